Context: an optimization exercise on an open-source flow, tuned for a short achievable clock period and few clock cycles per item. The choices shown serve that exercise and are no tape-out recipe.
Where RTL was checked, it was by simulation tests only, not by an equivalence proof against the original.
Order is by start time. A run may have started before the one above it ended, and the first run may already hold edits.
Not every run is shown, and edits may drop behaviour that the tests do not exercise.
For runs 2, 3 and 5, only the layout was checked, not whether the RTL still works.
Power figures rest on the tool's default switching activity, not on a simulated workload.

==> flow/design.v <==
package asws_pkg;
    localparam int DEPTH_DEFAULT = 64;
    localparam int WORD_W = 32;
    localparam logic [2:0] CMD_PUSH   = 3'd0;
    localparam logic [2:0] CMD_POP    = 3'd1;
    localparam logic [2:0] CMD_PEEK   = 3'd2;
    localparam logic [2:0] CMD_SEARCH = 3'd3;
    localparam logic [2:0] CMD_SET    = 3'd4;
    localparam logic [2:0] CMD_CLEAR  = 3'd5;
    localparam logic [2:0] ST_OK      = 3'd0;
    localparam logic [2:0] ST_EMPTY   = 3'd1;
    localparam logic [2:0] ST_FULL    = 3'd2;
    localparam logic [2:0] ST_BADPOS  = 3'd3;
    localparam logic [2:0] ST_NOMATCH = 3'd4;
    typedef struct packed {
        logic        [2:0]        command;
        logic signed [WORD_W-1:0] value;
        logic        [6:0]        position;
    } t_in_item;
    typedef struct packed {
        logic        [2:0]        status;
        logic signed [WORD_W-1:0] data;
        logic        [6:0]        match_position;
        logic                     last;
    } t_out_item;
endpackage
module asws_ram #(
    parameter  int WIDTH = 32,
    parameter  int DEPTH = 64,
    localparam int AW    = (DEPTH > 1) ? $clog2(DEPTH) : 1
) (
    input  logic             i_clk,
    input  logic             i_we,
    input  logic [AW-1:0]    i_waddr,
    input  logic [WIDTH-1:0] i_wdata,
    input  logic [AW-1:0]    i_raddr,
    output logic [WIDTH-1:0] o_rdata
);
    logic [WIDTH-1:0] r_mem [DEPTH];
    logic [WIDTH-1:0] r_rdata;
    always_ff @(posedge i_clk) begin
        if (i_we) begin
            r_mem[i_waddr] <= i_wdata;
        end
        r_rdata <= r_mem[i_raddr];
    end
    assign o_rdata = r_rdata;
endmodule
module array_stack_with_search_top #(
    parameter int DEPTH = asws_pkg::DEPTH_DEFAULT
) (
    input  logic                 i_clk,
    input  logic                 i_rst_n,
    input  logic                 start,
    output logic                 busy,
    input  logic [41:0]          i_item_bits,
    output logic                 o_strobe,
    output logic [42:0]          o_result_bits
);
    asws_pkg::t_in_item  i_item;
    asws_pkg::t_out_item o_result;
    assign i_item        = asws_pkg::t_in_item'(i_item_bits);
    assign o_result_bits = o_result;
    localparam int AW = (DEPTH > 1) ? $clog2(DEPTH) : 1;
    localparam int CW = $clog2(DEPTH + 1);
    logic [CW-1:0] r_count;
    logic          r_s1_valid;
    logic [2:0]    r_s1_status;
    logic          r_s1_use_q;
    logic                            r_scan;
    logic [CW-1:0]                   r_scan_addr;
    logic                            r_cmp_valid;
    logic [6:0]                      r_cmp_pos;
    logic                            r_cmp_final;
    logic signed [asws_pkg::WORD_W-1:0] r_key;
    logic                            r_pend_valid;
    logic [6:0]                      r_pend_pos;
    logic                            r_flush;
    logic                 r_strobe;
    logic                 n_strobe;
    asws_pkg::t_out_item  r_out;
    asws_pkg::t_out_item  n_out;
    logic                         ram_we;
    logic [AW-1:0]                ram_waddr;
    logic [AW-1:0]                ram_raddr;
    logic [asws_pkg::WORD_W-1:0]  ram_q;
    logic          accept;
    logic          full;
    logic          empty;
    logic          pos_ok;
    logic          hit;
    logic [CW-1:0] cnt_m1;
    logic [6:0]    pos_m1;
    logic [CW-1:0] scan_next;
    assign accept    = start && !busy;
    assign full      = (r_count == CW'(DEPTH));
    assign empty     = (r_count == '0);
    assign pos_ok    = (i_item.position != 7'd0) && (i_item.position <= 7'(r_count));
    assign cnt_m1    = r_count - CW'(1);
    assign pos_m1    = i_item.position - 7'd1;
    assign scan_next = r_scan_addr + CW'(1);
    assign hit       = (ram_q == r_key);
    assign busy      = r_scan || r_cmp_valid || r_flush;
    always_comb begin
        ram_we    = 1'b0;
        ram_waddr = r_count[AW-1:0];
        ram_raddr = r_scan_addr[AW-1:0];
        if (accept) begin
            case (i_item.command)
                asws_pkg::CMD_PUSH: begin
                    ram_we    = !full;
                    ram_waddr = r_count[AW-1:0];
                end
                asws_pkg::CMD_POP, asws_pkg::CMD_PEEK: begin
                    ram_raddr = cnt_m1[AW-1:0];
                end
                asws_pkg::CMD_SEARCH: begin
                    ram_raddr = '0;
                end
                asws_pkg::CMD_SET: begin
                    ram_we    = pos_ok;
                    ram_waddr = pos_m1[AW-1:0];
                end
                default: begin
                    ram_we = 1'b0;
                end
            endcase
        end
    end
    asws_ram #(
        .WIDTH (asws_pkg::WORD_W),
        .DEPTH (DEPTH)
    ) u_ram (
        .i_clk   (i_clk),
        .i_we    (ram_we),
        .i_waddr (ram_waddr),
        .i_wdata (i_item.value),
        .i_raddr (ram_raddr),
        .o_rdata (ram_q)
    );
    always_ff @(posedge i_clk) begin
        if (!i_rst_n) begin
            r_count    <= '0;
            r_s1_valid <= 1'b0;
        end else begin
            r_s1_valid <= 1'b0;
            if (accept) begin
                case (i_item.command)
                    asws_pkg::CMD_PUSH: begin
                        r_s1_valid  <= 1'b1;
                        r_s1_use_q  <= 1'b0;
                        r_s1_status <= full ? asws_pkg::ST_FULL : asws_pkg::ST_OK;
                        if (!full) begin
                            r_count <= r_count + CW'(1);
                        end
                    end
                    asws_pkg::CMD_POP, asws_pkg::CMD_PEEK: begin
                        r_s1_valid  <= 1'b1;
                        r_s1_use_q  <= !empty;
                        r_s1_status <= empty ? asws_pkg::ST_EMPTY : asws_pkg::ST_OK;
                        if (!empty && i_item.command == asws_pkg::CMD_POP) begin
                            r_count <= cnt_m1;
                        end
                    end
                    asws_pkg::CMD_SEARCH: begin
                        r_s1_valid  <= empty;
                        r_s1_use_q  <= 1'b0;
                        r_s1_status <= asws_pkg::ST_NOMATCH;
                    end
                    asws_pkg::CMD_SET: begin
                        r_s1_valid  <= 1'b1;
                        r_s1_use_q  <= 1'b0;
                        r_s1_status <= pos_ok ? asws_pkg::ST_OK : asws_pkg::ST_BADPOS;
                    end
                    asws_pkg::CMD_CLEAR: begin
                        r_s1_valid  <= 1'b1;
                        r_s1_use_q  <= 1'b0;
                        r_s1_status <= asws_pkg::ST_OK;
                        r_count     <= '0;
                    end
                    default: begin
                        r_s1_valid <= 1'b0;
                    end
                endcase
            end
        end
    end
    always_ff @(posedge i_clk) begin
        if (!i_rst_n) begin
            r_scan       <= 1'b0;
            r_cmp_valid  <= 1'b0;
            r_pend_valid <= 1'b0;
            r_flush      <= 1'b0;
        end else begin
            r_cmp_valid <= 1'b0;
            r_flush     <= 1'b0;
            if (accept && i_item.command == asws_pkg::CMD_SEARCH && !empty) begin
                r_key        <= i_item.value;
                r_cmp_valid  <= 1'b1;
                r_cmp_pos    <= 7'd1;
                r_cmp_final  <= (r_count == CW'(1));
                r_scan_addr  <= CW'(1);
                r_scan       <= (r_count != CW'(1));
                r_pend_valid <= 1'b0;
            end else if (r_scan) begin
                r_cmp_valid <= 1'b1;
                r_cmp_pos   <= 7'(r_scan_addr) + 7'd1;
                r_cmp_final <= (scan_next == r_count);
                r_scan_addr <= scan_next;
                r_scan      <= (scan_next != r_count);
            end
            if (r_cmp_valid) begin
                if (hit) begin
                    r_pend_valid <= 1'b1;
                    r_pend_pos   <= r_cmp_pos;
                end
                r_flush <= r_cmp_final;
            end
            if (r_flush) begin
                r_pend_valid <= 1'b0;
            end
        end
    end
    always_comb begin
        n_strobe = 1'b0;
        n_out    = '0;
        if (r_s1_valid) begin
            n_strobe      = 1'b1;
            n_out.status  = r_s1_status;
            n_out.data    = r_s1_use_q ? ram_q : '0;
            n_out.last    = 1'b1;
        end else if (r_cmp_valid && hit && r_pend_valid) begin
            n_strobe             = 1'b1;
            n_out.status         = asws_pkg::ST_OK;
            n_out.match_position = r_pend_pos;
            n_out.last           = 1'b0;
        end else if (r_flush) begin
            n_strobe             = 1'b1;
            n_out.status         = r_pend_valid ? asws_pkg::ST_OK : asws_pkg::ST_NOMATCH;
            n_out.match_position = r_pend_valid ? r_pend_pos : 7'd0;
            n_out.last           = 1'b1;
        end
    end
    always_ff @(posedge i_clk) begin
        if (!i_rst_n) begin
            r_strobe <= 1'b0;
        end else begin
            r_strobe <= n_strobe;
        end
        r_out <= n_out;
    end
    assign o_strobe = r_strobe;
    assign o_result = r_out;
endmodule
==> flow/run.sh <==
#!/bin/bash
# synth_recipe.tcl (not shown) runs the flow's synth.tcl, then flattens the netlist and writes it again
# the make line also repeats each setting of config.mk as NAME=value (left out here)
make -C /OpenROAD-flow-scripts/flow DESIGN_CONFIG=/design/flow/config.mk WORK_HOME=/design/flow/orfs CLKGATE_MAP_FILE= SYNTH_SCRIPT=/design/flow/synth_recipe.tcl finish
==> flow/config.mk <==
export PLATFORM = sky130hd
export DESIGN_NAME = array_stack_with_search_top
export DESIGN_NICKNAME = array_stack_with_search_top
export VERILOG_FILES = /design/flow/design.v
export SDC_FILE = /design/flow/constraint.sdc
export NUM_CORES = 4
export LEC_CHECK = 0
export CAP_MARGIN = 20
export CORE_MARGIN = 2
export CORE_UTILIZATION = 40
export SLEW_MARGIN = 20
==> flow/constraint.sdc <==
create_clock -name core_clock -period 6.0 [get_ports {i_clk}]
set_input_delay 1.2000 -clock core_clock [delete_from_list [all_inputs] [get_ports {i_clk}]]
set_output_delay 1.2000 -clock core_clock [all_outputs]
set_load 0.01 [all_outputs]
==> results of run 1 <==
-- registers in the layout (all words and copies together), names as in the netlist --
register,flops
u_ram.r_mem,2048
r_out,43
r_key,32
u_ram.r_rdata,32
r_cmp_pos,7
r_count,7
r_pend_pos,7
r_s1_status,3
r_cmp_final,1
r_cmp_valid,1
r_flush,1
r_pend_valid,1
r_s1_use_q,1
r_s1_valid,1
r_scan,1
r_strobe,1
-- final timing paths --
check                                      from                to  depth (start not counted)
worst max-delay path            i_item_bits[39]  u_ram.r_rdata[9]                         10
worst min register to register    r_pend_pos[3]          r_out[4]                          1
worst max register to register       r_count[0]  u_ram.r_rdata[9]                         13
worst min-delay path              r_pend_pos[3]          r_out[4]                          1
-- per-stage QoR --
step,std cells,total power [mW],util [%],worst slack (ns)
after global routing,9193,33.5,46.4,1.03
final,9197,32.7,46.4,0.995
after floorplan,5976,18.4,-,1.37
after detailed placement,8791,19.7,43.2,0.254
after CTS,9192,32.8,46.4,1.16
after global placement,8788,19.7,43.1,-0.714
-- report_power, final --
group | switching, mW | internal (mW) | total, mW
Sequential | 0.144 | 16.8 | 16.9
Combinational | 1.78 | 0.729 | 2.50
Clock | 5.73 | 7.50 | 13.2
Total | 7.65 | 25.0 | 32.7
-- worst reg2reg max path: cells and delay by family, from the launching register on --
family / cells / cell delay, ns
AND/OR/NAND/NOR: 4 / 1.06
AO/OA/AOI/OAI: 3 / 1.28
flip-flops: 1 / 0.64
adder cells (fa/ha/maj): 1 / 0.43
buffers and inverters: 5 / 1.40
-- kinds of logic (layout without fill, tap and decap cells) --
kind of cell / count (synthesis) / in the layout
compound gates: 979 / 979
flops: 2187 / 2187
fa+ha+maj: 13 / 13
buf+inv: 428 / 806
other cells: 0 / 5
simple gates: 2093 / 2093
xor+xnor: 55 / 55
mux: 221 / 221
-- per-layer routing --
metal	part of all wire, %	wire, um
met1	40	107000
met2	46	122000
met3	9.9	26300
met4	4.1	10800
met5	0.010	27
-- area by class of cell --
cell class	count	area [um2]	area share, %
Timing Repair Buffer	389	4380	4.42
Multi-Input combinational cell	3361	19600	19.7
Inverter	16	60.1	0.0605
Clock inverter	95	816	0.822
Antenna cell	5	12.5	0.0126
Sequential cell	2187	64800	65.3
Tap cell	2838	3550	3.58
Clock buffer	306	6070	6.12
-- placed cells by master (no fill, tap or decap), drive strengths merged, types with 15 or more instances in the layout --
cell type	instances
nor4	79
clkdlybuf4s50	57
dfxtp	88
edfxtp	2099
and3	209
clkbuf	306
a21o	22
o21ai	23
o22ai	105
nand4	21
a311oi	163
inv	24
nand3	307
a21oi	234
xnor2	42
a31oi	126
o32ai	29
clkinv	74
nor2	151
a211oi	173
mux2i	220
a32oi	15
nor3	15
nand2	1276
buf	332
==> key figures, run 1 <==
Placement
  • Port-buffer cells: 89
  • GP Congestion: roughly 0.88
  • Detailed-placement wirelength estimate: 142000 um
  • Post-DP Area: between 90000 and 100000 um2

Logic synthesis
  • Largest family of logic cells by synthesized area: simple AND/OR/NAND/NOR gates
  • Post-synth EDFFs: between 2000 and 2500
  • Post-synthesis sequential area ratio: about three quarters
  • Post-Syn Area: between 80000 and 90000 um2
  • Avg Synthesized Cell Area: ~14 um2
  • Mux cell area share after synthesis: 2.58%
  • Synth Instances: ~6000
  • Synth Warn #: 2
  • Post-synthesis adder-cell area fraction: less than 1%
  • Post-synth ARST share: 0%
  • Largest cells by area after synthesis: edfxtp_1 73%, nand2_1 5.6%, mux2i_1 2.6%
  • Most frequent cell after synthesis: edfxtp_1
  • Post-synthesis xor/xnor area fraction: less than 1%
  • #FFs+latches synth: 2187
  • Complex-gate fraction of the synthesized area: 7.96%
  • Main flop type after synthesis: edfxtp_1
  • Simple-Gate Fraction of Synth Area: 10.7%
  • Post-synth top area cell: edfxtp_1
  • Share of the synthesized area in the top cell type: 73.4%
  • Syn Nets: 6034
  • Distinct cell type count after synthesis: 75
  • Leading cell types by count after synthesis: 2099 x edfxtp_1, 1274 x nand2_1, 307 x nand3_1

GRT
  • First-pass GRT wire length: between 300000 and 400000 um
  • Largest net degree at the start of global routing: 95
  • GRT busiest layer: met2
  • Met2 Track Usage GR: 37.7%
  • GRT Total Usage: 23.9%
  • Met1 Use GR: approximately 33%
  • GRT overflow: 0
  • GRT met3 Usage: just over 4%
  • Initial antenna violation count: 20
  • Vias in the first global route: approximately 52000

Critical path
  • Max stage delay on crit path: between 1 and 1.5 ns
  • Critical Path RT: 6.80 ns
  • CP Launch Type: input port
  • R2R setup slack: roughly 1.1 ns
  • Arr. time, crit path: slightly below 6 ns
  • Top fanout value on the critical path: 18
  • CP Class: input port to flop
  • Crit path buffers/inverters: 3
  • CP max-delay cell: o22ai_1
  • Family with the most delay on the worst path: compound AO/OA/AOI/OAI gates
  • Critical-path cell list: clkdlybuf4s50_1 > xor2_1 > nand2_1 > a21oi_1 > mux2_2 > nand2_1 > buf_4 > o22ai_1 > buf_4 > a21o_1
  • Crit end category: flop

Floorplan
  • DIE HEIGHT: 467 um
  • Core ar.: 214000 um2
  • Row Count: between 150 and 200
  • Die area: around 220000 um2
  • Io pins: 90
  • Starting Density: 40.1%
  • Die width: ~470 um

Drt
  • Residual DRC: 0
  • Vias: between 50000 and 60000
  • Final WL: 266000 um
  • Vias per cell: approximately 5.9
  • Antenna-violating nets left: 0
  • Wire length per cell: just under 30 um
  • Initial DRT Pass Iterations: 8
  • DRT iter0 DRCs: ~7600

CTS
  • CTS max path bufs: 3
  • # resized after CTS: 0
  • H-tree levels: 4
  • TritonCTS Buffers: approximately 220
  • Worst skew pair latency: about 0.86 ns
  • Number of post-CTS setup repair buffers: 0
  • Root buffer cell: clkbuf_16
  • # hold bufs at CTS: 0
  • CTS tree: built
  • CTS clk-pin slew, worst paths: 0.06 ns
  • Clk sinks: 2187

Timing
  • Post-route setup TNS: 0 ns
  • Slew headroom: between 10% and 20%
  • Final setup fails: 0
  • Final Slew Violations: 0
  • Min Clock Period, post-route: ~5.0 ns
  • Fin crit share: between 80% and 90%
  • Hold Slack: 0.438 ns
  • Clock skew: roughly 0.024 ns
  • Slew of the pin with the lowest slew margin: 1.27 ns
  • RSZ-0062 raised after global routing: false
  • Fmax: 200 MHz
  • Hold Vio Cnt, Final: 0

Worst hold path
  • Hold Crit Class: flop to flop

Finish
  • # nets final: 6232
  • # fillers: 18650
  • Area Growth Syn to Fin: 15.5%
  • Share of layout cells above drive strength 1: a little under an eighth
  • Fin area: between 90000 and 100000 um2

Power and ir drop
  • Maximum VDD drop: between 0.2 and 0.3 mV
  • Pwr dens: approximately 330 nW/um2
  • Cell leakage power: about 33 nW

Run status
  • Status: no timing/DRC/antenna violations

Flow run
  • Maxcap violations: 0
Testbench counts, summed over its fixed seeds: cycles 67,643, items 4,800.
==> run 2: changes to the inputs <==
==> flow/design.v (replaced) <==
package asws_pkg;
    localparam int DEPTH_DEFAULT = 64;
    localparam int WORD_W = 32;
    localparam logic [2:0] CMD_PUSH   = 3'd0;
    localparam logic [2:0] CMD_POP    = 3'd1;
    localparam logic [2:0] CMD_PEEK   = 3'd2;
    localparam logic [2:0] CMD_SEARCH = 3'd3;
    localparam logic [2:0] CMD_SET    = 3'd4;
    localparam logic [2:0] CMD_CLEAR  = 3'd5;
    localparam logic [2:0] ST_OK      = 3'd0;
    localparam logic [2:0] ST_EMPTY   = 3'd1;
    localparam logic [2:0] ST_FULL    = 3'd2;
    localparam logic [2:0] ST_BADPOS  = 3'd3;
    localparam logic [2:0] ST_NOMATCH = 3'd4;
    typedef struct packed {
        logic        [2:0]        command;
        logic signed [WORD_W-1:0] value;
        logic        [6:0]        position;
    } t_in_item;
    typedef struct packed {
        logic        [2:0]        status;
        logic signed [WORD_W-1:0] data;
        logic        [6:0]        match_position;
        logic                     last;
    } t_out_item;
endpackage
module asws_ram #(
    parameter  int WIDTH = 32,
    parameter  int DEPTH = 64,
    localparam int AW    = (DEPTH > 1) ? $clog2(DEPTH) : 1
) (
    input  logic             i_clk,
    input  logic             i_we,
    input  logic [AW-1:0]    i_waddr,
    input  logic [WIDTH-1:0] i_wdata,
    input  logic [AW-1:0]    i_raddr,
    output logic [WIDTH-1:0] o_rdata
);
    logic [WIDTH-1:0] r_mem [DEPTH];
    logic [WIDTH-1:0] r_rdata;
    always_ff @(posedge i_clk) begin
        if (i_we) begin
            r_mem[i_waddr] <= i_wdata;
        end
        r_rdata <= r_mem[i_raddr];
    end
    assign o_rdata = r_rdata;
endmodule
module array_stack_with_search_top #(
    parameter int DEPTH = asws_pkg::DEPTH_DEFAULT
) (
    input  logic                 i_clk,
    input  logic                 i_rst_n,
    input  logic                 start,
    output logic                 busy,
    input  logic [41:0]          i_item_bits,
    output logic                 o_strobe,
    output logic [42:0]          o_result_bits
);
    localparam int W  = asws_pkg::WORD_W;
    localparam int QN = 14;           
    localparam int QT = 8;            
    localparam int PW = (DEPTH > W) ? DEPTH : W;   
    logic          r_busy;
    logic          s0_v;
    logic [41:0]   s0_item;
    always_ff @(posedge i_clk) begin
        s0_item <= i_item_bits;
        if (!i_rst_n) begin
            s0_v <= 1'b0;
        end else begin
            s0_v <= start && !r_busy;
        end
    end
    assign busy = r_busy;
    logic [2:0]       s0_cmd;
    logic [W-1:0]     s0_val;
    logic [6:0]       s0_pos;
    assign s0_cmd = s0_item[41:39];
    assign s0_val = s0_item[38:7];
    assign s0_pos = s0_item[6:0];
    logic             s1_v;
    logic             s1_push, s1_pop, s1_peek, s1_search, s1_set, s1_clear;
    logic [W-1:0]     s1_val;
    logic [DEPTH-1:0] s1_posoh;
    always_ff @(posedge i_clk) begin
        s1_val <= s0_val;
        for (int i = 0; i < DEPTH; i++) begin
            s1_posoh[i] <= (s0_pos == 7'(i + 1));
        end
        s1_push   <= (s0_cmd == asws_pkg::CMD_PUSH);
        s1_pop    <= (s0_cmd == asws_pkg::CMD_POP);
        s1_peek   <= (s0_cmd == asws_pkg::CMD_PEEK);
        s1_search <= (s0_cmd == asws_pkg::CMD_SEARCH);
        s1_set    <= (s0_cmd == asws_pkg::CMD_SET);
        s1_clear  <= (s0_cmd == asws_pkg::CMD_CLEAR);
        if (!i_rst_n) begin
            s1_v <= 1'b0;
        end else begin
            s1_v <= s0_v;
        end
    end
    logic [W-1:0]     r_mem [DEPTH];
    logic [DEPTH-1:0] r_occ;          
    logic             full, empty;
    logic [DEPTH-1:0] free_oh;        
    logic [DEPTH-1:0] top_oh;         
    logic [DEPTH-1:0] we;
    logic [DEPTH-1:0] hit;
    logic [DEPTH-1:0] set_hit;
    logic [W-1:0]     top_word;
    logic             do_push, do_pop, set_ok;
    assign full  = r_occ[DEPTH-1];
    assign empty = !r_occ[0];
    always_comb begin
        for (int i = 0; i < DEPTH; i++) begin
            free_oh[i] = !r_occ[i] && ((i == 0) ? 1'b1 : r_occ[(i == 0) ? 0 : i - 1]);
            top_oh[i]  = r_occ[i] && ((i == DEPTH - 1) ? 1'b1 : !r_occ[(i == DEPTH - 1) ? i : i + 1]);
        end
    end
    assign do_push = s1_v && s1_push && !full;
    assign do_pop  = s1_v && s1_pop && !empty;
    assign set_hit = s1_posoh & r_occ;
    assign set_ok  = |set_hit;
    always_comb begin
        top_word = '0;
        for (int i = 0; i < DEPTH; i++) begin
            top_word = top_word | ({W{top_oh[i]}} & r_mem[i]);
        end
    end
    always_comb begin
        for (int i = 0; i < DEPTH; i++) begin
            we[i]  = (do_push && free_oh[i]) || (s1_v && s1_set && set_hit[i]);
            hit[i] = r_occ[i] && (r_mem[i] == s1_val);
        end
    end
    always_ff @(posedge i_clk) begin
        for (int i = 0; i < DEPTH; i++) begin
            if (we[i]) begin
                r_mem[i] <= s1_val;
            end
        end
    end
    always_ff @(posedge i_clk) begin
        if (!i_rst_n) begin
            r_occ <= '0;
        end else if (s1_v && s1_clear) begin
            r_occ <= '0;
        end else if (do_push) begin
            r_occ <= {r_occ[DEPTH-2:0], 1'b1};
        end else if (do_pop) begin
            r_occ <= {1'b0, r_occ[DEPTH-1:1]};
        end
    end
    logic          s3_v;
    logic          s3_srch;
    logic [2:0]    s3_status;
    logic [PW-1:0] s3_pay;
    always_ff @(posedge i_clk) begin
        s3_srch   <= s1_search;
        s3_status <= asws_pkg::ST_OK;
        s3_pay    <= '0;
        if (s1_push) begin
            s3_status <= full ? asws_pkg::ST_FULL : asws_pkg::ST_OK;
        end
        if (s1_pop || s1_peek) begin
            s3_status <= empty ? asws_pkg::ST_EMPTY : asws_pkg::ST_OK;
            s3_pay    <= PW'(top_word);
        end
        if (s1_search) begin
            s3_pay    <= PW'(hit);
        end
        if (s1_set) begin
            s3_status <= set_ok ? asws_pkg::ST_OK : asws_pkg::ST_BADPOS;
        end
        if (!i_rst_n) begin
            s3_v <= 1'b0;
        end else begin
            s3_v <= s1_v && (s1_push || s1_pop || s1_peek || s1_search || s1_set || s1_clear);
        end
    end
    function automatic logic [DEPTH-1:0] below_any(input logic [DEPTH-1:0] m);
        logic [DEPTH-1:0] p;
        p = m;
        for (int s = 1; s < DEPTH; s = s * 2) begin
            p = p | (p << s);
        end
        below_any = p << 1;
    endfunction
    function automatic logic at_most_one(input logic [DEPTH-1:0] m);
        at_most_one = ~|(m & below_any(m));
    endfunction
    function automatic logic at_most_two(input logic [DEPTH-1:0] m);
        logic [DEPTH-1:0] a, b, c, an, bn, cn;
        a = m;
        b = '0;
        c = '0;
        for (int n = DEPTH; n > 1; n = n / 2) begin
            an = '0;
            bn = '0;
            cn = '0;
            for (int i = 0; i < n / 2; i++) begin
                an[i] = a[2*i] | a[2*i+1];
                bn[i] = b[2*i] | b[2*i+1] | (a[2*i] & a[2*i+1]);
                cn[i] = c[2*i] | c[2*i+1] | (b[2*i] & a[2*i+1]) | (a[2*i] & b[2*i+1]);
            end
            a = an;
            b = bn;
            c = cn;
        end
        at_most_two = !c[0];
    endfunction
    logic          s4_v;
    logic          s4_srch;
    logic          s4_le1;        
    logic [2:0]    s4_status;
    logic [PW-1:0] s4_pay;
    always_ff @(posedge i_clk) begin
        s4_srch   <= s3_srch;
        s4_pay    <= s3_pay;
        s4_status <= (s3_srch && !(|s3_pay[DEPTH-1:0])) ? asws_pkg::ST_NOMATCH : s3_status;
        s4_le1    <= !s3_srch || at_most_one(s3_pay[DEPTH-1:0]);
        if (!i_rst_n) begin
            s4_v <= 1'b0;
        end else begin
            s4_v <= s3_v;
        end
    end
    logic [QN-1:0] q_v;
    logic          q_srch   [QN];
    logic          q_le1    [QN];
    logic [2:0]    q_status [QN];
    logic [PW-1:0] q_pay    [QN];
    logic             pop_q;
    logic [DEPTH-1:0] head_m;
    logic [DEPTH-1:0] head_low;
    logic [DEPTH-1:0] head_next;
    logic [6:0]       head_pos;
    assign pop_q     = q_v[0] && q_le1[0];
    assign head_m    = q_pay[0][DEPTH-1:0];
    assign head_next = head_m & below_any(head_m);
    assign head_low  = head_m & ~below_any(head_m);
    always_comb begin
        head_pos = '0;
        for (int i = 0; i < DEPTH; i++) begin
            head_pos = head_pos | (head_low[i] ? 7'(i + 1) : 7'd0);
        end
    end
    always_ff @(posedge i_clk) begin
        for (int k = 0; k < QN; k++) begin
            if (pop_q) begin
                if (s4_v && q_v[k] && ((k == QN - 1) ? 1'b1 : !q_v[(k == QN - 1) ? k : k + 1])) begin
                    q_srch[k]   <= s4_srch;
                    q_le1[k]    <= s4_le1;
                    q_status[k] <= s4_status;
                    q_pay[k]    <= s4_pay;
                end else if (k < QN - 1) begin
                    q_srch[k]   <= q_srch[(k < QN - 1) ? k + 1 : k];
                    q_le1[k]    <= q_le1[(k < QN - 1) ? k + 1 : k];
                    q_status[k] <= q_status[(k < QN - 1) ? k + 1 : k];
                    q_pay[k]    <= q_pay[(k < QN - 1) ? k + 1 : k];
                end
            end else begin
                if (s4_v && !q_v[k] && ((k == 0) ? 1'b1 : q_v[(k == 0) ? 0 : k - 1])) begin
                    q_srch[k]   <= s4_srch;
                    q_le1[k]    <= s4_le1;
                    q_status[k] <= s4_status;
                    q_pay[k]    <= s4_pay;
                end else if (k == 0 && q_v[0]) begin
                    q_le1[k] <= at_most_two(head_m);
                    q_pay[k] <= PW'(head_next);
                end
            end
        end
        if (!i_rst_n) begin
            q_v <= '0;
        end else begin
            for (int k = 0; k < QN; k++) begin
                if (pop_q) begin
                    q_v[k] <= (k == QN - 1) ? 1'b0 : q_v[(k < QN - 1) ? k + 1 : k];
                    if (s4_v && q_v[k] && ((k == QN - 1) ? 1'b1 : !q_v[(k == QN - 1) ? k : k + 1])) begin
                        q_v[k] <= 1'b1;
                    end
                end else begin
                    if (s4_v && !q_v[k] && ((k == 0) ? 1'b1 : q_v[(k == 0) ? 0 : k - 1])) begin
                        q_v[k] <= 1'b1;
                    end
                end
            end
        end
    end
    always_ff @(posedge i_clk) begin
        if (!i_rst_n) begin
            r_busy <= 1'b0;
        end else begin
            r_busy <= q_v[QT-1];
        end
    end
    logic        r_strobe;
    logic [42:0] r_out;
    always_ff @(posedge i_clk) begin
        r_out[42:40] <= q_status[0];
        r_out[39:8]  <= q_srch[0] ? '0 : q_pay[0][W-1:0];
        r_out[7:1]   <= q_srch[0] ? head_pos : 7'd0;
        r_out[0]     <= q_le1[0];
        if (!i_rst_n) begin
            r_strobe <= 1'b0;
        end else begin
            r_strobe <= q_v[0];
        end
    end
    assign o_strobe      = r_strobe;
    assign o_result_bits = r_out;
endmodule
--- a/flow/config.mk
+++ b/flow/config.mk
@@ -6,6 +6,9 @@
 export NUM_CORES = 4
 export LEC_CHECK = 0
+export ABC_CLOCK_PERIOD_IN_PS = 2500
 export CAP_MARGIN = 20
 export CORE_MARGIN = 2
 export CORE_UTILIZATION = 40
+export SETUP_SLACK_MARGIN = 3.0
 export SLEW_MARGIN = 20
+export TNS_END_PERCENT = 100
==> key figures, run 2 <==
Run status
  • Status: stopped before the end (was no timing/DRC/antenna violations)
  • Stopped at: global routing (5_1_grt)
  • Run Error: [ERROR GRT-0116] Global routing finished with congestion. Check the congestion regions in the DRC Viewer.

Logic synthesis
  • Post-synthesis sequential area ratio: 64.7% (was 75.4%)
  • Syn Nets: 10683 (was 6034)
  • Largest cells by area after synthesis: edfxtp_1 59%, xor2_1 7.6%, mux2_2 6.1% (was edfxtp_1 73%, nand2_1 5.6%, mux2i_1 2.6%)
  • #FFs+latches synth: 3421 (was 2187)
  • Main flop type after synthesis: edfxtp_1 (unchanged)
  • Leading cell types by count after synthesis: 3014 x edfxtp_1, 1323 x xor2_1, 832 x mux2_2 (was 2099 x edfxtp_1, 1274 x nand2_1, 307 x nand3_1)
  • Synth Warn #: 6 (was 2)
  • Synth Instances: 10638 (was 5976)
  • Distinct cell type count after synthesis: 78 (was 75)
  • Share of the synthesized area in the top cell type: 59.4% (was 73.4%)
  • Post-synth EDFFs: 3014 (was 2099)
  • Most frequent cell after synthesis: edfxtp_1 (unchanged)
  • Post-synth ARST share: 0% (unchanged)
  • Post-Syn Area: 152000 um2 (was 85900 um2)
  • Avg Synthesized Cell Area: 14.3 um2 (was 14.4 um2)
  • Post-synth top area cell: edfxtp_1 (unchanged)

GRT
  • GRT Total Usage: between 60% and 70%
  • Largest net degree at the start of global routing: between 100 and 150
  • Vias in the first global route: ~140k
  • First-pass GRT wire length: between 1500000 and 2000000 um
  • GRT overflow: 17

Floorplan
  • Starting Density: 40.2% (was 40.1%)
  • DIE HEIGHT: 621 um (was 467 um)
  • Die width: 621 um (was 467 um)
  • Io pins: 90 (unchanged)
  • Row Count: 226 (was 170)

Placement
  • GP Congestion: 1.34 (was 0.882)
  • Worst slack, placed: 1.13 ns (was 0.254 ns)
  • Port-buffer cells: 89 (unchanged)
  • Detailed-placement wirelength estimate: 868000 um (was 142000 um)
  • Post-DP Area: 167000 um2 (was 92300 um2)

CTS
  • H-tree levels: 5 (was 4)
  • CTS max path bufs: 4 (was 3)
  • Clk sinks: 3421 (was 2187)
  • # hold bufs at CTS: 0 (unchanged)
  • TritonCTS Buffers: 378 (was 219)
  • Root buffer cell: clkbuf_16 (unchanged)
## run 2: cell count changes after synthesis, moves of 319 or more
cell      change
xor2_1     +1310
clkbuf_1    +380
xnor2_1     +658
nor4_1      +337
a22o_1      +382
nand2_1     -998
dfxtp_1     +319
nand4_1     +426
a221oi_1    +382
mux2_2      +831
edfxtp_1    +915
## run 2: layer usage
| metal | GRT overflow | GRT usage (%) |
|---|---|---|
| met1 | 0 | 70.2 |
| met2 | 12 | 84.0 |
| met3 | 0 | 57.8 |
| met4 | 5 | 65.9 |
| met5 | 0 | 37.2 |
## run 2: stage by stage
step                      instances  util, %  TNS [ns]  hold WS [ns]
after floorplan               10638        -         0         0.309
after global placement        15746     43.7    -0.359         0.311
after detailed placement      15790     43.9         0         0.312
after CTS                     17087     50.6         0         0.324
## run 2: power groups by stage
| stage | Clock (mW) | Sequential (mW) | Combinational, mW |
|---|---|---|---|
| 2_1_floorplan | 0 | 26.6 | 1.45 |
| 3_3_place_gp | 0 | 26.9 | 3.30 |
| 3_5_place_dp | 0 | 26.9 | 3.31 |
| 4_1_cts | 24.4 | 26.2 | 4.35 |
## run 2: cell families after synthesis
group                    after synthesis  share of synthesized area, %
AO/OA/AOI/OAI                       1615                          8.25
XOR/XNOR                            2023                          11.6
adder cells (fa/ha/maj)               19                         0.125
buffers and inverters                846                          2.10
flip-flops                          3421                          64.7
multiplexers                         893                          6.55
AND/OR/NAND/NOR                     1821                          6.65
## run 2: repair_timing
action | CTS
setup endpoints to repair | 2864
setup buffers | 553
cloned | 40
pin swaps | 287
resized for setup | 1224
## run 2: worst max-delay path by stage
| stage | start | end | cells past startpoint |
|---|---|---|---|
| 3_5_place_dp | q_pay[0][13] | q_pay[0][49] | 7 |
| 2_1_floorplan | s1_v | r_mem[1][0] | 4 |
| 3_3_place_gp | s1_val[0] | s3_pay[52] | 8 |
| 4_1_cts | s1_val[9] | s3_pay[44] | 7 |
==> run 3: changes to the inputs <==
--- a/flow/design.v
+++ b/flow/design.v
@@ -59,6 +59,8 @@
 );
     localparam int W  = asws_pkg::WORD_W;
-    localparam int QN = 14;           
-    localparam int QT = 8;            
+    localparam int G  = 8;              
+    localparam int NG = DEPTH / G;      
+    localparam int QN = 15;             
+    localparam int QT = 8;              
     localparam int PW = (DEPTH > W) ? DEPTH : W;   
     logic          r_busy;
@@ -80,5 +82,4 @@
     assign s0_val = s0_item[38:7];
     assign s0_pos = s0_item[6:0];
-    logic             s1_v;
     logic             s1_push, s1_pop, s1_peek, s1_search, s1_set, s1_clear;
     logic [W-1:0]     s1_val;
@@ -89,14 +90,18 @@
             s1_posoh[i] <= (s0_pos == 7'(i + 1));
         end
-        s1_push   <= (s0_cmd == asws_pkg::CMD_PUSH);
-        s1_pop    <= (s0_cmd == asws_pkg::CMD_POP);
-        s1_peek   <= (s0_cmd == asws_pkg::CMD_PEEK);
-        s1_search <= (s0_cmd == asws_pkg::CMD_SEARCH);
-        s1_set    <= (s0_cmd == asws_pkg::CMD_SET);
-        s1_clear  <= (s0_cmd == asws_pkg::CMD_CLEAR);
         if (!i_rst_n) begin
-            s1_v <= 1'b0;
+            s1_push   <= 1'b0;
+            s1_pop    <= 1'b0;
+            s1_peek   <= 1'b0;
+            s1_search <= 1'b0;
+            s1_set    <= 1'b0;
+            s1_clear  <= 1'b0;
         end else begin
-            s1_v <= s0_v;
+            s1_push   <= s0_v && (s0_cmd == asws_pkg::CMD_PUSH);
+            s1_pop    <= s0_v && (s0_cmd == asws_pkg::CMD_POP);
+            s1_peek   <= s0_v && (s0_cmd == asws_pkg::CMD_PEEK);
+            s1_search <= s0_v && (s0_cmd == asws_pkg::CMD_SEARCH);
+            s1_set    <= s0_v && (s0_cmd == asws_pkg::CMD_SET);
+            s1_clear  <= s0_v && (s0_cmd == asws_pkg::CMD_CLEAR);
         end
     end
@@ -107,8 +112,6 @@
     logic [DEPTH-1:0] top_oh;         
     logic [DEPTH-1:0] we;
-    logic [DEPTH-1:0] hit;
     logic [DEPTH-1:0] set_hit;
-    logic [W-1:0]     top_word;
-    logic             do_push, do_pop, set_ok;
+    logic             set_ok;
     assign full  = r_occ[DEPTH-1];
     assign empty = !r_occ[0];
@@ -119,18 +122,9 @@
         end
     end
-    assign do_push = s1_v && s1_push && !full;
-    assign do_pop  = s1_v && s1_pop && !empty;
     assign set_hit = s1_posoh & r_occ;
     assign set_ok  = |set_hit;
     always_comb begin
-        top_word = '0;
-        for (int i = 0; i < DEPTH; i++) begin
-            top_word = top_word | ({W{top_oh[i]}} & r_mem[i]);
-        end
-    end
-    always_comb begin
         for (int i = 0; i < DEPTH; i++) begin
-            we[i]  = (do_push && free_oh[i]) || (s1_v && s1_set && set_hit[i]);
-            hit[i] = r_occ[i] && (r_mem[i] == s1_val);
+            we[i] = (s1_push && free_oh[i]) || (s1_set && set_hit[i]);
         end
     end
@@ -145,73 +139,97 @@
         if (!i_rst_n) begin
             r_occ <= '0;
-        end else if (s1_v && s1_clear) begin
+        end else if (s1_clear) begin
             r_occ <= '0;
-        end else if (do_push) begin
+        end else if (s1_push) begin
             r_occ <= {r_occ[DEPTH-2:0], 1'b1};
-        end else if (do_pop) begin
+        end else if (s1_pop) begin
             r_occ <= {1'b0, r_occ[DEPTH-1:1]};
         end
     end
+    logic [3:0]       s2_eqb  [DEPTH];    
+    logic [DEPTH-1:0] s2_occ;
+    logic [W-1:0]     s2_part [NG];       
+    logic             s2_v;
+    logic             s2_srch;
+    logic             s2_data;
+    logic [2:0]       s2_status;
+    always_ff @(posedge i_clk) begin
+        for (int i = 0; i < DEPTH; i++) begin
+            for (int b = 0; b < 4; b++) begin
+                s2_eqb[i][b] <= (r_mem[i][8*b +: 8] == s1_val[8*b +: 8]);
+            end
+        end
+        for (int g = 0; g < NG; g++) begin
+            logic [W-1:0] acc;
+            acc = '0;
+            for (int j = 0; j < G; j++) begin
+                acc = acc | ({W{top_oh[g*G+j]}} & r_mem[g*G+j]);
+            end
+            s2_part[g] <= acc;
+        end
+        s2_occ    <= r_occ;
+        s2_srch   <= s1_search;
+        s2_data   <= (s1_pop || s1_peek) && !empty;
+        s2_status <= asws_pkg::ST_OK;
+        if (s1_push && full) begin
+            s2_status <= asws_pkg::ST_FULL;
+        end
+        if ((s1_pop || s1_peek) && empty) begin
+            s2_status <= asws_pkg::ST_EMPTY;
+        end
+        if (s1_set && !set_ok) begin
+            s2_status <= asws_pkg::ST_BADPOS;
+        end
+        if (!i_rst_n) begin
+            s2_v <= 1'b0;
+        end else begin
+            s2_v <= s1_push || s1_pop || s1_peek || s1_search || s1_set || s1_clear;
+        end
+    end
+    logic [DEPTH-1:0] hit;
+    logic [W-1:0]     top_word;
+    always_comb begin
+        for (int i = 0; i < DEPTH; i++) begin
+            hit[i] = s2_occ[i] && (&s2_eqb[i]);
+        end
+        top_word = '0;
+        for (int g = 0; g < NG; g++) begin
+            top_word = top_word | s2_part[g];
+        end
+    end
     logic          s3_v;
     logic          s3_srch;
     logic [2:0]    s3_status;
     logic [PW-1:0] s3_pay;
+    logic [3:0]    s3_gcnt [NG];
     always_ff @(posedge i_clk) begin
-        s3_srch   <= s1_search;
-        s3_status <= asws_pkg::ST_OK;
-        s3_pay    <= '0;
-        if (s1_push) begin
-            s3_status <= full ? asws_pkg::ST_FULL : asws_pkg::ST_OK;
-        end
-        if (s1_pop || s1_peek) begin
-            s3_status <= empty ? asws_pkg::ST_EMPTY : asws_pkg::ST_OK;
-            s3_pay    <= PW'(top_word);
-        end
-        if (s1_search) begin
-            s3_pay    <= PW'(hit);
-        end
-        if (s1_set) begin
-            s3_status <= set_ok ? asws_pkg::ST_OK : asws_pkg::ST_BADPOS;
+        s3_srch   <= s2_srch;
+        s3_status <= s2_status;
+        s3_pay    <= s2_srch ? PW'(hit) : (s2_data ? PW'(top_word) : '0);
+        for (int g = 0; g < NG; g++) begin
+            logic [3:0] c;
+            c = '0;
+            for (int j = 0; j < G; j++) begin
+                c = c + 4'(hit[g*G+j]);
+            end
+            s3_gcnt[g] <= c;
         end
         if (!i_rst_n) begin
             s3_v <= 1'b0;
         end else begin
-            s3_v <= s1_v && (s1_push || s1_pop || s1_peek || s1_search || s1_set || s1_clear);
+            s3_v <= s2_v;
         end
     end
-    function automatic logic [DEPTH-1:0] below_any(input logic [DEPTH-1:0] m);
-        logic [DEPTH-1:0] p;
-        p = m;
-        for (int s = 1; s < DEPTH; s = s * 2) begin
-            p = p | (p << s);
-        end
-        below_any = p << 1;
-    endfunction
-    function automatic logic at_most_one(input logic [DEPTH-1:0] m);
-        at_most_one = ~|(m & below_any(m));
-    endfunction
-    function automatic logic at_most_two(input logic [DEPTH-1:0] m);
-        logic [DEPTH-1:0] a, b, c, an, bn, cn;
-        a = m;
-        b = '0;
-        c = '0;
-        for (int n = DEPTH; n > 1; n = n / 2) begin
-            an = '0;
-            bn = '0;
-            cn = '0;
-            for (int i = 0; i < n / 2; i++) begin
-                an[i] = a[2*i] | a[2*i+1];
-                bn[i] = b[2*i] | b[2*i+1] | (a[2*i] & a[2*i+1]);
-                cn[i] = c[2*i] | c[2*i+1] | (b[2*i] & a[2*i+1]) | (a[2*i] & b[2*i+1]);
-            end
-            a = an;
-            b = bn;
-            c = cn;
+    logic [6:0] s3_total;
+    always_comb begin
+        s3_total = '0;
+        for (int g = 0; g < NG; g++) begin
+            s3_total = s3_total + 7'(s3_gcnt[g]);
         end
-        at_most_two = !c[0];
-    endfunction
+    end
     logic          s4_v;
     logic          s4_srch;
     logic          s4_le1;        
+    logic [6:0]    s4_cnt;
     logic [2:0]    s4_status;
     logic [PW-1:0] s4_pay;
@@ -219,6 +237,7 @@
         s4_srch   <= s3_srch;
         s4_pay    <= s3_pay;
-        s4_status <= (s3_srch && !(|s3_pay[DEPTH-1:0])) ? asws_pkg::ST_NOMATCH : s3_status;
-        s4_le1    <= !s3_srch || at_most_one(s3_pay[DEPTH-1:0]);
+        s4_cnt    <= s3_total;
+        s4_status <= (s3_srch && s3_total == 7'd0) ? asws_pkg::ST_NOMATCH : s3_status;
+        s4_le1    <= !s3_srch || (s3_total <= 7'd1);
         if (!i_rst_n) begin
             s4_v <= 1'b0;
@@ -227,18 +246,27 @@
         end
     end
+    function automatic logic [DEPTH-1:0] below_any(input logic [DEPTH-1:0] m);
+        logic [DEPTH-1:0] p;
+        p = m;
+        for (int s = 1; s < DEPTH; s = s * 2) begin
+            p = p | (p << s);
+        end
+        below_any = p << 1;
+    endfunction
     logic [QN-1:0] q_v;
     logic          q_srch   [QN];
     logic          q_le1    [QN];
+    logic [6:0]    q_cnt    [QN];
     logic [2:0]    q_status [QN];
     logic [PW-1:0] q_pay    [QN];
     logic             pop_q;
     logic [DEPTH-1:0] head_m;
+    logic [DEPTH-1:0] head_below;
     logic [DEPTH-1:0] head_low;
-    logic [DEPTH-1:0] head_next;
     logic [6:0]       head_pos;
-    assign pop_q     = q_v[0] && q_le1[0];
-    assign head_m    = q_pay[0][DEPTH-1:0];
-    assign head_next = head_m & below_any(head_m);
-    assign head_low  = head_m & ~below_any(head_m);
+    assign pop_q      = q_v[0] && q_le1[0];
+    assign head_m     = q_pay[0][DEPTH-1:0];
+    assign head_below = below_any(head_m);
+    assign head_low   = head_m & ~head_below;
     always_comb begin
         head_pos = '0;
@@ -253,4 +281,5 @@
                     q_srch[k]   <= s4_srch;
                     q_le1[k]    <= s4_le1;
+                    q_cnt[k]    <= s4_cnt;
                     q_status[k] <= s4_status;
                     q_pay[k]    <= s4_pay;
@@ -258,4 +287,5 @@
                     q_srch[k]   <= q_srch[(k < QN - 1) ? k + 1 : k];
                     q_le1[k]    <= q_le1[(k < QN - 1) ? k + 1 : k];
+                    q_cnt[k]    <= q_cnt[(k < QN - 1) ? k + 1 : k];
                     q_status[k] <= q_status[(k < QN - 1) ? k + 1 : k];
                     q_pay[k]    <= q_pay[(k < QN - 1) ? k + 1 : k];
@@ -265,9 +295,11 @@
                     q_srch[k]   <= s4_srch;
                     q_le1[k]    <= s4_le1;
+                    q_cnt[k]    <= s4_cnt;
                     q_status[k] <= s4_status;
                     q_pay[k]    <= s4_pay;
                 end else if (k == 0 && q_v[0]) begin
-                    q_le1[k] <= at_most_two(head_m);
-                    q_pay[k] <= PW'(head_next);
+                    q_le1[k] <= (q_cnt[0] == 7'd2);
+                    q_cnt[k] <= q_cnt[0] - 7'd1;
+                    q_pay[k] <= PW'(head_m & head_below);
                 end
             end
--- a/flow/config.mk
+++ b/flow/config.mk
@@ -6,9 +6,9 @@
 export NUM_CORES = 4
 export LEC_CHECK = 0
-export ABC_CLOCK_PERIOD_IN_PS = 2500
+export ABC_CLOCK_PERIOD_IN_PS = 3000
 export CAP_MARGIN = 20
 export CORE_MARGIN = 2
-export CORE_UTILIZATION = 40
-export SETUP_SLACK_MARGIN = 3.0
+export CORE_UTILIZATION = 30
+export SETUP_SLACK_MARGIN = 2.5
 export SLEW_MARGIN = 20
 export TNS_END_PERCENT = 100
==> key figures, run 3 <==
GRT
  • Largest net degree at the start of global routing: 129
  • GRT Total Usage: about 16%
  • GRT overflow: 0
  • Initial antenna violation count: 35
  • Vias in the first global route: roughly 97000
  • First-pass GRT wire length: 702000 um

Floorplan
  • Row Count: 278 (was 226)
  • Core ar.: 574000 um2
  • Starting Density: 30.1% (was 40.2%)
  • Die width: 763 um (was 621 um)
  • Io pins: 90 (unchanged)
  • DIE HEIGHT: 763 um (was 621 um)
  • Die area: between 500000 and 600000 um2

Logic synthesis
  • Share of the synthesized area in the top cell type: 55.4% (was 59.4%)
  • Largest family of logic cells by synthesized area: XOR/XNOR gates (unchanged)
  • Avg Synthesized Cell Area: 14.6 um2 (was 14.3 um2)
  • Distinct cell type count after synthesis: 79 (was 78)
  • Synth Instances: 11868 (was 10638)
  • Post-synth ARST share: 0% (unchanged)
  • Leading cell types by count after synthesis: 3188 x edfxtp_1, 2058 x xnor2_1, 1027 x dfxtp_1 (was 3014 x edfxtp_1, 1323 x xor2_1, 832 x mux2_2)
  • Mux cell area share after synthesis: 6.80% (was 6.55%)
  • Simple-Gate Fraction of Synth Area: 6.38% (was 6.65%)
  • Syn Nets: 12001 (was 10683)
  • Post-synth EDFFs: 3188 (was 3014)
  • Post-synthesis sequential area ratio: 67.2% (was 64.7%)
  • Most frequent cell after synthesis: edfxtp_1 (unchanged)
  • Post-synth top area cell: edfxtp_1 (unchanged)
  • Largest cells by area after synthesis: edfxtp_1 55%, dfxtp_1 12%, xnor2_1 10% (was edfxtp_1 59%, xor2_1 7.6%, mux2_2 6.1%)
  • Synth Warn #: 10 (was 6)
  • Post-synthesis xor/xnor area fraction: 10.4% (was 11.6%)
  • Post-synthesis adder-cell area fraction: 0.875% (was 0.125%)
  • Post-Syn Area: 173000 um2 (was 152000 um2)
  • Main flop type after synthesis: edfxtp_1 (unchanged)
  • #FFs+latches synth: 4215 (was 3421)
  • Complex-gate fraction of the synthesized area: 6.34% (was 8.25%)

Timing
  • RSZ-0062 raised after global routing: true
  • Hold Vio Cnt, Final: 0
  • Final Slew Violations: 0
  • Clock skew: between 0.1 and 0.15 ns
  • Min Clock Period, post-route: between 4 and 5 ns
  • Fin crit share: between 70% and 80%
  • Final worst slack: ~1.5 ns
  • Post-route setup TNS: 0 ns
  • Slew headroom: 19.9%
  • Final setup fails: 0
  • Slew of the pin with the lowest slew margin: roughly 1.2 ns
  • Fmax: 222 MHz

Worst hold path
  • Worst min-delay path endpoint: r_out[42]
  • Hold path cells: 0
  • Hold Crit Class: flop to flop
  • Hold Startpoint: q_status[0][2]

Finish
  • # fillers: roughly 55000
  • Area Growth Syn to Fin: 13.8%
  • Post-layout util: roughly a third
  • Share of layout cells above drive strength 1: 16.9%
  • # nets final: approximately 12000
  • Largest reg by FF count: r_mem
  • Max reg flops: just over 2000
  • Layout Cells excl Fill: just under 20000
  • Most frequent cells in the layout: 3188 x edfxtp_1, 2055 x xnor2_1, 1002 x a22oi_1
  • Most common cell after layout, fill and taps aside: edfxtp_1
  • Largest registers: r_mem x2048, q_pay x960

Drt
  • Antenna-violating nets left: 0
  • DRT iter0 DRCs: approximately 11000
  • Wire length per cell: 24.7 um
  • Vias: 100298
  • Vias per cell: ~5.1
  • Initial DRT Pass Iterations: 8
  • Residual DRC: 0
  • Final WL: 489000 um

Placement
  • GP Congestion: 0.929 (was 1.34)
  • Worst slack, placed: 1.50 ns (was 1.13 ns)
  • Port-buffer cells: 89 (unchanged)
  • Detailed-placement wirelength estimate: 323000 um (was 868000 um)
  • DP Cell Count: 18925 (was 15790)

CTS
  • # hold bufs at CTS: 0 (unchanged)
  • CTS tree: built
  • H-tree levels: 5 (unchanged)
  • TritonCTS Buffers: 411 (was 378)
  • Root buffer cell: clkbuf_16 (unchanged)
  • Clk sinks: 4215 (was 3421)
  • Worst skew pair latency: 1.04 ns
  • CTS max path bufs: 4 (unchanged)
  • CTS clk-pin slew, worst paths: 0.07 ns

Power and ir drop
  • Cell leakage power: approximately 64 nW
  • Maximum VDD drop: around 0.25 mV
  • Power Total: around 59 mW
  • Pwr dens: roughly 300 nW/um2

Critical path
  • Arr. time, crit path: about 5.4 ns
  • CP Class: flop to flop
  • RR Startpoint: s3_gcnt[3][2]
  • Top fanout value on the critical path: 3
  • Worst R2R Path Depth: 14
  • Critical Path RT: approximately 6.9 ns
  • Crit end category: flop
  • R2R setup slack: between 1 and 1.5 ns
  • Reg2reg end: s4_status[1]
  • CP Launch Type: flop

Run status
  • Status: no timing/DRC/antenna violations (was stopped before the end)

Flow run
  • Maxcap violations: 0
[run 3: worst max path at each step]
stage                              from            to  cells past startpoint
after floorplan           s3_gcnt[3][2]  s4_status[0]                     14
after global placement    s3_gcnt[3][1]  s4_status[0]                     16
after detailed placement  s3_gcnt[3][1]  s4_status[1]                     16
after CTS                 s3_gcnt[5][1]  s4_status[0]                     16
after global routing      s3_gcnt[3][2]  s4_status[1]                     14
final                     s3_gcnt[3][2]  s4_status[1]                     14
[run 3: logic make-up after synthesis]
family | after synthesis
muxes | 1051
xor gates and xnor gates | 2063
buffers and inverters | 874
AOI/OAI and AO/OA | 1505
adders and majority gates | 88
DFF | 4215
and+or+nand+nor | 2072
[run 3: cell type report]
class | instances | area (um2) | area share, %
Clock inverter | 178 | 1710 | 0.871
Timing Repair Buffer | 282 | 2660 | 1.35
Inverter | 97 | 364 | 0.185
Antenna cell | 54 | 135 | 0.0687
Clock buffer | 592 | 11900 | 6.05
Sequential cell | 4215 | 116000 | 59.2
Tap cell | 7560 | 9460 | 4.81
Multi-Input combinational cell | 6779 | 54100 | 27.5
[run 3: metal layers]
| metal | vias up | global-route usage [%] | routed length (um) |
|---|---|---|---|
| met3 | 827 | 2.14 | 32800 |
| li1 | 44584 | - | - |
| met1 | 50938 | 22.6 | 214000 |
| met4 | 2 | 6.59 | 22400 |
| met2 | 3947 | 25.0 | 219000 |
| met5 | - | 0 | 11 |
[run 3: what timing repair did]
item	in CTS	in global routing
endpoints found under the setup margin	6	10
resized for setup	13	8
pin swaps	3	7
hold endpoints to repair	0	0
setup buffers	3	2
[run 3: per-stage QoR]
stage / hold WS (ns) / cell area, um2
floorplan: 0.310 / 173000
global route: 0.309 / 197000
CTS: 0.303 / 196000
finish: 0.306 / 197000
global placement: 0.310 / 183000
detailed placement: 0.312 / 183000
[run 3: power breakdown]
part | internal (mW) | total [mW] | leakage [nW] | switching (mW)
clock network | 14.6 | 26.1 | 6.68 | 11.5
registers | 31.2 | 31.5 | 38.4 | 0.254
logic | 0.567 | 1.40 | 18.7 | 0.833
total | 46.4 | 59.0 | 63.7 | 12.6
[run 3: worst max-delay path, stage by stage, from the launching register on]
cell     delay (ns)
dfxtp_2        0.32
fa_1           0.54
inv_2          0.04
fa_1           0.49
fa_1           0.52
fa_1           0.42
inv_1          0.08
ha_2           0.19
inv_2          0.04
fa_1           0.54
inv_2          0.04
or3_1          0.33
or4_4          0.46
nor3b_4        0.24
nor2b_1        0.08
==> run 4: changes to the inputs <==
==> flow/design.v (replaced) <==
package asws_pkg;
    localparam int DEPTH_DEFAULT = 64;
    localparam int WORD_W = 32;
    localparam logic [2:0] CMD_PUSH   = 3'd0;
    localparam logic [2:0] CMD_POP    = 3'd1;
    localparam logic [2:0] CMD_PEEK   = 3'd2;
    localparam logic [2:0] CMD_SEARCH = 3'd3;
    localparam logic [2:0] CMD_SET    = 3'd4;
    localparam logic [2:0] CMD_CLEAR  = 3'd5;
    localparam logic [2:0] ST_OK      = 3'd0;
    localparam logic [2:0] ST_EMPTY   = 3'd1;
    localparam logic [2:0] ST_FULL    = 3'd2;
    localparam logic [2:0] ST_BADPOS  = 3'd3;
    localparam logic [2:0] ST_NOMATCH = 3'd4;
    typedef struct packed {
        logic        [2:0]        command;
        logic signed [WORD_W-1:0] value;
        logic        [6:0]        position;
    } t_in_item;
    typedef struct packed {
        logic        [2:0]        status;
        logic signed [WORD_W-1:0] data;
        logic        [6:0]        match_position;
        logic                     last;
    } t_out_item;
endpackage
module asws_ram #(
    parameter  int WIDTH = 32,
    parameter  int DEPTH = 64,
    localparam int AW    = (DEPTH > 1) ? $clog2(DEPTH) : 1
) (
    input  logic             i_clk,
    input  logic             i_we,
    input  logic [AW-1:0]    i_waddr,
    input  logic [WIDTH-1:0] i_wdata,
    input  logic [AW-1:0]    i_raddr,
    output logic [WIDTH-1:0] o_rdata
);
    logic [WIDTH-1:0] r_mem [DEPTH];
    logic [WIDTH-1:0] r_rdata;
    always_ff @(posedge i_clk) begin
        if (i_we) begin
            r_mem[i_waddr] <= i_wdata;
        end
        r_rdata <= r_mem[i_raddr];
    end
    assign o_rdata = r_rdata;
endmodule
module array_stack_with_search_top #(
    parameter int DEPTH = asws_pkg::DEPTH_DEFAULT
) (
    input  logic                 i_clk,
    input  logic                 i_rst_n,
    input  logic                 start,
    output logic                 busy,
    input  logic [41:0]          i_item_bits,
    output logic                 o_strobe,
    output logic [42:0]          o_result_bits
);
    localparam int W  = asws_pkg::WORD_W;
    localparam int G  = 8;                  
    localparam int MW = DEPTH + 1;          
    localparam int NG = (MW + G - 1) / G;   
    localparam int PW = NG * G;             
    localparam int NT = DEPTH / G;          
    localparam int QK = 11;                 
    localparam int QN = QK + 1;             
    logic          r_busy;
    logic          s0_v;
    logic [41:0]   s0_item;
    always_ff @(posedge i_clk) begin
        s0_item <= i_item_bits;
        if (!i_rst_n) begin
            s0_v <= 1'b0;
        end else begin
            s0_v <= start && !r_busy;
        end
    end
    assign busy = r_busy;
    logic [2:0]       s0_cmd;
    logic [W-1:0]     s0_val;
    logic [6:0]       s0_pos;
    assign s0_cmd = s0_item[41:39];
    assign s0_val = s0_item[38:7];
    assign s0_pos = s0_item[6:0];
    logic [W-1:0]     r_mem [DEPTH];
    logic [DEPTH-1:0] r_occ;          
    logic [DEPTH-1:0] r_free;         
    logic [DEPTH-1:0] occ_next;
    logic [DEPTH-1:0] free_next;
    logic             s1_push, s1_pop, s1_peek, s1_search, s1_set, s1_clear;
    logic [W-1:0]     s1_val;
    logic [DEPTH-1:0] s1_we_set;      
    logic             s1_set_ok;
    always_comb begin
        occ_next = r_occ;
        if (s1_clear) begin
            occ_next = '0;
        end else if (s1_push) begin
            occ_next = {r_occ[DEPTH-2:0], 1'b1};
        end else if (s1_pop) begin
            occ_next = {1'b0, r_occ[DEPTH-1:1]};
        end
        for (int i = 0; i < DEPTH; i++) begin
            free_next[i] = !occ_next[i] && ((i == 0) ? 1'b1 : occ_next[(i == 0) ? 0 : i - 1]);
        end
    end
    logic [DEPTH-1:0] s0_posoh;
    logic [DEPTH-1:0] s0_set_hit;
    always_comb begin
        for (int i = 0; i < DEPTH; i++) begin
            s0_posoh[i] = (s0_pos == 7'(i + 1));
        end
        s0_set_hit = s0_posoh & occ_next;
    end
    always_ff @(posedge i_clk) begin
        s1_val    <= s0_val;
        s1_set_ok <= |s0_set_hit;
        if (!i_rst_n) begin
            s1_push   <= 1'b0;
            s1_pop    <= 1'b0;
            s1_peek   <= 1'b0;
            s1_search <= 1'b0;
            s1_set    <= 1'b0;
            s1_clear  <= 1'b0;
            s1_we_set <= '0;
        end else begin
            s1_push   <= s0_v && (s0_cmd == asws_pkg::CMD_PUSH);
            s1_pop    <= s0_v && (s0_cmd == asws_pkg::CMD_POP);
            s1_peek   <= s0_v && (s0_cmd == asws_pkg::CMD_PEEK);
            s1_search <= s0_v && (s0_cmd == asws_pkg::CMD_SEARCH);
            s1_set    <= s0_v && (s0_cmd == asws_pkg::CMD_SET);
            s1_clear  <= s0_v && (s0_cmd == asws_pkg::CMD_CLEAR);
            s1_we_set <= (s0_v && (s0_cmd == asws_pkg::CMD_SET)) ? s0_set_hit : '0;
        end
    end
    logic             full, empty;
    logic [DEPTH-1:0] top_oh;         
    assign full  = r_occ[DEPTH-1];
    assign empty = !r_occ[0];
    always_comb begin
        for (int i = 0; i < DEPTH; i++) begin
            top_oh[i] = r_occ[i] && ((i == DEPTH - 1) ? 1'b1 : !r_occ[(i == DEPTH - 1) ? i : i + 1]);
        end
    end
    always_ff @(posedge i_clk) begin
        for (int i = 0; i < DEPTH; i++) begin
            if ((s1_push && r_free[i]) || s1_we_set[i]) begin
                r_mem[i] <= s1_val;
            end
        end
    end
    always_ff @(posedge i_clk) begin
        if (!i_rst_n) begin
            r_occ  <= '0;
            r_free <= DEPTH'(1);
        end else begin
            r_occ  <= occ_next;
            r_free <= free_next;
        end
    end
    logic [3:0]       s2_eqb  [DEPTH];    
    logic [DEPTH-1:0] s2_occ;
    logic [W-1:0]     s2_part [NT];       
    logic             s2_v;
    logic             s2_srch;
    logic             s2_data;
    logic [2:0]       s2_status;
    always_ff @(posedge i_clk) begin
        for (int i = 0; i < DEPTH; i++) begin
            for (int b = 0; b < 4; b++) begin
                s2_eqb[i][b] <= (r_mem[i][8*b +: 8] == s1_val[8*b +: 8]);
            end
        end
        for (int g = 0; g < NT; g++) begin
            logic [W-1:0] acc;
            acc = '0;
            for (int j = 0; j < G; j++) begin
                acc = acc | ({W{top_oh[g*G+j]}} & r_mem[g*G+j]);
            end
            s2_part[g] <= acc;
        end
        s2_occ    <= r_occ;
        s2_srch   <= s1_search;
        s2_data   <= (s1_pop || s1_peek) && !empty;
        s2_status <= asws_pkg::ST_OK;
        if (s1_push && full) begin
            s2_status <= asws_pkg::ST_FULL;
        end
        if ((s1_pop || s1_peek) && empty) begin
            s2_status <= asws_pkg::ST_EMPTY;
        end
        if (s1_set && !s1_set_ok) begin
            s2_status <= asws_pkg::ST_BADPOS;
        end
        if (!i_rst_n) begin
            s2_v <= 1'b0;
        end else begin
            s2_v <= s1_push || s1_pop || s1_peek || s1_search || s1_set || s1_clear;
        end
    end
    logic [PW-1:0] hit;
    logic [W-1:0]  top_word;
    always_comb begin
        hit = '0;
        for (int i = 0; i < DEPTH; i++) begin
            hit[i+1] = s2_occ[i] && (&s2_eqb[i]);
        end
        top_word = '0;
        for (int g = 0; g < NT; g++) begin
            top_word = top_word | s2_part[g];
        end
    end
    logic          s3_v;
    logic          s3_srch;
    logic [2:0]    s3_status;
    logic [PW-1:0] s3_pay;
    always_ff @(posedge i_clk) begin
        s3_srch   <= s2_srch;
        s3_status <= s2_status;
        s3_pay    <= s2_srch ? hit : (s2_data ? PW'(top_word) : '0);
        if (!i_rst_n) begin
            s3_v <= 1'b0;
        end else begin
            s3_v <= s2_v;
        end
    end
    logic          s4_v,    s5_v,    s6_v,    s7_v;
    logic          s4_srch, s5_srch, s6_srch, s7_srch;
    logic [2:0]    s4_status, s5_status, s6_status, s7_status;
    logic [PW-1:0] s4_pay,  s5_pay,  s6_pay,  s7_pay;
    logic [NG-1:0] s4_gnz,  s5_gnz,  s6_gnz,  s7_gnz;
    logic [3:0]    s4_c [NG];
    logic [4:0]    s5_c [(NG + 1) / 2];
    logic [6:0]    s6_c [2];
    logic [6:0]    s7_cnt;
    logic          s7_le1;
    always_ff @(posedge i_clk) begin
        s4_srch   <= s3_srch;
        s4_status <= s3_status;
        s4_pay    <= s3_pay;
        for (int g = 0; g < NG; g++) begin
            logic [3:0] c;
            c = '0;
            for (int j = 0; j < G; j++) begin
                c = c + 4'(s3_pay[g*G+j]);
            end
            s4_c[g]   <= c;
            s4_gnz[g] <= |s3_pay[g*G +: G];
        end
        s5_srch   <= s4_srch;
        s5_status <= s4_status;
        s5_pay    <= s4_pay;
        s5_gnz    <= s4_gnz;
        for (int k = 0; k < (NG + 1) / 2; k++) begin
            s5_c[k] <= 5'(s4_c[2*k]) + ((2*k + 1 < NG) ? 5'(s4_c[(2*k + 1 < NG) ? 2*k + 1 : 0]) : 5'd0);
        end
        s6_srch   <= s5_srch;
        s6_status <= s5_status;
        s6_pay    <= s5_pay;
        s6_gnz    <= s5_gnz;
        s6_c[0]   <= 7'(s5_c[0]) + 7'(s5_c[1]);
        s6_c[1]   <= 7'(s5_c[2]) + 7'(s5_c[3]) + ((NG > 8) ? 7'(s5_c[(NG > 8) ? 4 : 0]) : 7'd0);
        s7_srch   <= s6_srch;
        s7_pay    <= s6_pay;
        s7_gnz    <= s6_gnz;
        s7_cnt    <= s6_c[0] + s6_c[1];
        s7_status <= (s6_srch && !(|s6_gnz)) ? asws_pkg::ST_NOMATCH : s6_status;
        s7_le1    <= !s6_srch || ((s6_c[0] + s6_c[1]) <= 7'd1);
        if (!i_rst_n) begin
            s4_v <= 1'b0;
            s5_v <= 1'b0;
            s6_v <= 1'b0;
            s7_v <= 1'b0;
        end else begin
            s4_v <= s3_v;
            s5_v <= s4_v;
            s6_v <= s5_v;
            s7_v <= s6_v;
        end
    end
    logic [QN-1:0] q_v;
    logic          q_srch   [QN];
    logic          q_le1    [QN];
    logic [6:0]    q_cnt    [QN];
    logic [2:0]    q_status [QN];
    logic [NG-1:0] q_gnz    [QN];
    logic [PW-1:0] q_pay    [QN];
    logic          pop_q;
    logic [NG-1:0] head_first;               
    logic [G-1:0]  head_grp   [NG];
    logic [G-1:0]  head_rest  [NG];          
    logic [2:0]    head_idx   [NG];          
    logic [PW-1:0] head_next;
    logic [NG-1:0] head_gnz_next;
    logic [6:0]    head_pos;
    assign pop_q = q_v[0] && q_le1[0];
    always_comb begin
        logic seen;
        seen = 1'b0;
        for (int g = 0; g < NG; g++) begin
            head_first[g] = q_gnz[0][g] && !seen;
            seen          = seen || q_gnz[0][g];
        end
        for (int g = 0; g < NG; g++) begin
            logic below;
            head_grp[g]  = q_pay[0][g*G +: G];
            head_idx[g]  = '0;
            below        = 1'b0;
            for (int j = 0; j < G; j++) begin
                head_rest[g][j] = head_grp[g][j] && below;
                below           = below || head_grp[g][j];
            end
            for (int j = G - 1; j >= 0; j--) begin
                if (head_grp[g][j]) begin
                    head_idx[g] = 3'(j);
                end
            end
        end
        head_pos = '0;
        for (int g = 0; g < NG; g++) begin
            head_next[g*G +: G] = head_first[g] ? head_rest[g] : head_grp[g];
            head_gnz_next[g]    = head_first[g] ? (|head_rest[g]) : q_gnz[0][g];
            head_pos            = head_pos | (head_first[g] ? {4'(g), head_idx[g]} : 7'd0);
        end
    end
    always_ff @(posedge i_clk) begin
        for (int k = 0; k < QN; k++) begin
            if (pop_q) begin
                if (s7_v && q_v[k] && ((k == QN - 1) ? 1'b1 : !q_v[(k == QN - 1) ? k : k + 1])) begin
                    q_srch[k]   <= s7_srch;
                    q_le1[k]    <= s7_le1;
                    q_cnt[k]    <= s7_cnt;
                    q_status[k] <= s7_status;
                    q_gnz[k]    <= s7_gnz;
                    q_pay[k]    <= s7_pay;
                end else if (k < QN - 1) begin
                    q_srch[k]   <= q_srch[(k < QN - 1) ? k + 1 : k];
                    q_le1[k]    <= q_le1[(k < QN - 1) ? k + 1 : k];
                    q_cnt[k]    <= q_cnt[(k < QN - 1) ? k + 1 : k];
                    q_status[k] <= q_status[(k < QN - 1) ? k + 1 : k];
                    q_gnz[k]    <= q_gnz[(k < QN - 1) ? k + 1 : k];
                    q_pay[k]    <= q_pay[(k < QN - 1) ? k + 1 : k];
                end
            end else begin
                if (s7_v && !q_v[k] && ((k == 0) ? 1'b1 : q_v[(k == 0) ? 0 : k - 1])) begin
                    q_srch[k]   <= s7_srch;
                    q_le1[k]    <= s7_le1;
                    q_cnt[k]    <= s7_cnt;
                    q_status[k] <= s7_status;
                    q_gnz[k]    <= s7_gnz;
                    q_pay[k]    <= s7_pay;
                end else if (k == 0 && q_v[0]) begin
                    q_le1[k] <= (q_cnt[0] == 7'd2);
                    q_cnt[k] <= q_cnt[0] - 7'd1;
                    q_gnz[k] <= head_gnz_next;
                    q_pay[k] <= head_next;
                end
            end
        end
        if (!i_rst_n) begin
            q_v <= '0;
        end else begin
            for (int k = 0; k < QN; k++) begin
                if (pop_q) begin
                    q_v[k] <= (k == QN - 1) ? 1'b0 : q_v[(k < QN - 1) ? k + 1 : k];
                    if (s7_v && q_v[k] && ((k == QN - 1) ? 1'b1 : !q_v[(k == QN - 1) ? k : k + 1])) begin
                        q_v[k] <= 1'b1;
                    end
                end else begin
                    if (s7_v && !q_v[k] && ((k == 0) ? 1'b1 : q_v[(k == 0) ? 0 : k - 1])) begin
                        q_v[k] <= 1'b1;
                    end
                end
            end
        end
    end
    logic [4:0] r_held;
    logic [4:0] held_next;
    logic       s0_takes;
    assign s0_takes  = s0_v && (s0_cmd <= asws_pkg::CMD_CLEAR);
    assign held_next = r_held + 5'(s0_takes) - 5'(pop_q);
    always_ff @(posedge i_clk) begin
        if (!i_rst_n) begin
            r_held <= '0;
            r_busy <= 1'b0;
        end else begin
            r_held <= held_next;
            r_busy <= (held_next >= 5'(QK));
        end
    end
    logic        r_strobe;
    logic [42:0] r_out;
    always_ff @(posedge i_clk) begin
        r_out[42:40] <= q_status[0];
        r_out[39:8]  <= q_srch[0] ? '0 : q_pay[0][W-1:0];
        r_out[7:1]   <= q_srch[0] ? head_pos : 7'd0;
        r_out[0]     <= q_le1[0];
        if (!i_rst_n) begin
            r_strobe <= 1'b0;
        end else begin
            r_strobe <= q_v[0];
        end
    end
    assign o_strobe      = r_strobe;
    assign o_result_bits = r_out;
endmodule
--- a/flow/config.mk
+++ b/flow/config.mk
@@ -6,9 +6,9 @@
 export NUM_CORES = 4
 export LEC_CHECK = 0
-export ABC_CLOCK_PERIOD_IN_PS = 3000
+export ABC_CLOCK_PERIOD_IN_PS = 2500
 export CAP_MARGIN = 20
 export CORE_MARGIN = 2
 export CORE_UTILIZATION = 30
-export SETUP_SLACK_MARGIN = 2.5
+export SETUP_SLACK_MARGIN = 3.5
 export SLEW_MARGIN = 20
 export TNS_END_PERCENT = 100
==> key figures, run 4 <==
Timing
  • Final Slew Violations: 0 (unchanged)
  • Clock skew: 0.132 ns (was 0.109 ns)
  • Slew of the pin with the lowest slew margin: 1.23 ns (was 1.20 ns)
  • Slew headroom: 17.0% (was 19.9%)
  • Fin crit share: 47.1% (was 75.1%)
  • RSZ-0062 raised after global routing: true (unchanged)
  • Hold Slack: 0.316 ns (was 0.306 ns)
  • Post-route setup TNS: 0 ns (unchanged)
  • Hold Vio Cnt, Final: 0 (unchanged)
  • Min Clock Period, post-route: 2.82 ns (was 4.51 ns)
  • Fmax: 354 MHz (was 222 MHz)
  • Final setup fails: 0 (unchanged)

Finish
  • Share of layout cells above drive strength 1: 17.4% (was 16.9%)
  • Largest registers: r_mem x2048, q_pay x776 (was r_mem x2048, q_pay x960)
  • Most common cell after layout, fill and taps aside: edfxtp_1 (unchanged)
  • # nets final: 12338 (was 11919)
  • Area Growth Syn to Fin: 14.8% (was 13.8%)
  • Layout Cells excl Fill: 20376 (was 19757)
  • Post-layout util: 34.6% (was 34.3%)
  • Largest reg by FF count: r_mem (unchanged)
  • Most frequent cells in the layout: 3076 x edfxtp_1, 2077 x xnor2_1, 1286 x dfxtp_1 (was 3188 x edfxtp_1, 2055 x xnor2_1, 1002 x a22oi_1)
  • Max reg flops: 2048 (unchanged)

CTS
  • Clk sinks: 4444 (was 4215)
  • CTS max path bufs: 4 (unchanged)
  • CTS tree: built (unchanged)
  • CTS clk-pin slew, worst paths: 0.06 ns (was 0.07 ns)
  • Root buffer cell: clkbuf_16 (unchanged)
  • Worst skew pair latency: 1.08 ns (was 1.04 ns)
  • H-tree levels: 5 (unchanged)
  • TritonCTS Buffers: 430 (was 411)

Critical path
  • Crit end category: flop (unchanged)
  • Arr. time, crit path: 3.67 ns (was 5.36 ns)
  • R2R setup slack: 3.18 ns (was 1.49 ns)
  • RR Startpoint: s3_pay[0] (was s3_gcnt[3][2])
  • Critical Path RT: 6.84 ns (was 6.85 ns)
  • CP Launch Type: flop (unchanged)
  • CP Class: flop to flop (unchanged)
  • Top fanout value on the critical path: 2 (was 3)
  • Critical Path Start: s3_pay[0] (was s3_gcnt[3][2])

Worst hold path
  • Hold Startpoint: s5_pay[35] (was q_status[0][2])
  • Hold Crit Class: flop to flop (unchanged)

Power and ir drop
  • P_sw: 13.6 mW (was 12.6 mW)
  • Pwr dens: 310 nW/um2 (was 300 nW/um2)
  • Power Total: 62.9 mW (was 59.0 mW)
  • Combinational power share: 3.1% (was 2.4%)
  • Clock power frac: 44.3% (was 44.2%)
  • Register share of total power: 52.6% (was 53.4%)
  • Maximum VDD drop: 0.267 mV (was 0.251 mV)
  • Design internal power: 49.3 mW (was 46.4 mW)
  • Cell leakage power: 64.8 nW (was 63.7 nW)
  • Switching Share: 21.6% (was 21.3%)

Floorplan
  • Die width: 771 um (was 763 um)
  • Die area: 595000 um2 (was 583000 um2)
  • Core ar.: 586000 um2 (was 574000 um2)
  • DIE HEIGHT: 771 um (was 763 um)
  • Row Count: 281 (was 278)
  • Starting Density: 30.1% (about the same)
  • Io pins: 90 (unchanged)

Logic synthesis
  • Syn Nets: 12278 (was 12001)
  • Leading cell types by count after synthesis: 3076 x edfxtp_1, 2077 x xnor2_1, 1368 x dfxtp_1 (was 3188 x edfxtp_1, 2058 x xnor2_1, 1027 x dfxtp_1)
  • Post-synth EDFFs: 3076 (was 3188)
  • Avg Synthesized Cell Area: 14.6 um2 (about the same)
  • Post-Syn Area: 177000 um2 (was 173000 um2)
  • Distinct cell type count after synthesis: 86 (was 79)
  • Most frequent cell after synthesis: edfxtp_1 (unchanged)
  • #FFs+latches synth: 4444 (was 4215)
  • Share of the synthesized area in the top cell type: 52.3% (was 55.4%)
  • Post-synth ARST share: 0% (unchanged)
  • Synth Warn #: 16 (was 10)
  • Synth Instances: 12118 (was 11868)
  • Largest cells by area after synthesis: edfxtp_1 52%, dfxtp_1 16%, xnor2_1 10% (was edfxtp_1 55%, dfxtp_1 12%, xnor2_1 10%)
  • Main flop type after synthesis: edfxtp_1 (unchanged)
  • Post-synthesis sequential area ratio: 67.8% (was 67.2%)
  • Post-synth top area cell: edfxtp_1 (unchanged)

Drt
  • Initial DRT Pass Iterations: 6 (was 8)
  • Antenna-violating nets left: 0 (unchanged)
  • DRT iter0 DRCs: 10694 (was 11029)
  • Residual DRC: 0 (unchanged)
  • Vias: 101137 (was 100298)
  • DR top layer: met5 (unchanged)
  • DR WL met2: 226000 um (was 219000 um)
  • Final WL: 492000 um (was 489000 um)
  • Met3 WL post-DR: 34000 um (was 32800 um)
  • Vias per cell: 4.96 (was 5.08)
  • Wire length per cell: 24.2 um (was 24.7 um)
  • Routed length on met1: 213000 um (was 214000 um)

GRT
  • Vias in the first global route: 98285 (was 96994)
  • GRT overflow: 0 (unchanged)
  • First-pass GRT wire length: 704000 um (was 702000 um)
  • Initial antenna violation count: 43 (was 35)
  • Largest net degree at the start of global routing: 129 (unchanged)
  • GRT Total Usage: 15.8% (was 16.1%)

Placement
  • Port-buffer cells: 89 (unchanged)
  • GP Congestion: 0.896 (was 0.929)
  • DP Cell Count: 19457 (was 18925)
  • Detailed-placement wirelength estimate: 330000 um (was 323000 um)

Flow run
  • Maxcap violations: 0 (unchanged)

Run status
  • Status: no timing/DRC/antenna violations (unchanged)
run 4: changes by cell type after synthesis, sizes merged, moves of 42 or more:
cell	previous run	this run
dfxtp	1027	1368
a21o	3	81
a32o	62	0
nor2b	117	183
nand4	762	815
inv	96	174
edfxtp	3188	3076
buf	100	200
and2	9	51
a31oi	53	4
nor2	561	444
nand3	172	51
mux2	988	864
clkbuf	677	570
run 4: cells by family (layout without fill, tap and decap cells):
kind of cell	Yosys count	count (layout)	share of synthesized area [%]
AO/OA/AOI/OAI	1577	1578	6.53
XOR/XNOR	2082	2082	10.3
adder cells (fa/ha/maj)	126	126	1.05
buffers and inverters	945	1379	2.11
flip-flops	4444	4444	67.8
multiplexers	925	925	5.86
other	0	36	0
AND/OR/NAND/NOR	2019	2024	6.31
run 4: path summary, 6_finish.rpt:
path	cells past startpoint	end
worst min register to register	0	s6_pay[35]
worst min-delay path	0	s6_pay[35]
worst max register to register	9	s4_c[0][2]
worst max-delay path	9	s4_c[0][2]
run 4: repair_timing:
| item | 4_1_cts | 5_1_grt |
|---|---|---|
| endpoints found under the setup margin | 2600 | 520 |
| pin swaps | 27 | 29 |
| gates resized for setup | 327 | 74 |
| hold buffers | 0 | 0 |
| setup buffers | 26 | 33 |
| cloned | 3 | 6 |
run 4: area by class of cell:
| cell class | count | area, um2 |
|---|---|---|
| fill | 56105 | 383000 |
| clock inverter | 196 | 1970 |
| clock buffer | 616 | 12700 |
| inverter | 175 | 697 |
| antenna | 36 | 90.1 |
| timing repair inverter | 2 | 27.5 |
| tap | 7782 | 9740 |
| sequential | 4444 | 120000 |
| multi-input combinational | 6735 | 54000 |
| timing repair buffer | 390 | 3500 |
run 4: per-layer routing:
layer	global-route usage, %	vias up
li1	-	45436
met1	21.7	51127
met2	25.2	3748
met3	2.48	816
met4	5.97	10
met5	0	-
run 4: metrics by stage:
step / area, um2 / setup slack, ns
2_1_floorplan: 177000 / 3.05
3_3_place_gp: 187000 / 2.06
3_5_place_dp: 187000 / 2.24
4_1_cts: 202000 / 3.17
5_1_grt: 203000 / 3.12
6_report: 203000 / 3.18
run 4: power groups by stage:
stage          Clock [mW]  Sequential [mW]  Combinational (mW)
3_5_place_dp            0             33.7                1.90
6_report             27.9             33.0                1.94
2_1_floorplan           0             33.5                1.19
5_1_grt              29.5             33.0                2.05
4_1_cts              28.4             33.0                1.91
3_3_place_gp            0             33.7                1.90
run 4: worst max-delay path: stages (launching register included):
cell and delay (ns):
dfxtp_4 0.35, fa_1 0.53, inv_1 0.05, fa_1 0.52, fa_1 0.42, inv_1 0.07
ha_2 0.18, inv_2 0.04, fa_1 0.43, xnor2_1 0.13
Testbench counts for the RTL of run 4, summed over its fixed seeds: cycles 9,266, items 4,800.
==> run 5: changes to the inputs <==
--- a/flow/design.v
+++ b/flow/design.v
@@ -216,8 +216,14 @@
     logic [2:0]    s3_status;
     logic [PW-1:0] s3_pay;
+    logic [2:0]    s3_n [DEPTH/4];    
+    logic          s3_top;            
     always_ff @(posedge i_clk) begin
         s3_srch   <= s2_srch;
         s3_status <= s2_status;
         s3_pay    <= s2_srch ? hit : (s2_data ? PW'(top_word) : '0);
+        for (int k = 0; k < DEPTH / 4; k++) begin
+            s3_n[k] <= 3'(hit[4*k+1]) + 3'(hit[4*k+2]) + 3'(hit[4*k+3]) + 3'((k == DEPTH / 4 - 1) ? 1'b0 : hit[4*k+4]);
+        end
+        s3_top <= hit[DEPTH];
         if (!i_rst_n) begin
             s3_v <= 1'b0;
@@ -231,7 +237,7 @@
     logic [PW-1:0] s4_pay,  s5_pay,  s6_pay,  s7_pay;
     logic [NG-1:0] s4_gnz,  s5_gnz,  s6_gnz,  s7_gnz;
-    logic [3:0]    s4_c [NG];
-    logic [4:0]    s5_c [(NG + 1) / 2];
-    logic [6:0]    s6_c [2];
+    logic [3:0]    s4_c [DEPTH/8];
+    logic [4:0]    s5_c [DEPTH/16];
+    logic [5:0]    s6_c [2];
     logic [6:0]    s7_cnt;
     logic          s7_le1;
@@ -241,18 +247,15 @@
         s4_pay    <= s3_pay;
         for (int g = 0; g < NG; g++) begin
-            logic [3:0] c;
-            c = '0;
-            for (int j = 0; j < G; j++) begin
-                c = c + 4'(s3_pay[g*G+j]);
-            end
-            s4_c[g]   <= c;
             s4_gnz[g] <= |s3_pay[g*G +: G];
         end
+        for (int k = 0; k < DEPTH / 8; k++) begin
+            s4_c[k] <= 4'(s3_n[2*k]) + 4'(s3_n[2*k+1]) + 4'((k == DEPTH / 8 - 1) ? s3_top : 1'b0);
+        end
         s5_srch   <= s4_srch;
         s5_status <= s4_status;
         s5_pay    <= s4_pay;
         s5_gnz    <= s4_gnz;
-        for (int k = 0; k < (NG + 1) / 2; k++) begin
-            s5_c[k] <= 5'(s4_c[2*k]) + ((2*k + 1 < NG) ? 5'(s4_c[(2*k + 1 < NG) ? 2*k + 1 : 0]) : 5'd0);
+        for (int k = 0; k < DEPTH / 16; k++) begin
+            s5_c[k] <= 5'(s4_c[2*k]) + 5'(s4_c[2*k+1]);
         end
         s6_srch   <= s5_srch;
@@ -260,12 +263,13 @@
         s6_pay    <= s5_pay;
         s6_gnz    <= s5_gnz;
-        s6_c[0]   <= 7'(s5_c[0]) + 7'(s5_c[1]);
-        s6_c[1]   <= 7'(s5_c[2]) + 7'(s5_c[3]) + ((NG > 8) ? 7'(s5_c[(NG > 8) ? 4 : 0]) : 7'd0);
+        s6_c[0]   <= 6'(s5_c[0]) + 6'(s5_c[1]);
+        s6_c[1]   <= 6'(s5_c[2]) + 6'(s5_c[3]);
         s7_srch   <= s6_srch;
         s7_pay    <= s6_pay;
         s7_gnz    <= s6_gnz;
-        s7_cnt    <= s6_c[0] + s6_c[1];
+        s7_cnt    <= 7'(s6_c[0]) + 7'(s6_c[1]);
         s7_status <= (s6_srch && !(|s6_gnz)) ? asws_pkg::ST_NOMATCH : s6_status;
-        s7_le1    <= !s6_srch || ((s6_c[0] + s6_c[1]) <= 7'd1);
+        s7_le1    <= !s6_srch || ((s6_c[0] == 6'd0) && (s6_c[1] <= 6'd1))
+                              || ((s6_c[1] == 6'd0) && (s6_c[0] <= 6'd1));
         if (!i_rst_n) begin
             s4_v <= 1'b0;
==> key figures, run 5 <==
Critical path
  • Crit end category: output port (was flop)
  • Top fanout value on the critical path: 2 (unchanged)
  • CP Launch Type: flop (unchanged)
  • Critical-path cell list: buf_6 (was fa_1 > inv_1 > fa_1 > fa_1 > inv_1 > ha_2 > inv_2 > fa_1 > xnor2_1)
  • Max stage delay on crit path: 0.50 ns (was 0.53 ns)
  • Family with the most delay on the worst path: flip-flops (was adder cells)
  • CP Class: flop to output port (was flop to flop)
  • Critical Path RT: 4.80 ns (was 6.84 ns)
  • CP max-delay cell: dfxtp_4 (was fa_1)
  • Arr. time, crit path: 1.71 ns (was 3.67 ns)
  • Crit path buffers/inverters: 1 (was 3)

Finish
  • Area Growth Syn to Fin: 14.3% (was 14.8%)
  • # nets final: 12366 (was 12338)
  • Largest reg by FF count: r_mem (unchanged)
  • Max reg flops: 2048 (unchanged)
  • Layout Cells excl Fill: 20446 (was 20376)
  • Most common cell after layout, fill and taps aside: edfxtp_1 (unchanged)
  • Share of layout cells above drive strength 1: 16.9% (was 17.4%)
  • Post-layout util: 34.4% (was 34.6%)
  • Largest registers: r_mem x2048, q_pay x779 (was r_mem x2048, q_pay x776)
  • Most frequent cells in the layout: 3076 x edfxtp_1, 2079 x xnor2_1, 1339 x dfxtp_1 (was 3076 x edfxtp_1, 2077 x xnor2_1, 1286 x dfxtp_1)
  • Fin area: 203000 um2 (about the same)

Timing
  • Slew headroom: 2.64% (was 17.0%)
  • Post-route setup TNS: 0 ns (unchanged)
  • Final worst slack: 3.09 ns (was 3.18 ns)
  • Slew of the pin with the lowest slew margin: 1.45 ns (was 1.23 ns)
  • Fmax: 343 MHz (was 354 MHz)
  • Min Clock Period, post-route: 2.91 ns (was 2.82 ns)
  • RSZ-0062 raised after global routing: true (unchanged)
  • Clock skew: 0.107 ns (was 0.132 ns)
  • Final Slew Violations: 0 (unchanged)
  • Fin crit share: 48.6% (was 47.1%)
  • Hold Vio Cnt, Final: 0 (unchanged)
  • Final setup fails: 0 (unchanged)
  • Hold Slack: 0.309 ns (was 0.316 ns)

Power and ir drop
  • Pwr dens: 309 nW/um2 (was 310 nW/um2)
  • Power Total: 62.6 mW (was 62.9 mW)
  • Clock power frac: 43.9% (was 44.3%)
  • Design internal power: 49.2 mW (was 49.3 mW)
  • Maximum VDD drop: 0.339 mV (was 0.267 mV)
  • P_sw: 13.4 mW (was 13.6 mW)
  • Register share of total power: 53.2% (was 52.6%)
  • Cell leakage power: 65.3 nW (was 64.8 nW)
  • Switching Share: 21.4% (was 21.6%)
  • Combinational power share: 2.9% (was 3.1%)

Logic synthesis
  • #FFs+latches synth: 4491 (was 4444)
  • Post-synth top area cell: edfxtp_1 (unchanged)
  • Distinct cell type count after synthesis: 80 (was 86)
  • Largest cells by area after synthesis: edfxtp_1 52%, dfxtp_1 16%, xnor2_1 10% (unchanged)
  • Post-synth EDFFs: 3076 (unchanged)
  • Post-synthesis sequential area ratio: 68.0% (was 67.8%)
  • Most frequent cell after synthesis: edfxtp_1 (unchanged)
  • Synth Instances: 12200 (was 12118)
  • Share of the synthesized area in the top cell type: 52.1% (was 52.3%)
  • Avg Synthesized Cell Area: 14.5 um2 (was 14.6 um2)
  • Post-synth ARST share: 0% (unchanged)
  • Post-Syn Area: 177000 um2 (about the same)
  • Main flop type after synthesis: edfxtp_1 (unchanged)
  • Syn Nets: 12369 (was 12278)
  • Leading cell types by count after synthesis: 3076 x edfxtp_1, 2079 x xnor2_1, 1415 x dfxtp_1 (was 3076 x edfxtp_1, 2077 x xnor2_1, 1368 x dfxtp_1)
  • Synth Warn #: 17 (was 16)

CTS
  • Worst skew pair latency: 1.04 ns (was 1.08 ns)
  • CTS max path bufs: 4 (unchanged)
  • CTS tree: built (unchanged)
  • Root buffer cell: clkbuf_16 (unchanged)
  • Clk sinks: 4491 (was 4444)
  • # hold bufs at CTS: 0 (unchanged)
  • H-tree levels: 5 (unchanged)
  • CTS clk-pin slew, worst paths: 0.07 ns (was 0.06 ns)
  • TritonCTS Buffers: 427 (was 430)

Drt
  • Initial DRT Pass Iterations: 11 (was 6)
  • Vias per cell: 4.95 (was 4.96)
  • DRT iter0 DRCs: 11353 (was 10694)
  • Residual DRC: 0 (unchanged)
  • Final WL: 491000 um (was 492000 um)
  • Antenna-violating nets left: 0 (unchanged)
  • Vias: 101162 (was 101137)
  • Wire length per cell: 24.0 um (was 24.2 um)

GRT
  • GRT overflow: 0 (unchanged)
  • Largest net degree at the start of global routing: 129 (unchanged)
  • GRT Total Usage: 15.6% (was 15.8%)
  • Initial antenna violation count: 39 (was 43)
  • First-pass GRT wire length: 703000 um (was 704000 um)
  • Vias in the first global route: 98294 (was 98285)

Placement
  • Detailed-placement wirelength estimate: 328000 um (was 330000 um)
  • Post-DP Area: 187000 um2 (about the same)
  • GP Congestion: 0.928 (was 0.896)
  • DP Cell Count: 19531 (was 19457)
  • Port-buffer cells: 89 (unchanged)
  • Worst slack, placed: 2.66 ns (was 2.24 ns)

Floorplan
  • Die width: 773 um (was 771 um)
  • Core ar.: 589000 um2 (was 586000 um2)
  • Die area: 597000 um2 (was 595000 um2)
  • DIE HEIGHT: 773 um (was 771 um)
  • Io pins: 90 (unchanged)
  • Starting Density: 30.1% (about the same)
  • Row Count: 282 (was 281)

Run status
  • Status: no timing/DRC/antenna violations (unchanged)

Worst hold path
  • Hold Crit Class: flop to flop (unchanged)

Flow run
  • Maxcap violations: 0 (unchanged)
run 5: cell count changes after synthesis, moves of 47 or more:
| cell | before | now |
|---|---|---|
| nand3_1 | 51 | 148 |
| nor2_1 | 443 | 528 |
| nand4_1 | 815 | 746 |
| nor4_1 | 37 | 95 |
| inv_1 | 171 | 117 |
| or4_1 | 73 | 20 |
| dfxtp_1 | 1368 | 1415 |
run 5: path summary, 6_finish.rpt:
path,to,slack [ns],from,cells after the start
worst max-delay path,busy,3.09,r_busy,1
worst min-delay path,s5_gnz[5],0.31,s4_gnz[5],0
worst max register to register,s3_pay[8],3.44,s2_part[4][8],4
worst min register to register,s5_gnz[5],0.31,s4_gnz[5],0
run 5: repair_timing:
item,in CTS,in global routing
setup buffers,15,26
pin swaps,2,3
gates cloned,1,2
gates resized for setup,282,74
endpoints found under the setup margin,1967,321
run 5: cell families (layout without fill, tap and decap cells):
| family | Yosys count | after routing | share of synthesized area [%] |
|---|---|---|---|
| xor gates and xnor gates | 2083 | 2083 | 10.3 |
| other | 0 | 63 | 0 |
| AOI/OAI and AO/OA | 1532 | 1532 | 6.31 |
| DFF | 4491 | 4491 | 68.0 |
| and+or+nand+nor | 2142 | 2144 | 6.40 |
| adders and majority gates | 133 | 133 | 1.07 |
| buffers and inverters | 885 | 1256 | 1.97 |
| muxes | 934 | 934 | 5.92 |
run 5: cell type report:
class,instances,area (um2)
inverter,122,517
timing repair inverter,1,11.3
clock inverter,203,1810
multi-input combinational,6826,54000
sequential,4491,121000
clock buffer,602,12500
fill,56702,386000
timing repair buffer,328,3070
antenna,63,158
tap,7810,9770
run 5: power groups by stage:
| stage | logic [mW] | registers (mW) | clock network (mW) |
|---|---|---|---|
| after floorplan | 1.15 | 33.8 | 0 |
| after global placement | 1.76 | 34.0 | 0 |
| after detailed placement | 1.76 | 34.0 | 0 |
| after CTS | 1.78 | 33.3 | 27.9 |
| after global routing | 1.94 | 33.3 | 29.1 |
| final | 1.82 | 33.3 | 27.5 |
run 5: metal layers:
layer  global-route usage, %  share of wire (%)
met5                       0             0.0026
met4                    6.96                4.8
met3                    2.48                7.0
met2                    23.8                 44
met1                    21.9                 44
==> run 6: changes to the inputs <==
--- a/flow/design.v
+++ b/flow/design.v
@@ -67,4 +67,5 @@
     localparam int QN = QK + 1;             
     logic          r_busy;
+    logic          r_take;         
     logic          s0_v;
     logic [41:0]   s0_item;
@@ -74,5 +75,5 @@
             s0_v <= 1'b0;
         end else begin
-            s0_v <= start && !r_busy;
+            s0_v <= start && r_take;
         end
     end
@@ -389,7 +390,9 @@
             r_held <= '0;
             r_busy <= 1'b0;
+            r_take <= 1'b1;
         end else begin
             r_held <= held_next;
             r_busy <= (held_next >= 5'(QK));
+            r_take <= (held_next < 5'(QK));
         end
     end
==> key figures, run 6 <==
Run status
  • Status: no timing/DRC/antenna violations (unchanged)

Timing
  • Min Clock Period, post-route: 2.93 ns (was 2.91 ns)
  • Hold Vio Cnt, Final: 0 (unchanged)
  • Final setup fails: 0 (unchanged)
  • Slew headroom: 17.1% (was 2.64%)
  • Fin crit share: 48.8% (was 48.6%)
  • Final Slew Violations: 0 (unchanged)
  • RSZ-0062 raised after global routing: true (unchanged)
  • Final worst slack: 3.07 ns (was 3.09 ns)
  • Fmax: 342 MHz (was 343 MHz)
  • Post-route setup TNS: 0 ns (unchanged)
  • Slew of the pin with the lowest slew margin: 1.23 ns (was 1.45 ns)
  • Clock skew: 0.127 ns (was 0.107 ns)
  • Hold Slack: 0.298 ns (was 0.309 ns)

Finish
  • # fillers: 56433 (was 56702)
  • Layout Cells excl Fill: 20437 (was 20446)
  • Area Growth Syn to Fin: 14.8% (was 14.3%)
  • Fin area: 203000 um2 (about the same)
  • Most common cell after layout, fill and taps aside: edfxtp_1 (unchanged)
  • Largest registers: r_mem x2048, q_pay x779 (unchanged)
  • Most frequent cells in the layout: 3076 x edfxtp_1, 2079 x xnor2_1, 1352 x dfxtp_1 (was 3076 x edfxtp_1, 2079 x xnor2_1, 1339 x dfxtp_1)
  • # nets final: 12369 (was 12366)
  • Area of the multi-input gates: 54100 um2 (was 54000 um2)
  • Largest reg by FF count: r_mem (unchanged)
  • Max reg flops: 2048 (unchanged)
  • FF/Latch Area: 121000 um2 (about the same)
  • Share of layout cells above drive strength 1: 16.9% (about the same)
  • Post-layout util: 34.5% (was 34.4%)

Floorplan
  • Core ar.: 589000 um2 (unchanged)
  • Row Count: 282 (unchanged)
  • DIE HEIGHT: 773 um (about the same)
  • Die width: 773 um (about the same)
  • Starting Density: 30.1% (about the same)
  • Die area: 597000 um2 (about the same)
  • Io pins: 90 (unchanged)

Logic synthesis
  • Largest family of logic cells by synthesized area: XOR/XNOR gates (unchanged)
  • Most frequent cell after synthesis: edfxtp_1 (unchanged)
  • Mux cell area share after synthesis: 5.80% (was 5.92%)
  • Leading cell types by count after synthesis: 3076 x edfxtp_1, 2079 x xnor2_1, 1416 x dfxtp_1 (was 3076 x edfxtp_1, 2079 x xnor2_1, 1415 x dfxtp_1)
  • Avg Synthesized Cell Area: 14.5 um2 (about the same)
  • Post-synthesis adder-cell area fraction: 1.08% (was 1.07%)
  • Distinct cell type count after synthesis: 67 (was 80)
  • Post-Syn Area: 177000 um2 (about the same)
  • Complex-gate fraction of the synthesized area: 6.39% (was 6.31%)
  • Main flop type after synthesis: edfxtp_1 (unchanged)
  • Post-synth EDFFs: 3076 (unchanged)
  • Post-synth top area cell: edfxtp_1 (unchanged)
  • Simple-Gate Fraction of Synth Area: 6.39% (was 6.40%)
  • Post-synthesis xor/xnor area fraction: 10.3% (about the same)
  • Post-synthesis sequential area ratio: 68.1% (was 68.0%)
  • Synth Instances: 12209 (was 12200)
  • Syn Nets: 12378 (was 12369)
  • #FFs+latches synth: 4492 (was 4491)
  • Largest cells by area after synthesis: edfxtp_1 52%, dfxtp_1 16%, xnor2_1 10% (unchanged)
  • Post-synth ARST share: 0% (unchanged)
  • Share of the synthesized area in the top cell type: 52.1% (about the same)
  • Synth Warn #: 17 (unchanged)

Placement
  • DP Cell Count: 19527 (was 19531)
  • Port-buffer cells: 89 (unchanged)
  • Detailed-placement wirelength estimate: 331000 um (was 328000 um)
  • Worst slack, placed: 2.13 ns (was 2.66 ns)
  • GP Congestion: 0.919 (was 0.928)
  • Post-DP Area: 187000 um2 (about the same)

Power and ir drop
  • Cell leakage power: 65.9 nW (was 65.3 nW)
  • Power Total: 63.2 mW (was 62.6 mW)
  • Pwr dens: 311 nW/um2 (was 309 nW/um2)
  • Maximum VDD drop: 0.272 mV (was 0.339 mV)

Flow run
  • Maxcap violations: 0 (unchanged)

Drt
  • Antenna-violating nets left: 0 (unchanged)
  • Final WL: 499000 um (was 491000 um)
  • Initial DRT Pass Iterations: 9 (was 11)
  • Vias per cell: 5.01 (was 4.95)
  • DRT iter0 DRCs: 10764 (was 11353)
  • Residual DRC: 0 (unchanged)
  • Vias: 102288 (was 101162)
  • Wire length per cell: 24.4 um (was 24.0 um)

Critical path
  • Worst R2R Path Depth: 7 (was 4)
  • Critical Path RT: 6.90 ns (was 4.80 ns)
  • Crit end category: flop (was output port)
  • Arr. time, crit path: 3.82 ns (was 1.71 ns)
  • CP Class: flop to flop (was flop to output port)
  • Top fanout value on the critical path: 8 (was 2)
  • CP Launch Type: flop (unchanged)

GRT
  • Initial antenna violation count: 38 (was 39)
  • Largest net degree at the start of global routing: 129 (unchanged)
  • Vias in the first global route: 99394 (was 98294)
  • First-pass GRT wire length: 715000 um (was 703000 um)
  • GRT Total Usage: 16.0% (was 15.6%)
  • GRT overflow: 0 (unchanged)

CTS
  • Root buffer cell: clkbuf_16 (unchanged)
  • TritonCTS Buffers: 431 (was 427)
  • CTS clk-pin slew, worst paths: 0.07 ns (about the same)
  • CTS tree: built (unchanged)
  • H-tree levels: 5 (unchanged)
  • CTS max path bufs: 4 (unchanged)
  • Clk sinks: 4492 (was 4491)
  • Worst skew pair latency: 1.05 ns (was 1.04 ns)

Worst hold path
  • Hold Crit Class: flop to flop (unchanged)
  • Hold path cells: 0 (unchanged)
## run 6: what timing repair did
| action | in CTS | in global routing |
|---|---|---|
| cloned | 3 | 4 |
| setup buffers | 20 | 21 |
| hold buffers | 0 | 0 |
| pin swaps | 8 | 13 |
| resized for setup | 277 | 89 |
| setup endpoints to repair | 1050 | 394 |
## run 6: path summary, 6_finish.rpt
path         startpoint          to  slack (ns)
min reg2reg  s6_pay[57]  s7_pay[57]        0.30
max reg2reg      s1_pop   s1_set_ok        3.07
min          s6_pay[57]  s7_pay[57]        0.30
max              s1_pop   s1_set_ok        3.07
## run 6: critical path: stages (launching register included)
cell      delay [ns]
dfxtp_4         0.49
mux2_4          0.34
mux2i_4         0.18
o32ai_2         0.13
or4_1           0.54
a2111o_1        0.29
or4_1           0.41
or4_1           0.42
## run 6: cells by family after synthesis
logic type                 Yosys count
AOI/OAI and AO/OA                 1556
muxes                              915
DFF                               4492
xor gates and xnor gates          2083
and+or+nand+nor                   2128
adders and majority gates          135
buffers and inverters              900
## run 6: area by class of cell
type | count | share of cell area [%]
antenna | 49 | 0.0603
clock buffer | 601 | 6.17
clock inverter | 210 | 1.06
inverter | 130 | 0.258
multi-input combinational | 6818 | 26.6
sequential | 4492 | 59.4
tap | 7810 | 4.81
timing repair buffer | 325 | 1.57
timing repair inverter | 2 | 0.0111
## run 6: power breakdown
group	leakage, nW	internal, mW	total, mW	switching (mW)
Clock	7.26	15.9	28.1	12.2
Combinational	20.1	0.679	1.79	1.11
Sequential	38.5	33.0	33.4	0.327
Total	65.9	49.6	63.2	13.6
## run 6: routing by layer
metal  track usage, %  routed length, um  vias up
met2             24.7             223000     3907
li1                 -                  -    45568
met1             22.6             219000    52036
met5                0                 28        -
met3             2.29              34500      773
met4             6.82              21900        4
Testbench counts for the RTL of run 6, summed over its fixed seeds: cycles 9,266, items 4,800.
==> run 7: changes to the inputs <==
--- a/flow/design.v
+++ b/flow/design.v
@@ -87,6 +87,8 @@
     logic [W-1:0]     r_mem [DEPTH];
     logic [DEPTH-1:0] r_occ;          
+    logic [6:0]       r_cnt;          
     logic [DEPTH-1:0] r_free;         
     logic [DEPTH-1:0] occ_next;
+    logic             full, empty;
     logic [DEPTH-1:0] free_next;
     logic             s1_push, s1_pop, s1_peek, s1_search, s1_set, s1_clear;
@@ -94,4 +96,6 @@
     logic [DEPTH-1:0] s1_we_set;      
     logic             s1_set_ok;
+    assign full  = r_occ[DEPTH-1];
+    assign empty = !r_occ[0];
     always_comb begin
         occ_next = r_occ;
@@ -109,4 +113,5 @@
     logic [DEPTH-1:0] s0_posoh;
     logic [DEPTH-1:0] s0_set_hit;
+    logic             s0_set_ok;
     always_comb begin
         for (int i = 0; i < DEPTH; i++) begin
@@ -114,8 +119,17 @@
         end
         s0_set_hit = s0_posoh & occ_next;
+        if (s1_clear) begin
+            s0_set_ok = 1'b0;
+        end else if (s1_push && !full) begin
+            s0_set_ok = (s0_pos != 7'd0) && (s0_pos <= r_cnt + 7'd1);
+        end else if (s1_pop && !empty) begin
+            s0_set_ok = (s0_pos != 7'd0) && (s0_pos < r_cnt);
+        end else begin
+            s0_set_ok = (s0_pos != 7'd0) && (s0_pos <= r_cnt);
+        end
     end
     always_ff @(posedge i_clk) begin
         s1_val    <= s0_val;
-        s1_set_ok <= |s0_set_hit;
+        s1_set_ok <= s0_set_ok;
         if (!i_rst_n) begin
             s1_push   <= 1'b0;
@@ -136,8 +150,5 @@
         end
     end
-    logic             full, empty;
     logic [DEPTH-1:0] top_oh;         
-    assign full  = r_occ[DEPTH-1];
-    assign empty = !r_occ[0];
     always_comb begin
         for (int i = 0; i < DEPTH; i++) begin
@@ -156,7 +167,15 @@
             r_occ  <= '0;
             r_free <= DEPTH'(1);
+            r_cnt  <= '0;
         end else begin
             r_occ  <= occ_next;
             r_free <= free_next;
+            if (s1_clear) begin
+                r_cnt <= '0;
+            end else if (s1_push && !full) begin
+                r_cnt <= r_cnt + 7'd1;
+            end else if (s1_pop && !empty) begin
+                r_cnt <= r_cnt - 7'd1;
+            end
         end
     end
@@ -216,5 +235,6 @@
     logic          s3_srch;
     logic [2:0]    s3_status;
-    logic [PW-1:0] s3_pay;
+    logic [PW-1:0] s3_hit;
+    logic [W-1:0]  s3_word;
     logic [2:0]    s3_n [DEPTH/4];    
     logic          s3_top;            
@@ -222,5 +242,6 @@
         s3_srch   <= s2_srch;
         s3_status <= s2_status;
-        s3_pay    <= s2_srch ? hit : (s2_data ? PW'(top_word) : '0);
+        s3_hit    <= hit;
+        s3_word   <= s2_data ? top_word : '0;
         for (int k = 0; k < DEPTH / 4; k++) begin
             s3_n[k] <= 3'(hit[4*k+1]) + 3'(hit[4*k+2]) + 3'(hit[4*k+3]) + 3'((k == DEPTH / 4 - 1) ? 1'b0 : hit[4*k+4]);
@@ -246,7 +267,7 @@
         s4_srch   <= s3_srch;
         s4_status <= s3_status;
-        s4_pay    <= s3_pay;
+        s4_pay    <= s3_srch ? s3_hit : PW'(s3_word);
         for (int g = 0; g < NG; g++) begin
-            s4_gnz[g] <= |s3_pay[g*G +: G];
+            s4_gnz[g] <= |s3_hit[g*G +: G];
         end
         for (int k = 0; k < DEPTH / 8; k++) begin
--- a/flow/config.mk
+++ b/flow/config.mk
@@ -6,9 +6,9 @@
 export NUM_CORES = 4
 export LEC_CHECK = 0
-export ABC_CLOCK_PERIOD_IN_PS = 2500
-export CAP_MARGIN = 20
+export ABC_CLOCK_PERIOD_IN_PS = 2000
+export CAP_MARGIN = 40
 export CORE_MARGIN = 2
 export CORE_UTILIZATION = 30
-export SETUP_SLACK_MARGIN = 3.5
-export SLEW_MARGIN = 20
+export SETUP_SLACK_MARGIN = 4.0
+export SLEW_MARGIN = 30
 export TNS_END_PERCENT = 100
==> key figures, run 7 <==
Run status
  • Status: no timing/DRC/antenna violations (unchanged)

Logic synthesis
  • Leading cell types by count after synthesis: 3087 x edfxtp_1, 2087 x xnor2_1, 1457 x dfxtp_1 (was 3076 x edfxtp_1, 2079 x xnor2_1, 1416 x dfxtp_1)
  • Post-synth ARST share: 0% (unchanged)
  • Avg Synthesized Cell Area: 14.6 um2 (was 14.5 um2)
  • #FFs+latches synth: 4544 (was 4492)
  • Syn Nets: 12430 (was 12378)
  • Share of the synthesized area in the top cell type: 51.8% (was 52.1%)
  • Post-synthesis sequential area ratio: 68.2% (was 68.1%)
  • Main flop type after synthesis: edfxtp_1 (unchanged)
  • Largest cells by area after synthesis: edfxtp_1 52%, dfxtp_1 16%, xnor2_1 10% (unchanged)
  • Post-synth EDFFs: 3087 (was 3076)
  • Synth Warn #: 17 (unchanged)
  • Post-Syn Area: 179000 um2 (was 177000 um2)
  • Most frequent cell after synthesis: edfxtp_1 (unchanged)
  • Synth Instances: 12245 (was 12209)
  • Post-synth top area cell: edfxtp_1 (unchanged)
  • Distinct cell type count after synthesis: 68 (was 67)

Worst hold path
  • Hold path cells: 0 (unchanged)
  • Worst min-delay path endpoint: s6_pay[38] (was s7_pay[57])
  • Hold Crit Class: flop to flop (unchanged)
  • Hold Startpoint: s5_pay[38] (was s6_pay[57])

Timing
  • Final worst slack: 3.30 ns (was 3.07 ns)
  • Slew headroom: 29.3% (was 17.1%)
  • Hold Vio Cnt, Final: 0 (unchanged)
  • Final setup fails: 0 (unchanged)
  • Min Clock Period, post-route: 2.70 ns (was 2.93 ns)
  • RSZ-0062 raised after global routing: true (unchanged)
  • Fmax: 370 MHz (was 342 MHz)
  • Post-route setup TNS: 0 ns (unchanged)
  • Fin crit share: 45.1% (was 48.8%)
  • Final Slew Violations: 0 (unchanged)
  • Slew of the pin with the lowest slew margin: 1.06 ns (was 1.23 ns)
  • Clock skew: 0.111 ns (was 0.127 ns)

GRT
  • GRT overflow: 0 (unchanged)
  • GRT Total Usage: 16.1% (was 16.0%)
  • Largest net degree at the start of global routing: 129 (unchanged)
  • Vias in the first global route: 100176 (was 99394)
  • First-pass GRT wire length: 727000 um (was 715000 um)
  • Initial antenna violation count: 35 (was 38)

Floorplan
  • Die width: 776 um (was 773 um)
  • Io pins: 90 (unchanged)
  • Row Count: 283 (was 282)
  • Starting Density: 30.1% (about the same)
  • Die area: 602000 um2 (was 597000 um2)
  • Core ar.: 594000 um2 (was 589000 um2)
  • DIE HEIGHT: 776 um (was 773 um)

Finish
  • Most common cell after layout, fill and taps aside: edfxtp_1 (unchanged)
  • Max reg flops: 2048 (unchanged)
  • Most frequent cells in the layout: 3087 x edfxtp_1, 2085 x xnor2_1, 1370 x dfxtp_1 (was 3076 x edfxtp_1, 2079 x xnor2_1, 1352 x dfxtp_1)
  • # fillers: 55410 (was 56433)
  • # nets final: 12766 (was 12369)
  • Area Growth Syn to Fin: 20.0% (was 14.8%)
  • Largest reg by FF count: r_mem (unchanged)
  • Share of layout cells above drive strength 1: 21.0% (was 16.9%)
  • Largest registers: r_mem x2048, q_pay x787 (was r_mem x2048, q_pay x779)

Flow run
  • Maxcap violations: 0 (unchanged)

Power and ir drop
  • Pwr dens: 297 nW/um2 (was 311 nW/um2)
  • Maximum VDD drop: 0.256 mV (was 0.272 mV)
  • Cell leakage power: 70.6 nW (was 65.9 nW)

Drt
  • Antenna-violating nets left: 0 (unchanged)
  • DRT iter0 DRCs: 10879 (was 10764)
  • Final WL: 528000 um (was 499000 um)
  • Wire length per cell: 25.4 um (was 24.4 um)
  • Initial DRT Pass Iterations: 9 (unchanged)
  • Vias per cell: 5.02 (was 5.01)
  • Vias: 104653 (was 102288)
  • Residual DRC: 0 (unchanged)

Placement
  • Detailed-placement wirelength estimate: 323000 um (was 331000 um)
  • Port-buffer cells: 89 (unchanged)
  • GP Congestion: 0.874 (was 0.919)
  • Worst slack, placed: 2.37 ns (was 2.13 ns)

Critical path
  • CP Class: flop to output port (was flop to flop)
  • Max stage delay on crit path: 0.41 ns (was 0.54 ns)
  • RR Startpoint: q_le1[0] (was s1_pop)
  • Top fanout value on the critical path: 1 (was 8)
  • Critical Path RT: 4.80 ns (was 6.90 ns)
  • Arr. time, crit path: 1.50 ns (was 3.82 ns)
  • CP max-delay cell: dfxtp_4 (was or4_1)
  • Critical-path cell list: buf_6 (was mux2_4 > mux2i_4 > o32ai_2 > or4_1 > a2111o_1 > or4_1 > or4_1)
  • Crit end category: output port (was flop)
  • Crit path buffers/inverters: 1 (was 0)
  • Reg2reg end: q_pay[5][61] (was s1_set_ok)
  • Worst R2R Path Depth: 11 (was 7)
  • R2R setup slack: 3.64 ns (was 3.07 ns)
  • CP Launch Type: flop (unchanged)
  • Family with the most delay on the worst path: flip-flops (was simple AND/OR/NAND/NOR gates)

CTS
  • CTS clk-pin slew, worst paths: 0.06 ns (was 0.07 ns)
  • CTS max path bufs: 4 (unchanged)
  • TritonCTS Buffers: 440 (was 431)
  • Clk sinks: 4544 (was 4492)
  • H-tree levels: 5 (unchanged)
  • Worst skew pair latency: 1.05 ns (about the same)
  • Root buffer cell: clkbuf_16 (unchanged)
  • CTS tree: built (unchanged)
  • # hold bufs at CTS: 0 (unchanged)
run 7: cell count changes after synthesis, sizes merged, moves of 31 or more:
cell,before,now
clkbuf,661,555
nor4,98,161
nand2,232,166
buf,109,218
o22ai,49,18
dfxtp,1416,1457
a21boi,0,32
nor2b,150,108
and3,59,20
o21a,30,70
a21oi,108,140
o21ai,90,39
run 7: logic make-up (layout without fill, tap and decap cells):
logic type	after synthesis	after routing	synth area share, %
muxes	955	955	5.97
and+or+nand+nor	2027	2108	6.04
xor gates and xnor gates	2092	2092	10.2
DFF	4544	4544	68.2
buffers and inverters	914	1548	2.00
AOI/OAI and AO/OA	1563	1571	6.40
adders and majority gates	150	150	1.17
other	0	22	0
run 7: how the worst max path moves through the flow:
stage / start / to / slack, ns / depth (start not counted)
after global placement: i_rst_n / r_free[8] / 2.34 / 6
after CTS: r_busy / busy / 3.15 / 1
after global routing: r_busy / busy / 3.21 / 1
final: r_busy / busy / 3.30 / 1
after detailed placement: i_rst_n / r_free[17] / 2.37 / 6
after floorplan: q_le1[0] / q_cnt[11][0] / 3.21 / 6
run 7: layout make-up:
cell class	instances	area, um2	share of cell area (%)
diodes	22	55.1	0.0257
clock buffers	627	13100	6.09
clock inverters	202	1870	0.870
inverters	141	586	0.273
multi-input cells	6876	59300	27.6
flip-flops and latches	4544	122000	56.9
well taps	7837	9810	4.57
repair buffers	578	7740	3.61
run 7: repair_timing:
action | CTS | global route
gates cloned | 52 | 90
gates resized for setup | 620 | 747
pin swaps | 66 | 104
setup endpoints to repair | 3087 | 1729
setup buffers | 144 | 94
run 7: report_power, final:
part / internal (mW) / switching [mW]
registers: 33.3 / 0.121
clock network: 16.2 / 12.3
logic: 0.664 / 1.06
total: 50.2 / 13.5
run 7: worst reg2reg max path, delay by kind of cell, from the launching register on:
kind / cells / cell delay (ns)
buffers and inverters: 8 / 1.02
flip-flops: 1 / 0.45
multiplexers: 1 / 0.36
AND/OR/NAND/NOR: 2 / 0.27
run 7: stage by stage:
stage | util (%) | total power [mW] | hold WS, ns | cells | instance area [um2]
after CTS | 35.2 | 64.1 | 0.301 | 20615 | 209000
after global placement | 31.8 | 35.7 | 0.310 | 19546 | 189000
after detailed placement | 32.0 | 35.7 | 0.312 | 19590 | 190000
final | 36.1 | 63.7 | 0.312 | 20827 | 215000
after floorplan | - | 35.1 | 0.310 | 12245 | 180000
after global routing | 36.1 | 65.4 | 0.305 | 20809 | 214000
run 7: layer usage:
layer / vias up / wire [um] / global-route usage, %
met4: 6 / 25900 / 6.06
met1: 53183 / 222000 / 22.3
met3: 934 / 33000 / 2.06
li1: 46550 / - / -
met2: 3980 / 248000 / 25.9
met5: - / 44 / 0
Testbench counts for the RTL of run 7, summed over its fixed seeds: cycles 9,266, items 4,800.
==> run 8: changes to the inputs <==
--- a/flow/config.mk
+++ b/flow/config.mk
@@ -6,9 +6,9 @@
 export NUM_CORES = 4
 export LEC_CHECK = 0
-export ABC_CLOCK_PERIOD_IN_PS = 2000
+export ABC_CLOCK_PERIOD_IN_PS = 2500
 export CAP_MARGIN = 40
 export CORE_MARGIN = 2
 export CORE_UTILIZATION = 30
-export SETUP_SLACK_MARGIN = 4.0
+export SETUP_SLACK_MARGIN = 3.5
 export SLEW_MARGIN = 30
 export TNS_END_PERCENT = 100
==> key figures, run 8 <==
Run status
  • Status: no timing/DRC/antenna violations (unchanged)

Power and ir drop
  • Power Total: 63.7 mW (about the same)
  • Clock power frac: 45.1% (was 44.8%)
  • Design internal power: 50.3 mW (was 50.2 mW)
  • P_sw: 13.4 mW (was 13.5 mW)
  • Switching Share: 21.0% (was 21.2%)
  • Register share of total power: 52.6% (was 52.5%)
  • Maximum VDD drop: 0.387 mV (was 0.256 mV)
  • Combinational power share: 2.4% (was 2.7%)
  • Cell leakage power: 66.7 nW (was 70.6 nW)
  • Pwr dens: 310 nW/um2 (was 297 nW/um2)

Finish
  • Most frequent cells in the layout: 3087 x edfxtp_1, 2087 x xnor2_1, 1381 x dfxtp_1 (was 3087 x edfxtp_1, 2085 x xnor2_1, 1370 x dfxtp_1)
  • Largest reg by FF count: r_mem (unchanged)
  • Share of layout cells above drive strength 1: 17.1% (was 21.0%)
  • Layout Cells excl Fill: 20526 (was 20827)
  • Most common cell after layout, fill and taps aside: edfxtp_1 (unchanged)
  • Max reg flops: 2048 (unchanged)
  • Area Growth Syn to Fin: 15.0% (was 20.0%)
  • Largest registers: r_mem x2048, q_pay x787 (unchanged)
  • # nets final: 12478 (was 12766)
  • # fillers: 56449 (was 55410)
  • Fin area: 206000 um2 (was 215000 um2)
  • Post-layout util: 34.6% (was 36.1%)

Critical path
  • Levels on crit path: 1 (unchanged)
  • Arr. time, crit path: 1.45 ns (was 1.50 ns)
  • Crit end category: output port (unchanged)
  • CP max-delay cell: dfxtp_4 (unchanged)
  • Family with the most delay on the worst path: flip-flops (unchanged)
  • CP Class: flop to output port (unchanged)
  • Critical Path RT: 4.80 ns (about the same)
  • CP Launch Type: flop (unchanged)
  • Worst R2R Path Depth: 5 (was 11)
  • Top fanout value on the critical path: 1 (unchanged)
  • Max stage delay on crit path: 0.39 ns (was 0.41 ns)
  • Crit path buffers/inverters: 1 (unchanged)
  • Critical-path cell list: buf_6 (unchanged)

Logic synthesis
  • Most frequent cell after synthesis: edfxtp_1 (unchanged)
  • Synth Instances: 12245 (unchanged)
  • Leading cell types by count after synthesis: 3087 x edfxtp_1, 2087 x xnor2_1, 1457 x dfxtp_1 (unchanged)
  • Share of the synthesized area in the top cell type: 51.8% (unchanged)
  • Main flop type after synthesis: edfxtp_1 (unchanged)
  • Post-Syn Area: 179000 um2 (unchanged)
  • Distinct cell type count after synthesis: 68 (unchanged)
  • Syn Nets: 12430 (unchanged)
  • Post-synthesis sequential area ratio: 68.2% (unchanged)
  • #FFs+latches synth: 4544 (unchanged)
  • Synth Warn #: 17 (unchanged)
  • Post-synth ARST share: 0% (unchanged)
  • Post-synth EDFFs: 3087 (unchanged)
  • Post-synth top area cell: edfxtp_1 (unchanged)
  • Largest cells by area after synthesis: edfxtp_1 52%, dfxtp_1 16%, xnor2_1 10% (unchanged)
  • Avg Synthesized Cell Area: 14.6 um2 (unchanged)

Timing
  • Hold Slack: 0.311 ns (was 0.312 ns)
  • Slew of the pin with the lowest slew margin: 1.13 ns (was 1.06 ns)
  • Clock skew: 0.130 ns (was 0.111 ns)
  • Final worst slack: 3.35 ns (was 3.30 ns)
  • Final Slew Violations: 0 (unchanged)
  • Slew headroom: 24.4% (was 29.3%)
  • RSZ-0062 raised after global routing: true (unchanged)
  • Min Clock Period, post-route: 2.65 ns (was 2.70 ns)
  • Hold Vio Cnt, Final: 0 (unchanged)
  • Fmax: 377 MHz (was 370 MHz)
  • Post-route setup TNS: 0 ns (unchanged)
  • Final setup fails: 0 (unchanged)
  • Fin crit share: 44.2% (was 45.1%)

Drt
  • Vias per cell: 4.95 (was 5.02)
  • Initial DRT Pass Iterations: 8 (was 9)
  • Final WL: 489000 um (was 528000 um)
  • Antenna-violating nets left: 0 (unchanged)
  • Vias: 101525 (was 104653)
  • Residual DRC: 0 (unchanged)
  • DRT iter0 DRCs: 10733 (was 10879)
  • Wire length per cell: 23.8 um (was 25.4 um)

Floorplan
  • Die width: 776 um (unchanged)
  • Core ar.: 594000 um2 (unchanged)
  • Die area: 602000 um2 (unchanged)
  • Io pins: 90 (unchanged)
  • DIE HEIGHT: 776 um (unchanged)
  • Row Count: 283 (unchanged)
  • Starting Density: 30.1% (unchanged)

GRT
  • Initial antenna violation count: 24 (was 35)
  • First-pass GRT wire length: 702000 um (was 727000 um)
  • GRT Total Usage: 15.5% (was 16.1%)
  • Vias in the first global route: 98748 (was 100176)
  • Largest net degree at the start of global routing: 129 (unchanged)
  • GRT overflow: 0 (unchanged)

Placement
  • Port-buffer cells: 89 (unchanged)
  • Worst slack, placed: 2.18 ns (was 2.37 ns)
  • Detailed-placement wirelength estimate: 325000 um (was 323000 um)
  • DP Cell Count: 19639 (was 19590)
  • Post-DP Area: 190000 um2 (about the same)
  • GP Congestion: 0.889 (was 0.874)

Worst hold path
  • Hold Crit Class: flop to flop (unchanged)
  • Hold path cells: 0 (unchanged)

CTS
  • # hold bufs at CTS: 0 (unchanged)
  • CTS max path bufs: 4 (unchanged)
  • TritonCTS Buffers: 434 (was 440)
  • CTS clk-pin slew, worst paths: 0.07 ns (was 0.06 ns)
  • CTS tree: built (unchanged)
  • H-tree levels: 5 (unchanged)
  • Clk sinks: 4544 (unchanged)
  • Worst skew pair latency: 1.06 ns (was 1.05 ns)
  • Root buffer cell: clkbuf_16 (unchanged)

Flow run
  • Maxcap violations: 0 (unchanged)
-- run 8: cell types whose count changed in the layout (fill, tap and decap cells not counted), sizes merged, moves of 16 or more --
cell	delta
buf	-173
nand2	-73
clkbuf	-43
diode	-16
-- run 8: cell families after synthesis --
kind of cell    count (synthesis)  share of synthesized area, %
mux                           955                          5.97
fa+ha+maj                     150                          1.17
buf+inv                       914                          2.00
compound gates               1563                          6.40
simple gates                 2027                          6.04
xor+xnor                     2092                          10.2
flops                        4544                          68.2
-- run 8: timing repair --
item | CTS | global route
pin swaps | 7 | 13
gates resized for setup | 260 | 57
setup buffers | 6 | 23
gates cloned | 4 | 7
endpoints found under the setup margin | 2319 | 644
-- run 8: cell type report --
cell class / count / area (um2) / share of cell area [%]
antenna: 6 / 15.0 / 0.00730
multi-input combinational: 6795 / 54200 / 26.4
tap: 7837 / 9810 / 4.77
sequential: 4544 / 122000 / 59.4
clock buffer: 611 / 13000 / 6.34
timing repair buffer: 375 / 3810 / 1.85
clock inverter: 215 / 2130 / 1.04
timing repair inverter: 2 / 22.5 / 0.0110
inverter: 141 / 561 / 0.273
-- run 8: path summary, 6_finish.rpt --
path | from | slack, ns | end
worst max-delay path | r_strobe | 3.35 | o_strobe
worst min-delay path | s5_pay[9] | 0.31 | s6_pay[9]
worst min register to register | s5_pay[9] | 0.31 | s6_pay[9]
worst max register to register | s2_eqb[31][3] | 3.51 | s3_n[7][1]
-- run 8: power groups by stage --
stage,clock (mW),combinational (mW),sequential [mW]
floorplan,0,1.00,34.1
global placement,0,1.42,34.2
detailed placement,0,1.45,34.2
CTS,29.2,1.46,33.5
global route,30.4,1.63,33.5
finish,28.7,1.52,33.5
-- run 8: routing by layer --
metal | vias up | wire (um) | track usage (%)
li1 | 45814 | - | -
met4 | 10 | 21900 | 6.30
met3 | 738 | 29300 | 1.88
met1 | 51621 | 215000 | 21.7
met5 | - | 57 | 0
met2 | 3342 | 223000 | 24.4

## afterwards: timing with drivers on the ports
How much do the figures lean on ideal ports? The routed layouts below were timed once more, with nothing changed but the port constraints.
Step 1: set_driving_cell puts a clkbuf_16 on i_clk and a buf_2 on each other input, an assumption about the parent block.
Step 2 also shifts input and output timing later by t, the mid clock arrival at the registers, as if the neighbouring blocks saw the same clock.
Slacks: no drivers / after step 1 / after step 2; pairs: no drivers / after step 1.
| run | shift t [ns] | setup WS [ns] | worst setup path after step 2 |
|---|---|---|---|
| run 1 | 0.952 | 0.995 / 1.013 / 0.062 | input to register |
| run 3 | 1.100 | 1.495 / 1.495 / 1.495 | register to register |
| run 4 | 1.124 | 3.177 / 3.149 / 2.673 | input to register |
| run 5 | 1.099 | 3.085 / 2.974 / 2.825 | input to register |
| run 6 | 1.119 | 3.075 / 3.075 / 2.497 | input to register |
| run 7 | 1.123 | 3.296 / 3.173 / 2.973 | input to register |
| run 8 | 1.121 | 3.348 / 3.221 / 2.549 | input to register |
After both steps setup and hold are still met in every run listed. The setup slack of run 1, which loses most, moves by +0.018 ns with the drivers and by -0.933 ns with both steps.
